Context: an optimization exercise on an open-source flow, tuned for small area, a short achievable clock period and few clock cycles per item. The choices shown serve that exercise and are no tape-out recipe. In this exercise RTL edits were held to simulation tests only and were not proved equivalent to the original. Runs are listed by start time; runs that overlapped did not see each other's results, and the first one shown may already differ from the original design. Not every run is shown, and edits may drop behaviour that the tests do not exercise. Power is estimated from default activity; no workload was simulated.

$ cat flow/run.sh
#!/bin/bash
# synth_recipe.tcl (not shown) runs the flow's synth.tcl, then flattens the netlist and writes it again
# the make line also repeats each setting of config.mk as NAME=value (left out here)
make -C /OpenROAD-flow-scripts/flow DESIGN_CONFIG=/design/flow/config.mk WORK_HOME=/design/flow/orfs CLKGATE_MAP_FILE= SYNTH_SCRIPT=/design/flow/synth_recipe.tcl finish
$ cat flow/config.mk
export PLATFORM = sky130hd
export DESIGN_NAME = ordered_list_engine
export DESIGN_NICKNAME = ordered_list_engine
export VERILOG_FILES = /design/flow/design.v
export SDC_FILE = /design/flow/constraint.sdc
export NUM_CORES = 4
export LEC_CHECK = 0
export CAP_MARGIN = 20
export CORE_MARGIN = 2
export CORE_UTILIZATION = 40
export SLEW_MARGIN = 20
$ cat flow/constraint.sdc
create_clock -name core_clock -period 5.5 [get_ports {clk_i}]
set_input_delay 1.1000 -clock core_clock [delete_from_list [all_inputs] [get_ports {clk_i}]]
set_output_delay 1.1000 -clock core_clock [all_outputs]
set_load 0.01 [all_outputs]
$ cat flow/design.v
`timescale 1ns / 1ps
package ole_pkg;
  localparam int unsigned VALUE_W = 32;
  localparam int unsigned POS_W   = 9;    
  typedef enum logic [2:0] {
    FUNC_SEARCH    = 3'd0,
    FUNC_INS_FRONT = 3'd1,
    FUNC_INS_END   = 3'd2,
    FUNC_DEL_FRONT = 3'd3,
    FUNC_DEL_END   = 3'd4,
    FUNC_INS_AT    = 3'd5,
    FUNC_DEL_AT    = 3'd6,
    FUNC_UPDATE_AT = 3'd7
  } func_e;
  typedef enum logic [1:0] {
    ST_OK     = 2'd0,
    ST_EMPTY  = 2'd1,
    ST_BADIDX = 2'd2,
    ST_FULL   = 2'd3
  } status_e;
  typedef enum logic [1:0] {
    OP_HOLD   = 2'd0,
    OP_INSERT = 2'd1,
    OP_DELETE = 2'd2,
    OP_WRITE  = 2'd3
  } cell_op_e;
  typedef struct packed {
    cell_op_e           op;
    logic [POS_W-1:0]   pos;
    logic [POS_W-1:0]   len;
    logic [VALUE_W-1:0] value;
  } cell_cmd_t;
endpackage
`timescale 1ns / 1ps
module ole_cell #(
  parameter int unsigned IDX = 0
) (
  input  logic                        clk_i,
  input  ole_pkg::cell_cmd_t          cmd_i,
  input  logic [ole_pkg::VALUE_W-1:0] left_i,
  input  logic [ole_pkg::VALUE_W-1:0] right_i,
  output logic [ole_pkg::VALUE_W-1:0] data_o,
  output logic                        match_o
);
  logic [ole_pkg::VALUE_W-1:0] data_q, data_d;
  logic [ole_pkg::POS_W-1:0]   my_pos;
  assign my_pos = ole_pkg::POS_W'(IDX);
  always_comb begin
    data_d = data_q;
    unique case (cmd_i.op)
      ole_pkg::OP_INSERT: begin
        if (my_pos > cmd_i.pos) begin
          data_d = left_i;
        end else if (my_pos == cmd_i.pos) begin
          data_d = cmd_i.value;
        end
      end
      ole_pkg::OP_DELETE: begin
        if (my_pos >= cmd_i.pos) begin
          data_d = right_i;
        end
      end
      ole_pkg::OP_WRITE: begin
        if (my_pos == cmd_i.pos) begin
          data_d = cmd_i.value;
        end
      end
      ole_pkg::OP_HOLD: begin
        data_d = data_q;
      end
    endcase
  end
  always_ff @(posedge clk_i) begin
    data_q <= data_d;
  end
  assign match_o = (data_q == cmd_i.value) && (my_pos < cmd_i.len);
  assign data_o  = data_q;
endmodule
`timescale 1ns / 1ps
module ole_ctrl #(
  parameter int unsigned CAPACITY = 16
) (
  input  logic                        clk_i,
  input  logic                        rst_ni,
  input  logic                        accept_i,
  input  logic [2:0]                  func_i,
  input  logic [7:0]                  index_i,
  input  logic [ole_pkg::VALUE_W-1:0] value_i,
  output ole_pkg::cell_cmd_t          cmd_o,
  output ole_pkg::status_e            status_o,
  output logic                        search_o,
  output logic [ole_pkg::POS_W-1:0]   count_o
);
  localparam int unsigned LEN_W = $clog2(CAPACITY + 1);
  logic [LEN_W-1:0]          len_q, len_d;
  logic [ole_pkg::POS_W-1:0] len9, idx9, pos;
  logic                      full, empty, idx_ok;
  ole_pkg::cell_op_e         op;
  assign len9   = ole_pkg::POS_W'(len_q);
  assign idx9   = ole_pkg::POS_W'(index_i);
  assign full   = (len9 == ole_pkg::POS_W'(CAPACITY));
  assign empty  = (len_q == '0);
  assign idx_ok = (idx9 < len9);
  always_comb begin
    op       = ole_pkg::OP_HOLD;
    pos      = '0;
    status_o = ole_pkg::ST_OK;
    unique case (func_i)
      ole_pkg::FUNC_SEARCH: begin
        op = ole_pkg::OP_HOLD;
      end
      ole_pkg::FUNC_INS_FRONT: begin
        if (full) status_o = ole_pkg::ST_FULL;
        else op = ole_pkg::OP_INSERT;
      end
      ole_pkg::FUNC_INS_END: begin
        pos = len9;
        if (full) status_o = ole_pkg::ST_FULL;
        else op = ole_pkg::OP_INSERT;
      end
      ole_pkg::FUNC_INS_AT: begin
        pos = idx_ok ? idx9 : len9;
        if (full) status_o = ole_pkg::ST_FULL;
        else op = ole_pkg::OP_INSERT;
      end
      ole_pkg::FUNC_DEL_FRONT: begin
        if (empty) status_o = ole_pkg::ST_EMPTY;
        else op = ole_pkg::OP_DELETE;
      end
      ole_pkg::FUNC_DEL_END: begin
        pos = len9 - ole_pkg::POS_W'(1);
        if (empty) status_o = ole_pkg::ST_EMPTY;
        else op = ole_pkg::OP_DELETE;
      end
      ole_pkg::FUNC_DEL_AT: begin
        pos = idx9;
        if (empty) status_o = ole_pkg::ST_EMPTY;
        else if (!idx_ok) status_o = ole_pkg::ST_BADIDX;
        else op = ole_pkg::OP_DELETE;
      end
      ole_pkg::FUNC_UPDATE_AT: begin
        pos = idx9;
        if (!idx_ok) status_o = ole_pkg::ST_BADIDX;
        else op = ole_pkg::OP_WRITE;
      end
    endcase
  end
  always_comb begin
    len_d = len_q;
    if (op == ole_pkg::OP_INSERT) begin
      len_d = len_q + LEN_W'(1);
    end else if (op == ole_pkg::OP_DELETE) begin
      len_d = len_q - LEN_W'(1);
    end
  end
  always_ff @(posedge clk_i or negedge rst_ni) begin
    if (!rst_ni) begin
      len_q <= '0;
    end else if (accept_i) begin
      len_q <= len_d;
    end
  end
  assign cmd_o.op    = accept_i ? op : ole_pkg::OP_HOLD;
  assign cmd_o.pos   = pos;
  assign cmd_o.len   = len9;
  assign cmd_o.value = value_i;
  assign search_o    = (func_i == ole_pkg::FUNC_SEARCH);
  assign count_o     = ole_pkg::POS_W'(len_d);
endmodule
`timescale 1ns / 1ps
module ordered_list_engine #(
  parameter int unsigned CAPACITY = 32
) (
  input  logic                        clk_i,
  input  logic                        rst_ni,
  input  logic                        in_valid_i,
  output logic                        in_stall_o,
  input  logic [2:0]                  func_i,
  input  logic [7:0]                  index_i,
  input  logic signed [31:0]          value_i,
  output logic                        out_valid_o,
  input  logic                        out_stall_i,
  output logic [1:0]                  status_o,
  output logic                        found_o,
  output logic [8:0]                  count_o
);
  ole_pkg::cell_cmd_t          cmd;
  ole_pkg::status_e            req_status;
  logic                        req_search;
  logic [ole_pkg::POS_W-1:0]   req_count;
  logic                        accept;
  logic [ole_pkg::VALUE_W-1:0] cell_data [CAPACITY];
  logic [CAPACITY-1:0]         cell_match;
  logic                        a_valid_q, a_valid_d;
  logic [CAPACITY-1:0]         a_match_q;
  ole_pkg::status_e            a_status_q;
  logic [ole_pkg::POS_W-1:0]   a_count_q;
  logic                        a_load, b_load;
  logic                        out_valid_q, out_valid_d;
  logic [1:0]                  status_q;
  logic                        found_q;
  logic [8:0]                  count_q;
  assign accept = in_valid_i && !in_stall_o;
  ole_ctrl #(
    .CAPACITY (CAPACITY)
  ) u_ctrl (
    .clk_i    (clk_i),
    .rst_ni   (rst_ni),
    .accept_i (accept),
    .func_i   (func_i),
    .index_i  (index_i),
    .value_i  (value_i),
    .cmd_o    (cmd),
    .status_o (req_status),
    .search_o (req_search),
    .count_o  (req_count)
  );
  for (genvar k = 0; k < CAPACITY; k++) begin : g_cell
    logic [ole_pkg::VALUE_W-1:0] left_data, right_data;
    if (k == 0) begin : g_front
      assign left_data = cmd.value;
    end else begin : g_inner_l
      assign left_data = cell_data[k-1];
    end
    if (k == CAPACITY - 1) begin : g_back
      assign right_data = cell_data[k];
    end else begin : g_inner_r
      assign right_data = cell_data[k+1];
    end
    ole_cell #(
      .IDX (k)
    ) u_cell (
      .clk_i   (clk_i),
      .cmd_i   (cmd),
      .left_i  (left_data),
      .right_i (right_data),
      .data_o  (cell_data[k]),
      .match_o (cell_match[k])
    );
  end
  assign b_load      = a_valid_q && (!out_valid_q || !out_stall_i);
  assign a_load      = accept;
  assign in_stall_o  = a_valid_q && !b_load;
  assign a_valid_d   = a_load || (a_valid_q && !b_load);
  assign out_valid_d = b_load || (out_valid_q && out_stall_i);
  always_ff @(posedge clk_i or negedge rst_ni) begin
    if (!rst_ni) begin
      a_valid_q   <= 1'b0;
      out_valid_q <= 1'b0;
    end else begin
      a_valid_q   <= a_valid_d;
      out_valid_q <= out_valid_d;
    end
  end
  always_ff @(posedge clk_i) begin
    if (a_load) begin
      a_match_q  <= req_search ? cell_match : '0;
      a_status_q <= req_status;
      a_count_q  <= req_count;
    end
  end
  always_ff @(posedge clk_i) begin
    if (b_load) begin
      status_q <= a_status_q;
      found_q  <= |a_match_q;
      count_q  <= a_count_q;
    end
  end
  assign out_valid_o = out_valid_q;
  assign status_o    = status_q;
  assign found_o     = found_q;
  assign count_o     = count_q;
endmodule
==> impl_metrics.toml, run 1 <==
[outcome]
outcome = "finished clean"

[route]
routed-wl-met3_mm = 29.2
drc = 0
met2_length_mm = 128
drt.antenna.violating_nets = 0
dr.max_layer_used = "met5"
wl_met1_mm = 116
firstDrtPassIters = 8
vias_per_cell = 6.72
drtIter0Drc = 9251
avgRoutedWirePerCell_microns = 31.9
wl_mm = 288
vias = 60551

[yosys]
synth_cell_types = 78
synth_seq_cells = 1081
synthXorXnorAreaFrac = 0.126
synth_comb_area_leader = "compound AO/OA/AOI/OAI gates"
synth.area.top_cells = "edfxtp_1 45%, mux2i_1 13%, a22oi_1 7.7%"
synth_compound_area_frac = 0.190
synthMuxAreaShare = 0.134
yosys.area_share.adder = 0.00138
yosys.area.top_type = "edfxtp_1"
synth-simple-area-share = 0.0543
syn-cell-area_sq_um = 72300
synth_top_area_share = 0.445
ys_async_sr_fraction = 0.00740
synthFlopType = "edfxtp_1"
yosysSeqAreaShare = 0.448
synth_warnings = 35
synth-edff-count = 1073
synth.avg_cell_area_sq_um = 10.7
synthCells = 6746

[critical_path]
cp_max_fo = 32
r2r_slack_ns = 0.80
arrival_ns = 5.22
worst-setup-path-type = "flop to flop"
crit_path_max_incr_delay_ns = 0.58
cp_cell_sequence = "inv_1 > ha_1 > buf_4 > nor3b_1 > o21ai_0 > a31oi_1 > o211ai_2 > nor3_4 > buf_12 > o21ai_0 > a21oi_2 > buf_4 > o21ai_0"
crit_top_cell = "o21ai_0"
cp-start-kind = "flop"
reg2reg_from = "u_ctrl.len_q[1]"
r2r_end = "g_cell[15].u_cell.data_q[24]"
end_kind = "flop"
reg2reg_depth = 13
critPathRequiredTime_ns = 6.01
crit_slowest_cell = "nor3_4"

[sta]
rsz0062_at_grt = "no"
slew_viol_final = 0
fin_crit_sh = 0.855
finalClockSkew_ns = 0.0360
slew_headroom = 0.215
max_freq_ghz = 0.213
min_period_ns = 4.70
worstMarginPinSlew_ns = 1.17
finalHoldViolations = 0
setup_viol = 0
setup_tns_ns = 0

[place]
dp_hpwl_mm = 197
gp_congestion = 0.966
port_buffers = 57
dpl_cell_area_sq_um = 77200

[clock_tree]
cts_buffer_depth = 3
h-tree-depth = 4
cts-hold-fix-buffers = 0
path_clk_slew_ns = 0.07
cts_tree = "done"
clock_latency_ns = 0.82
cts.sinks = 1081
clockRootBuffer = "clkbuf_16"
numCtsBuffers = 132
cts_resized = 0
cts_setup_buffers = 0

[finish]
post-route-util = 0.451
post_route_cells_drive_above_1_share = 0.0964
fin_nets = 6604
final_common_cell = "edfxtp_1"
areaGrowthSynthToFinish_pct = 12.3
design_area_sq_um = 81200
final_cell_mix = "1073 x edfxtp_1, 960 x mux2i_1, 887 x o21ai_0"

[hold_path]
whs_endpoint = "count_q[3]"
min_delay_path_depth = 0
min_from = "a_count_q[3]"
hold_path_class = "flop to flop"

[grt]
gr-total-overflow = 0
grt_start_max_net_pins = 108
grt_pass1_wl_mm = 416
antenna_found_initial = 7
grt_pass1_vias = 57456
grtUsageTotal = 0.300

[die]
die_width_microns = 429
row_count = 156
start_util = 0.402
die_area_sq_um = 184000
core-area_sq_um = 180000
ioPinCount = 61
die_h_microns = 429

[job]
max-cap-violations = 0

[power_and_ir_drop]
vdd.ir_drop.worst_mv = 0.387
leakagePower_nw = 32.3
cellPowerDensity_nw_per_um2 = 395
where the power goes:
part	internal, mW	total [mW]	switching [mW]
Clock	4.76	8.50	3.74
Combinational	3.74	10.0	6.28
Sequential	11.4	13.5	2.18
Total	19.9	32.1	12.2
per-stage QoR:
step / setup WS [ns] / std cells / total power, mW / hold WS (ns)
after floorplan: 0.115 / 6748 / 19.1 / 0.400
after global placement: 0.297 / 8784 / 23.1 / 0.403
after detailed placement: 0.264 / 8785 / 23.4 / 0.405
after CTS: 0.877 / 9010 / 31.8 / 0.418
after global routing: 0.655 / 9011 / 33.2 / 0.426
final: 0.798 / 9011 / 32.1 / 0.418
registers in the layout, indices dropped and copies added, names as in the netlist:
name,count
status_q,2
found_q,1
g_cell.u_cell.data_q,1024
a_status_q,2
a_count_q,6
count_q,6
a_valid_q,1
out_valid_q,1
a_match_q,32
u_ctrl.len_q,6
synthesized netlist by cell type (12+ instances only):
| master | number |
|---|---|
| a21oi_1 | 62 |
| a221o_1 | 32 |
| a22oi_1 | 738 |
| a2bb2oi_1 | 33 |
| a31oi_1 | 15 |
| a32oi_1 | 96 |
| buf_1 | 69 |
| buf_2 | 202 |
| buf_4 | 12 |
| clkbuf_1 | 414 |
| edfxtp_1 | 1073 |
| inv_1 | 108 |
| mux2i_1 | 961 |
| nand2_1 | 246 |
| nand3_1 | 52 |
| nand4_1 | 148 |
| nor2_1 | 38 |
| nor3_1 | 28 |
| nor4_1 | 182 |
| o21ai_0 | 890 |
| o21ai_1 | 32 |
| o221ai_1 | 97 |
| o22ai_1 | 35 |
| xnor2_1 | 453 |
| xor2_1 | 584 |
worst max-delay path, delay by kind of cell, from the launching register on:
family / cells / cell delay (ns)
AOI/OAI and AO/OA: 6 / 1.54
adders and majority gates: 1 / 0.40
buffers and inverters: 4 / 1.19
DFF: 1 / 0.38
and+or+nand+nor: 2 / 0.85
per-layer routing:
layer | GRT usage | up-vias
met5 | 0 | -
met4 | 0.136 | 8
met3 | 0.0582 | 700
met2 | 0.454 | 4021
met1 | 0.415 | 30220
li1 | - | 25602
logic make-up after synthesis:
logic type / after synthesis
DFF: 1081
xor gates and xnor gates: 1037
other: 1
muxes: 967
adders and majority gates: 8
AOI/OAI and AO/OA: 2106
buffers and inverters: 806
and+or+nand+nor: 740
worst max-delay path by stage:
stage | endpoint | slack, ns | depth (start not counted) | from
floorplan | g_cell[11].u_cell.data_q[0] | 0.12 | 12 | index_i[5]
global placement | g_cell[19].u_cell.data_q[26] | 0.30 | 10 | index_i[5]
detailed placement | g_cell[19].u_cell.data_q[26] | 0.26 | 10 | index_i[5]
CTS | g_cell[15].u_cell.data_q[24] | 0.88 | 13 | u_ctrl.len_q[1]
global route | g_cell[15].u_cell.data_q[24] | 0.65 | 13 | u_ctrl.len_q[1]
finish | g_cell[15].u_cell.data_q[24] | 0.80 | 13 | u_ctrl.len_q[1]
area by class of cell:
type / count / area, sq um
repair buffers: 364 / 4110
inverters: 109 / 413
multi-input cells: 4861 / 37300
flip-flops and latches: 1081 / 32400
fillers: 16693 / 99000
clock buffers: 160 / 3430
well taps: 2370 / 2970
clock inverters: 65 / 563
diodes: 1 / 2.50
Testbench counts, summed over its fixed seeds: cycles 16,016, items 16,000.
==> inputs of run 2 (changes only) <==
==> flow/design.v (replaced) <==
`timescale 1ns / 1ps
package ole_pkg;
  localparam int unsigned VALUE_W = 32;
  localparam int unsigned CAP     = 32;
  localparam int unsigned LEN_W   = 6;    
  localparam int unsigned FIFO_N  = 4;    
  localparam logic [2:0] FUNC_SEARCH    = 3'd0;
  localparam logic [2:0] FUNC_INS_FRONT = 3'd1;
  localparam logic [2:0] FUNC_INS_END   = 3'd2;
  localparam logic [2:0] FUNC_DEL_FRONT = 3'd3;
  localparam logic [2:0] FUNC_DEL_END   = 3'd4;
  localparam logic [2:0] FUNC_INS_AT    = 3'd5;
  localparam logic [2:0] FUNC_DEL_AT    = 3'd6;
  localparam logic [2:0] FUNC_UPDATE_AT = 3'd7;
  localparam logic [1:0] ST_OK     = 2'd0;
  localparam logic [1:0] ST_EMPTY  = 2'd1;
  localparam logic [1:0] ST_BADIDX = 2'd2;
  localparam logic [1:0] ST_FULL   = 2'd3;
endpackage
`timescale 1ns / 1ps
module ole_cell (
  input  logic                        clk_i,
  input  logic                        sel_left_i,
  input  logic                        sel_right_i,
  input  logic                        sel_value_i,
  input  logic [ole_pkg::VALUE_W-1:0] value_i,
  input  logic [ole_pkg::VALUE_W-1:0] left_i,
  input  logic [ole_pkg::VALUE_W-1:0] right_i,
  output logic [ole_pkg::VALUE_W-1:0] data_o,
  output logic                        eq_o
);
  logic [ole_pkg::VALUE_W-1:0] data_q, data_d;
  logic                        hold;
  assign hold   = !(sel_left_i || sel_right_i || sel_value_i);
  assign data_d = ({ole_pkg::VALUE_W{sel_left_i}}  & left_i)
                | ({ole_pkg::VALUE_W{sel_right_i}} & right_i)
                | ({ole_pkg::VALUE_W{sel_value_i}} & value_i)
                | ({ole_pkg::VALUE_W{hold}}        & data_q);
  always_ff @(posedge clk_i) begin
    data_q <= data_d;
  end
  assign eq_o   = (data_q == value_i);
  assign data_o = data_q;
endmodule
`timescale 1ns / 1ps
module ole_ctrl (
  input  logic                          clk_i,
  input  logic                          rst_ni,
  input  logic                          accept_i,
  input  logic [2:0]                    func_i,
  input  logic [7:0]                    index_i,
  input  logic [ole_pkg::VALUE_W-1:0]   value_i,
  output logic [ole_pkg::CAP-1:0]       sel_left_o,
  output logic [ole_pkg::CAP-1:0]       sel_right_o,
  output logic [ole_pkg::CAP-1:0]       sel_value_o,
  output logic [ole_pkg::VALUE_W-1:0]   value_o,
  output logic [ole_pkg::CAP-1:0]       held_o,
  output logic                          x_valid_o,
  output logic                          x_search_o,
  output logic [1:0]                    x_status_o,
  output logic [ole_pkg::LEN_W-1:0]     x_count_o
);
  localparam int unsigned CAP = ole_pkg::CAP;
  logic                        i_valid;
  logic                        i_search, i_ins, i_del, i_wr, i_del_fe, i_del_at;
  logic                        i_fa, i_fb, i_fc;
  logic [CAP-1:0]              i_ge;       
  logic [ole_pkg::VALUE_W-1:0] i_value;
  logic [CAP-1:0]              ge_d;
  for (genvar k = 0; k < CAP; k++) begin : g_ge
    assign ge_d[k] = (index_i <= 8'(k));
  end
  always_ff @(posedge clk_i or negedge rst_ni) begin
    if (!rst_ni) i_valid <= 1'b0;
    else         i_valid <= accept_i;
  end
  always_ff @(posedge clk_i) begin
    i_search <= (func_i == ole_pkg::FUNC_SEARCH);
    i_ins    <= (func_i == ole_pkg::FUNC_INS_FRONT) || (func_i == ole_pkg::FUNC_INS_END)
             || (func_i == ole_pkg::FUNC_INS_AT);
    i_del    <= (func_i == ole_pkg::FUNC_DEL_FRONT) || (func_i == ole_pkg::FUNC_DEL_END)
             || (func_i == ole_pkg::FUNC_DEL_AT);
    i_wr     <= (func_i == ole_pkg::FUNC_UPDATE_AT);
    i_del_fe <= (func_i == ole_pkg::FUNC_DEL_FRONT) || (func_i == ole_pkg::FUNC_DEL_END);
    i_del_at <= (func_i == ole_pkg::FUNC_DEL_AT);
    i_fa     <= (func_i == ole_pkg::FUNC_INS_FRONT) || (func_i == ole_pkg::FUNC_DEL_FRONT);
    i_fb     <= (func_i == ole_pkg::FUNC_INS_END) || (func_i == ole_pkg::FUNC_DEL_END)
             || (func_i == ole_pkg::FUNC_INS_AT);
    i_fc     <= (func_i == ole_pkg::FUNC_INS_AT) || (func_i == ole_pkg::FUNC_DEL_AT)
             || (func_i == ole_pkg::FUNC_UPDATE_AT);
    i_ge     <= ge_d;
    i_value  <= value_i;
  end
  logic [CAP-1:0]          held_q, held_d;    
  logic [ole_pkg::LEN_W-1:0] len_q, len_d;
  logic                    full, empty, idx_ok;
  logic                    ins, del_row, wr, del_len;
  logic [CAP-1:0]          pos;                
  assign full   = held_q[CAP-1];
  assign empty  = !held_q[0];
  assign idx_ok = |(i_ge & held_q);
  assign ins     = i_valid && i_ins && !full;
  assign del_row = i_valid && i_del;
  assign wr      = i_valid && i_wr;
  assign del_len = i_valid && ((i_del_fe && !empty) || (i_del_at && idx_ok));
  assign pos = {CAP{i_fa}} | ({CAP{i_fb}} & ~held_q) | ({CAP{i_fc}} & i_ge);
  for (genvar k = 0; k < CAP; k++) begin : g_sel
    if (k == 0) begin : g_front
      assign sel_left_o[k]  = 1'b0;
      assign sel_value_o[k] = (ins || wr) && pos[k];
    end else begin : g_inner
      assign sel_left_o[k]  = ins && pos[k-1];
      assign sel_value_o[k] = (ins || wr) && pos[k] && !pos[k-1];
    end
    assign sel_right_o[k] = del_row && pos[k];
  end
  always_comb begin
    held_d = held_q;
    len_d  = len_q;
    if (ins) begin
      held_d = {held_q[CAP-2:0], 1'b1};
      len_d  = len_q + ole_pkg::LEN_W'(1);
    end else if (del_len) begin
      held_d = {1'b0, held_q[CAP-1:1]};
      len_d  = len_q - ole_pkg::LEN_W'(1);
    end
  end
  always_ff @(posedge clk_i or negedge rst_ni) begin
    if (!rst_ni) begin
      held_q <= '0;
      len_q  <= '0;
    end else begin
      held_q <= held_d;
      len_q  <= len_d;
    end
  end
  always_comb begin
    x_status_o = ole_pkg::ST_OK;
    if (i_ins && full)                          x_status_o = ole_pkg::ST_FULL;
    else if ((i_del_fe || i_del_at) && empty)   x_status_o = ole_pkg::ST_EMPTY;
    else if ((i_del_at || i_wr) && !idx_ok)     x_status_o = ole_pkg::ST_BADIDX;
  end
  assign value_o    = i_value;
  assign held_o     = held_q;
  assign x_valid_o  = i_valid;
  assign x_search_o = i_search;
  assign x_count_o  = len_d;
endmodule
`timescale 1ns / 1ps
module ordered_list_engine #(
  parameter int unsigned CAPACITY = 32
) (
  input  logic                        clk_i,
  input  logic                        rst_ni,
  input  logic                        in_valid_i,
  output logic                        in_stall_o,
  input  logic [2:0]                  func_i,
  input  logic [7:0]                  index_i,
  input  logic signed [31:0]          value_i,
  output logic                        out_valid_o,
  input  logic                        out_stall_i,
  output logic [1:0]                  status_o,
  output logic                        found_o,
  output logic [8:0]                  count_o
);
  localparam int unsigned CAP    = ole_pkg::CAP;
  localparam int unsigned LEN_W  = ole_pkg::LEN_W;
  localparam int unsigned FIFO_N = ole_pkg::FIFO_N;
  localparam int unsigned RES_W  = 3 + LEN_W;
  logic accept, pop;
  logic stall_q;
  assign accept = in_valid_i && !stall_q;
  logic [CAP-1:0]              sel_left, sel_right, sel_value, held, eq;
  logic [ole_pkg::VALUE_W-1:0] value;
  logic [ole_pkg::VALUE_W-1:0] cell_data [CAP];
  logic                        x_valid, x_search;
  logic [1:0]                  x_status;
  logic [LEN_W-1:0]            x_count;
  ole_ctrl u_ctrl (
    .clk_i       (clk_i),
    .rst_ni      (rst_ni),
    .accept_i    (accept),
    .func_i      (func_i),
    .index_i     (index_i),
    .value_i     (value_i),
    .sel_left_o  (sel_left),
    .sel_right_o (sel_right),
    .sel_value_o (sel_value),
    .value_o     (value),
    .held_o      (held),
    .x_valid_o   (x_valid),
    .x_search_o  (x_search),
    .x_status_o  (x_status),
    .x_count_o   (x_count)
  );
  for (genvar k = 0; k < CAP; k++) begin : g_cell
    logic [ole_pkg::VALUE_W-1:0] left_data, right_data;
    if (k == 0) begin : g_front
      assign left_data = value;
    end else begin : g_inner_l
      assign left_data = cell_data[k-1];
    end
    if (k == CAP - 1) begin : g_back
      assign right_data = cell_data[k];
    end else begin : g_inner_r
      assign right_data = cell_data[k+1];
    end
    ole_cell u_cell (
      .clk_i       (clk_i),
      .sel_left_i  (sel_left[k]),
      .sel_right_i (sel_right[k]),
      .sel_value_i (sel_value[k]),
      .value_i     (value),
      .left_i      (left_data),
      .right_i     (right_data),
      .data_o      (cell_data[k]),
      .eq_o        (eq[k])
    );
  end
  logic             y_valid, y_search;
  logic [CAP-1:0]   y_match;
  logic [1:0]       y_status;
  logic [LEN_W-1:0] y_count;
  always_ff @(posedge clk_i or negedge rst_ni) begin
    if (!rst_ni) y_valid <= 1'b0;
    else         y_valid <= x_valid;
  end
  always_ff @(posedge clk_i) begin
    y_search <= x_search;
    y_match  <= eq & held;
    y_status <= x_status;
    y_count  <= x_count;
  end
  logic [RES_W-1:0] y_res;
  assign y_res = {y_status, y_search && (|y_match), y_count};
  logic [RES_W-1:0]  q_data [FIFO_N];
  logic [FIFO_N-1:0] occ_q, occ_d;
  assign pop = occ_q[0] && !out_stall_i;
  for (genvar i = 0; i < FIFO_N; i++) begin : g_q
    logic             load;
    logic [RES_W-1:0] nxt;
    assign load = pop || !occ_q[i];
    if (i == FIFO_N - 1) begin : g_last
      assign nxt = y_res;
    end else begin : g_mid
      assign nxt = (pop && occ_q[i+1]) ? q_data[i+1] : y_res;
    end
    always_ff @(posedge clk_i) begin
      if (load) q_data[i] <= nxt;
    end
  end
  always_comb begin
    occ_d = occ_q;
    if (y_valid && !pop)      occ_d = {occ_q[FIFO_N-2:0], 1'b1};
    else if (!y_valid && pop) occ_d = {1'b0, occ_q[FIFO_N-1:1]};
  end
  logic [FIFO_N-1:0] fl_q, fl_d;
  always_comb begin
    fl_d = fl_q;
    if (accept && !pop)      fl_d = {fl_q[FIFO_N-2:0], 1'b1};
    else if (!accept && pop) fl_d = {1'b0, fl_q[FIFO_N-1:1]};
  end
  always_ff @(posedge clk_i or negedge rst_ni) begin
    if (!rst_ni) begin
      occ_q   <= '0;
      fl_q    <= '0;
      stall_q <= 1'b0;
    end else begin
      occ_q   <= occ_d;
      fl_q    <= fl_d;
      stall_q <= fl_d[FIFO_N-1];
    end
  end
  assign in_stall_o  = stall_q;
  assign out_valid_o = occ_q[0];
  assign status_o    = q_data[0][RES_W-1 -: 2];
  assign found_o     = q_data[0][LEN_W];
  assign count_o     = 9'(q_data[0][LEN_W-1:0]);
endmodule
==> run 2 against run 1 <==
Final cell count down 4.7%. Die area down 17%. Combinational power about the same. Highest routed layer is now met4. Critical endpoint is now y_match[12]. Maximum frequency up 34%. Non-clock buffer count down 91. Sequential power up about 50%.
==> impl_metrics.toml, run 2 <==
[die]
die_h_microns = 390
ioPinCount = 61
row_count = 141
start_util = 0.404
die_area_sq_um = 152000
core-area_sq_um = 148000
die_width_microns = 390

[route]
drc = 0
drt.antenna.violating_nets = 0
dr.max_layer_used = "met4"
firstDrtPassIters = 15
wl_met1_mm = 94.6
vias = 56374
met2_length_mm = 101
avgRoutedWirePerCell_microns = 27.4
wl_mm = 235
drtIter0Drc = 13972
vias_per_cell = 6.57
routed-wl-met3_mm = 28.7

[place]
dp.cells = 8330
port_buffers = 57
dpl_cell_area_sq_um = 62400
dp_hpwl_mm = 164
gp_congestion = 0.953

[grt]
gr-total-overflow = 0
grt_start_max_net_pins = 63
grt_pass1_vias = 52110
antenna_found_initial = 2
grtUsageTotal = 0.296
grt_pass1_wl_mm = 350

[power_and_ir_drop]
leakagePower_nw = 27.0
p_switching_mw = 16.4
p_int_mw = 23.5
power_mw = 39.9
power_frac_clock = 0.242
vdd.ir_drop.worst_mv = 0.349
sw_frac_of_total = 0.410
p_comb_frac = 0.248
cellPowerDensity_nw_per_um2 = 595
seqPwrFrac = 0.510

[finish]
multi_input_area_sq_um = 32200
areaGrowthSynthToFinish_pct = 12.5
top_regs = "g_cell.u_cell.data_q x1024, q_data x36"
largest_reg_flops = 1024
fill_cells = 14067
design_area_sq_um = 67100
fin_nets = 6597
top_register = "g_cell.u_cell.data_q"
finalNonFillerCells = 8587
post_route_cells_drive_above_1_share = 0.0944
final_common_cell = "nand2_1"
register_area_sq_um = 25200
final_cell_mix = "2038 x nand2_1, 1106 x dfxtp_1, 992 x a222oi_1"

[yosys]
yosys.area.top_type = "dfxtp_1"
yosysSeqAreaShare = 0.420
synth_top_area_share = 0.382
synth_cell_types = 51
synthCells = 6775
synth_seq_cells = 1222
ys_async_sr_fraction = 0.0393
synth-edff-count = 36
synth.avg_cell_area_sq_um = 8.81
synthFlopType = "dfxtp_1"
ys_top_cells_by_count = "2040 x nand2_1, 1138 x dfxtp_1, 992 x a222oi_1, 872 x xnor2_1, 465 x clkbuf_1"
synth.area.top_cells = "dfxtp_1 38%, a222oi_1 17%, nand2_1 13%"
synth.most_common_cell = "nand2_1"
syn-cell-area_sq_um = 59700
synth_warnings = 6

[critical_path]
worst-setup-path-type = "flop to flop"
cp.depth = 7
critPathRequiredTime_ns = 6.18
cp_max_fo = 16
cp-start-kind = "flop"
arrival_ns = 4.20
r2r_slack_ns = 1.98
critical_path.endpoint = "y_match[12]"
crit_path_max_incr_delay_ns = 0.95
end_kind = "flop"
crit_slowest_cell = "nor4_1"
reg2reg_from = "u_ctrl.i_value[16]"
crit_family = "simple AND/OR/NAND/NOR gates"
crit_buf_inv = 2
crit_start = "u_ctrl.i_value[16]"
r2r_end = "y_match[12]"
reg2reg_depth = 7
cp_cell_sequence = "buf_4 > buf_4 > xnor2_1 > nand4_1 > nor4_1 > nand4_1 > nor4_1"

[sta]
min_period_ns = 3.52
finalHoldViolations = 0
slew_viol_final = 0
worstMarginPinSlew_ns = 1.14
finalClockSkew_ns = 0.0322
setup_viol = 0
slew_headroom = 0.232
max_freq_ghz = 0.284
setup_tns_ns = 0
fin_crit_sh = 0.639
rsz0062_at_grt = "no"

[outcome]
outcome = "finished clean"

[clock_tree]
cts.sinks = 1222
numCtsBuffers = 141
clockRootBuffer = "clkbuf_16"
cts_resized = 0
cts-hold-fix-buffers = 0
cts_buffer_depth = 3
path_clk_slew_ns = 0.06
clock_latency_ns = 0.81
cts_setup_buffers = 0
cts_tree = "done"
h-tree-depth = 4

[job]
max-cap-violations = 0

[hold_path]
hold_path_class = "flop to flop"
min_delay_path_depth = 0
## run 2: cells by family (layout without fill, tap and decap cells)
kind of cell | count (synthesis) | count (layout) | synth area share
DFF | 1222 | 1222 | 0.420
muxes | 58 | 58 | 0.0103
and+or+nand+nor | 2577 | 2577 | 0.183
buffers and inverters | 724 | 603 | 0.0488
xor gates and xnor gates | 1028 | 1028 | 0.151
AOI/OAI and AO/OA | 1160 | 1160 | 0.186
adders and majority gates | 5 | 5 | 0.00105
other | 1 | 4 | 0.0000628
## run 2: layer usage
layer | vias to the layer above | track usage
li1 | 24697 | -
met1 | 27139 | 0.415
met2 | 3925 | 0.435
met3 | 613 | 0.0560
met4 | 0 | 0.141
met5 | - | 0
## run 2: power groups by stage
stage,clock network (mW),registers (mW),logic [mW]
after global placement,0,20.1,9.48
after detailed placement,0,20.2,9.72
final,9.67,20.3,9.88
after global routing,10.1,20.6,11.0
after CTS,9.76,20.0,9.76
after floorplan,0,16.8,7.79
## run 2: layout make-up
cell class                      count  share of cell area
Antenna cell                        1           0.0000373
Multi-Input combinational cell   4831               0.480
Timing Repair Buffer              273              0.0342
Clock buffer                      213              0.0625
Sequential cell                  1222               0.375
Clock inverter                     41             0.00735
Inverter                           76             0.00425
Tap cell                         1930              0.0360
## run 2: per-stage QoR
stage                     hold WS (ns)  setup slack, ns  utilization
after floorplan                  0.310             3.15            -
after global placement           0.318             1.97        0.422
after detailed placement         0.322             2.09        0.422
after CTS                        0.335             2.01        0.454
after global routing             0.340             1.83        0.454
final                            0.333             1.98        0.454
## run 2: worst min path at each step
stage | startpoint | end | slack, ns
3_5_place_dp | u_ctrl.i_search | y_search | 0.32
3_3_place_gp | u_ctrl.i_search | y_search | 0.32
4_1_cts | u_ctrl.i_search | y_search | 0.33
6_report | u_ctrl.i_search | y_search | 0.33
2_1_floorplan | u_ctrl.i_search | y_search | 0.31
5_1_grt | u_ctrl.i_search | y_search | 0.34
Testbench counts for the RTL of run 2, summed over its fixed seeds: cycles 16,024, items 16,000.
==> inputs of run 3 (changes only) <==
--- a/flow/design.v
+++ b/flow/design.v
@@ -62,88 +62,110 @@
 );
   localparam int unsigned CAP = ole_pkg::CAP;
-  logic                        i_valid;
-  logic                        i_search, i_ins, i_del, i_wr, i_del_fe, i_del_at;
-  logic                        i_fa, i_fb, i_fc;
-  logic [CAP-1:0]              i_ge;       
-  logic [ole_pkg::VALUE_W-1:0] i_value;
-  logic [CAP-1:0]              ge_d;
+  logic                        f_search, f_ins, f_del, f_wr, f_del_fe, f_del_at;
+  logic                        f_fa, f_fb, f_fc;
+  logic [CAP-1:0]              ge;         
   for (genvar k = 0; k < CAP; k++) begin : g_ge
-    assign ge_d[k] = (index_i <= 8'(k));
-  end
-  always_ff @(posedge clk_i or negedge rst_ni) begin
-    if (!rst_ni) i_valid <= 1'b0;
-    else         i_valid <= accept_i;
-  end
-  always_ff @(posedge clk_i) begin
-    i_search <= (func_i == ole_pkg::FUNC_SEARCH);
-    i_ins    <= (func_i == ole_pkg::FUNC_INS_FRONT) || (func_i == ole_pkg::FUNC_INS_END)
-             || (func_i == ole_pkg::FUNC_INS_AT);
-    i_del    <= (func_i == ole_pkg::FUNC_DEL_FRONT) || (func_i == ole_pkg::FUNC_DEL_END)
-             || (func_i == ole_pkg::FUNC_DEL_AT);
-    i_wr     <= (func_i == ole_pkg::FUNC_UPDATE_AT);
-    i_del_fe <= (func_i == ole_pkg::FUNC_DEL_FRONT) || (func_i == ole_pkg::FUNC_DEL_END);
-    i_del_at <= (func_i == ole_pkg::FUNC_DEL_AT);
-    i_fa     <= (func_i == ole_pkg::FUNC_INS_FRONT) || (func_i == ole_pkg::FUNC_DEL_FRONT);
-    i_fb     <= (func_i == ole_pkg::FUNC_INS_END) || (func_i == ole_pkg::FUNC_DEL_END)
-             || (func_i == ole_pkg::FUNC_INS_AT);
-    i_fc     <= (func_i == ole_pkg::FUNC_INS_AT) || (func_i == ole_pkg::FUNC_DEL_AT)
-             || (func_i == ole_pkg::FUNC_UPDATE_AT);
-    i_ge     <= ge_d;
-    i_value  <= value_i;
-  end
-  logic [CAP-1:0]          held_q, held_d;    
+    assign ge[k] = (index_i <= 8'(k));
+  end
+  assign f_search = (func_i == ole_pkg::FUNC_SEARCH);
+  assign f_ins    = (func_i == ole_pkg::FUNC_INS_FRONT) || (func_i == ole_pkg::FUNC_INS_END)
+                 || (func_i == ole_pkg::FUNC_INS_AT);
+  assign f_del    = (func_i == ole_pkg::FUNC_DEL_FRONT) || (func_i == ole_pkg::FUNC_DEL_END)
+                 || (func_i == ole_pkg::FUNC_DEL_AT);
+  assign f_wr     = (func_i == ole_pkg::FUNC_UPDATE_AT);
+  assign f_del_fe = (func_i == ole_pkg::FUNC_DEL_FRONT) || (func_i == ole_pkg::FUNC_DEL_END);
+  assign f_del_at = (func_i == ole_pkg::FUNC_DEL_AT);
+  assign f_fa     = (func_i == ole_pkg::FUNC_INS_FRONT) || (func_i == ole_pkg::FUNC_DEL_FRONT);
+  assign f_fb     = (func_i == ole_pkg::FUNC_INS_END) || (func_i == ole_pkg::FUNC_DEL_END)
+                 || (func_i == ole_pkg::FUNC_INS_AT);
+  assign f_fc     = (func_i == ole_pkg::FUNC_INS_AT) || (func_i == ole_pkg::FUNC_DEL_AT)
+                 || (func_i == ole_pkg::FUNC_UPDATE_AT);
+  logic [CAP-1:0]            held_q, held_d;    
   logic [ole_pkg::LEN_W-1:0] len_q, len_d;
-  logic                    full, empty, idx_ok;
-  logic                    ins, del_row, wr, del_len;
-  logic [CAP-1:0]          pos;                
+  logic                      full, empty, idx_ok;
+  logic                      ins, del_len;
+  logic [CAP-1:0]            pos;                
+  logic [1:0]                status;
   assign full   = held_q[CAP-1];
   assign empty  = !held_q[0];
-  assign idx_ok = |(i_ge & held_q);
-  assign ins     = i_valid && i_ins && !full;
-  assign del_row = i_valid && i_del;
-  assign wr      = i_valid && i_wr;
-  assign del_len = i_valid && ((i_del_fe && !empty) || (i_del_at && idx_ok));
-  assign pos = {CAP{i_fa}} | ({CAP{i_fb}} & ~held_q) | ({CAP{i_fc}} & i_ge);
+  assign idx_ok = (index_i < 8'(len_q));
+  assign ins     = accept_i && f_ins && !full;
+  assign del_len = accept_i && ((f_del_fe && !empty) || (f_del_at && idx_ok));
+  assign pos = {CAP{f_fa}} | ({CAP{f_fb}} & ~held_q) | ({CAP{f_fc}} & ge);
+  for (genvar k = 0; k < CAP; k++) begin : g_held
+    logic below, above;
+    if (k == 0) begin : g_lo
+      assign below = 1'b1;
+    end else begin : g_mid_lo
+      assign below = held_q[k-1];
+    end
+    if (k == CAP - 1) begin : g_hi
+      assign above = 1'b0;
+    end else begin : g_mid_hi
+      assign above = held_q[k+1];
+    end
+    always_comb begin
+      held_d[k] = held_q[k];
+      if (accept_i && f_ins)         held_d[k] = below;
+      else if (accept_i && f_del_fe) held_d[k] = above;
+      else if (accept_i && f_del_at) held_d[k] = held_q[k] && (above || !ge[k]);
+    end
+  end
+  always_comb begin
+    len_d = len_q;
+    if (ins)          len_d = len_q + ole_pkg::LEN_W'(1);
+    else if (del_len) len_d = len_q - ole_pkg::LEN_W'(1);
+  end
+  always_comb begin
+    status = ole_pkg::ST_OK;
+    if (f_ins && full)                      status = ole_pkg::ST_FULL;
+    else if ((f_del_fe || f_del_at) && empty) status = ole_pkg::ST_EMPTY;
+    else if ((f_del_at || f_wr) && !idx_ok) status = ole_pkg::ST_BADIDX;
+  end
+  logic                        s_valid, s_ins, s_del, s_insw, s_search;
+  logic [CAP-1:0]              s_pos;
+  logic [ole_pkg::VALUE_W-1:0] s_value;
+  logic [1:0]                  s_status;
+  logic [ole_pkg::LEN_W-1:0]   s_count;
+  always_ff @(posedge clk_i or negedge rst_ni) begin
+    if (!rst_ni) begin
+      held_q  <= '0;
+      len_q   <= '0;
+      s_valid <= 1'b0;
+      s_ins   <= 1'b0;
+      s_del   <= 1'b0;
+      s_insw  <= 1'b0;
+    end else begin
+      held_q  <= held_d;
+      len_q   <= len_d;
+      s_valid <= accept_i;
+      s_ins   <= ins;
+      s_del   <= accept_i && f_del;
+      s_insw  <= ins || (accept_i && f_wr);
+    end
+  end
+  always_ff @(posedge clk_i) begin
+    s_pos    <= pos;
+    s_value  <= value_i;
+    s_search <= f_search;
+    s_status <= status;
+    s_count  <= len_d;
+  end
   for (genvar k = 0; k < CAP; k++) begin : g_sel
     if (k == 0) begin : g_front
       assign sel_left_o[k]  = 1'b0;
-      assign sel_value_o[k] = (ins || wr) && pos[k];
+      assign sel_value_o[k] = s_insw && s_pos[k];
     end else begin : g_inner
-      assign sel_left_o[k]  = ins && pos[k-1];
-      assign sel_value_o[k] = (ins || wr) && pos[k] && !pos[k-1];
-    end
-    assign sel_right_o[k] = del_row && pos[k];
-  end
-  always_comb begin
-    held_d = held_q;
-    len_d  = len_q;
-    if (ins) begin
-      held_d = {held_q[CAP-2:0], 1'b1};
-      len_d  = len_q + ole_pkg::LEN_W'(1);
-    end else if (del_len) begin
-      held_d = {1'b0, held_q[CAP-1:1]};
-      len_d  = len_q - ole_pkg::LEN_W'(1);
-    end
-  end
-  always_ff @(posedge clk_i or negedge rst_ni) begin
-    if (!rst_ni) begin
-      held_q <= '0;
-      len_q  <= '0;
-    end else begin
-      held_q <= held_d;
-      len_q  <= len_d;
-    end
-  end
-  always_comb begin
-    x_status_o = ole_pkg::ST_OK;
-    if (i_ins && full)                          x_status_o = ole_pkg::ST_FULL;
-    else if ((i_del_fe || i_del_at) && empty)   x_status_o = ole_pkg::ST_EMPTY;
-    else if ((i_del_at || i_wr) && !idx_ok)     x_status_o = ole_pkg::ST_BADIDX;
-  end
-  assign value_o    = i_value;
+      assign sel_left_o[k]  = s_ins && s_pos[k-1];
+      assign sel_value_o[k] = s_insw && s_pos[k] && !s_pos[k-1];
+    end
+    assign sel_right_o[k] = s_del && s_pos[k];
+  end
+  assign value_o    = s_value;
   assign held_o     = held_q;
-  assign x_valid_o  = i_valid;
-  assign x_search_o = i_search;
-  assign x_count_o  = len_d;
+  assign x_valid_o  = s_valid;
+  assign x_search_o = s_search;
+  assign x_status_o = s_status;
+  assign x_count_o  = s_count;
 endmodule
 `timescale 1ns / 1ps
@@ -218,8 +240,11 @@
     );
   end
-  logic             y_valid, y_search;
-  logic [CAP-1:0]   y_match;
-  logic [1:0]       y_status;
-  logic [LEN_W-1:0] y_count;
+  localparam int unsigned GRP = 4;
+  logic                 y_valid, y_search;
+  logic [CAP/GRP-1:0]   y_match;
+  logic [1:0]           y_status;
+  logic [LEN_W-1:0]     y_count;
+  logic [CAP-1:0]       hit;
+  assign hit = eq & held;
   always_ff @(posedge clk_i or negedge rst_ni) begin
     if (!rst_ni) y_valid <= 1'b0;
@@ -227,6 +252,6 @@
   end
   always_ff @(posedge clk_i) begin
+    for (int g = 0; g < CAP / GRP; g++) y_match[g] <= |hit[g*GRP +: GRP];
     y_search <= x_search;
-    y_match  <= eq & held;
     y_status <= x_status;
     y_count  <= x_count;
--- a/flow/config.mk
+++ b/flow/config.mk
@@ -9,3 +9,4 @@
 export CORE_MARGIN = 2
 export CORE_UTILIZATION = 40
+export SETUP_SLACK_MARGIN = 3.0
 export SLEW_MARGIN = 20
==> run 3 against run 2 <==
Clock skew grew 0.0022 ns. Final cell count grew 3.5%. Maximum frequency grew 41%. Count of clock-buffer cells in the layout grew 3. Largest power group unchanged. First-iteration DRC count shrank 1.8%. Critical endpoint is now y_match[5]. Synthesized cell count grew 2.0%. Non-clock buffer count grew 150. Synthesized area grew 1.2%. Via count grew 3.7%. Combinational power grew 6%.
==> impl_metrics.toml, run 3 <==
[place]
dp_hpwl_mm = 162
dp_slack_ns = 1.38
port_buffers = 57
gp_congestion = 0.933
dp.cells = 8463
dpl_cell_area_sq_um = 62200

[power_and_ir_drop]
sw_frac_of_total = 0.414
power_mw = 39.7
p_comb_frac = 0.264
cellPowerDensity_nw_per_um2 = 575
leakagePower_nw = 28.1
seqPwrFrac = 0.499
power_frac_clock = 0.237
p_int_mw = 23.3
p_switching_mw = 16.4
vdd.ir_drop.worst_mv = 0.343

[finish]
finalNonFillerCells = 8890
fill_cells = 14411
post_route_cells_drive_above_1_share = 0.110
fin_nets = 6820
areaGrowthSynthToFinish_pct = 14.2
final_common_cell = "nand2_1"
design_area_sq_um = 69000
top_register = "g_cell.u_cell.data_q"
top_regs = "g_cell.u_cell.data_q x1024, q_data x36"
post-route-util = 0.460
largest_reg_flops = 1024
final_cell_mix = "2087 x nand2_1, 1082 x dfxtp_1, 993 x a222oi_1"

[clock_tree]
cts_buffer_depth = 3
cts.sinks = 1201
path_clk_slew_ns = 0.06
h-tree-depth = 4
clockRootBuffer = "clkbuf_16"
cts_tree = "done"
numCtsBuffers = 139
clock_latency_ns = 0.80

[grt]
gr-total-overflow = 0
antenna_found_initial = 11
grt_pass1_wl_mm = 372
grt_pass1_vias = 54134
grt_start_max_net_pins = 65
grtUsageTotal = 0.318

[yosys]
ys_async_sr_fraction = 0.0425
synth.most_common_cell = "nand2_1"
synth_warnings = 6
yosys.area.top_type = "dfxtp_1"
synth_cell_types = 63
ys_top_cells_by_count = "2088 x nand2_1, 1114 x dfxtp_1, 993 x a222oi_1, 855 x xnor2_1, 511 x clkbuf_1"
synthCells = 6912
syn-cell-area_sq_um = 60400
synth.area.top_cells = "dfxtp_1 37%, a222oi_1 16%, nand2_1 13%"
synth_top_area_share = 0.369
synthFlopType = "dfxtp_1"
synth-edff-count = 36
synth_seq_cells = 1201
synth.avg_cell_area_sq_um = 8.74
yosysSeqAreaShare = 0.408

[route]
drc = 0
drtIter0Drc = 13726
wl_mm = 255
avgRoutedWirePerCell_microns = 28.7
vias_per_cell = 6.57
firstDrtPassIters = 19
vias = 58448
drt.antenna.violating_nets = 0

[sta]
slew_headroom = 0.347
slew_viol_final = 0
fin_crit_sh = 0.454
min_period_ns = 2.50
rsz0062_at_grt = "yes"
finalClockSkew_ns = 0.0344
setup_tns_ns = 0
setup_viol = 0
finalHoldViolations = 0
worst_slack_ns = 3.00
hold_slack_ns = 0.332
worstMarginPinSlew_ns = 0.977
max_freq_ghz = 0.401

[die]
die_area_sq_um = 154000
ioPinCount = 61
die_width_microns = 393
core-area_sq_um = 150000
start_util = 0.403
row_count = 142
die_h_microns = 393

[critical_path]
end_kind = "flop"
arrival_ns = 3.18
critPathRequiredTime_ns = 6.18
worst-setup-path-type = "flop to flop"
cp_max_fo = 38
cp-start-kind = "flop"

[outcome]
outcome = "finished clean"

[hold_path]
hold_path_class = "flop to flop"

[job]
max-cap-violations = 0
run 3: final timing paths:
kind / slack (ns) / startpoint / endpoint / cells after the start
max in group asynchronous: 4.45 / rst_ni / u_ctrl.s_insw / 2
min in group asynchronous: 0.46 / rst_ni / occ_q[0] / 2
min reg2reg: 0.33 / u_ctrl.s_search / y_search / 0
max: 3.00 / u_ctrl.s_value[0] / y_match[5] / 7
min: 0.33 / u_ctrl.s_search / y_search / 0
max reg2reg: 3.00 / u_ctrl.s_value[0] / y_match[5] / 7
run 3: power groups by stage:
stage	registers, mW	clock network, mW	logic, mW
after floorplan	16.5	0	7.90
after global placement	19.8	0	9.46
after detailed placement	19.8	0	9.71
after CTS	19.5	9.45	10.1
after global routing	20.0	9.82	11.5
final	19.8	9.41	10.5
run 3: cell families after synthesis:
kind of cell               count (synthesis)  share of synthesized area
AOI/OAI and AO/OA                       1215                      0.191
xor gates and xnor gates                1024                      0.149
adders and majority gates                 10                    0.00207
buffers and inverters                    768                     0.0592
DFF                                     1201                      0.408
muxes                                     31                    0.00570
other                                      1                  0.0000621
and+or+nand+nor                         2662                      0.185
run 3: critical path: stages (launching register included):
cell	delay, ns
dfxtp_4	0.51
buf_16	0.31
xnor2_1	0.17
nand4_1	0.09
nor4_1	0.28
nand4_1	0.25
nor4_4	0.42
or4_1	0.25
run 3: cell type report:
| class | instances | area [sq um] | area share |
|---|---|---|---|
| clock buffers | 216 | 4270 | 0.0618 |
| repair buffers | 423 | 4190 | 0.0607 |
| well taps | 2016 | 2520 | 0.0366 |
| flip-flops and latches | 1201 | 24800 | 0.359 |
| multi-input cells | 4947 | 32800 | 0.475 |
| diodes | 3 | 7.51 | 0.000109 |
| clock inverters | 33 | 279 | 0.00404 |
| inverters | 51 | 196 | 0.00285 |
run 3: what timing repair did:
action / 4_1_cts / 5_1_grt
hold endpoints to repair: 0 / 0
hold buffers: 0 / 0
endpoints found under the setup margin: 356 / 230
gates cloned: 2 / 0
resized for setup: 105 / 37
setup buffers: 121 / 52
pin swaps: 7 / 5
run 3: layer usage:
layer	vias to the layer above	track usage	wire length, microns
li1	25278	-	-
met1	28250	0.432	99200
met2	4211	0.473	110000
met3	699	0.0777	34300
met4	10	0.145	12000
met5	-	0	54
Testbench counts for the RTL of run 3, summed over its fixed seeds: cycles 16,024, items 16,000.
==> inputs of run 4 (changes only) <==
--- a/flow/design.v
+++ b/flow/design.v
@@ -81,5 +81,5 @@
   assign f_fc     = (func_i == ole_pkg::FUNC_INS_AT) || (func_i == ole_pkg::FUNC_DEL_AT)
                  || (func_i == ole_pkg::FUNC_UPDATE_AT);
-  logic [CAP-1:0]            held_q, held_d;    
+  logic [CAP-1:0]            held_q;            
   logic [ole_pkg::LEN_W-1:0] len_q, len_d;
   logic                      full, empty, idx_ok;
@@ -87,40 +87,50 @@
   logic [CAP-1:0]            pos;                
   logic [1:0]                status;
-  assign full   = held_q[CAP-1];
-  assign empty  = !held_q[0];
+  for (genvar k = 0; k < CAP; k++) begin : g_held
+    assign held_q[k] = (len_q > ole_pkg::LEN_W'(k));
+  end
+  logic                      full_q, empty_q, full_d, empty_d;
+  logic [ole_pkg::LEN_W-1:0] len_inc_q, len_dec_q, len_inc_d, len_dec_d;
+  assign full   = full_q;
+  assign empty  = empty_q;
   assign idx_ok = (index_i < 8'(len_q));
   assign ins     = accept_i && f_ins && !full;
   assign del_len = accept_i && ((f_del_fe && !empty) || (f_del_at && idx_ok));
   assign pos = {CAP{f_fa}} | ({CAP{f_fb}} & ~held_q) | ({CAP{f_fc}} & ge);
-  for (genvar k = 0; k < CAP; k++) begin : g_held
-    logic below, above;
-    if (k == 0) begin : g_lo
-      assign below = 1'b1;
-    end else begin : g_mid_lo
-      assign below = held_q[k-1];
-    end
-    if (k == CAP - 1) begin : g_hi
-      assign above = 1'b0;
-    end else begin : g_mid_hi
-      assign above = held_q[k+1];
-    end
-    always_comb begin
-      held_d[k] = held_q[k];
-      if (accept_i && f_ins)         held_d[k] = below;
-      else if (accept_i && f_del_fe) held_d[k] = above;
-      else if (accept_i && f_del_at) held_d[k] = held_q[k] && (above || !ge[k]);
-    end
-  end
+  logic [ole_pkg::LEN_W-1:0] c_len [2], c_inc [2], c_dec [2];
+  logic                      c_full [2], c_empty [2];
+  logic [1:0]                c_status [2];
   always_comb begin
-    len_d = len_q;
-    if (ins)          len_d = len_q + ole_pkg::LEN_W'(1);
-    else if (del_len) len_d = len_q - ole_pkg::LEN_W'(1);
-  end
-  always_comb begin
-    status = ole_pkg::ST_OK;
-    if (f_ins && full)                      status = ole_pkg::ST_FULL;
-    else if ((f_del_fe || f_del_at) && empty) status = ole_pkg::ST_EMPTY;
-    else if ((f_del_at || f_wr) && !idx_ok) status = ole_pkg::ST_BADIDX;
-  end
+    for (int ok = 0; ok < 2; ok++) begin
+      c_len[ok]   = len_q;
+      c_inc[ok]   = len_inc_q;
+      c_dec[ok]   = len_dec_q;
+      c_full[ok]  = full_q;
+      c_empty[ok] = empty_q;
+      if (ins) begin
+        c_len[ok]   = len_inc_q;
+        c_inc[ok]   = len_inc_q + ole_pkg::LEN_W'(1);
+        c_dec[ok]   = len_q;
+        c_full[ok]  = (len_q == ole_pkg::LEN_W'(CAP - 1));
+        c_empty[ok] = 1'b0;
+      end else if (accept_i && ((f_del_fe && !empty) || (f_del_at && (ok == 1)))) begin
+        c_len[ok]   = len_dec_q;
+        c_inc[ok]   = len_q;
+        c_dec[ok]   = len_dec_q - ole_pkg::LEN_W'(1);
+        c_full[ok]  = 1'b0;
+        c_empty[ok] = (len_q == ole_pkg::LEN_W'(1));
+      end
+      c_status[ok] = ole_pkg::ST_OK;
+      if (f_ins && full)                          c_status[ok] = ole_pkg::ST_FULL;
+      else if ((f_del_fe || f_del_at) && empty)   c_status[ok] = ole_pkg::ST_EMPTY;
+      else if ((f_del_at || f_wr) && (ok == 0))   c_status[ok] = ole_pkg::ST_BADIDX;
+    end
+  end
+  assign len_d     = idx_ok ? c_len[1]    : c_len[0];
+  assign len_inc_d = idx_ok ? c_inc[1]    : c_inc[0];
+  assign len_dec_d = idx_ok ? c_dec[1]    : c_dec[0];
+  assign full_d    = idx_ok ? c_full[1]   : c_full[0];
+  assign empty_d   = idx_ok ? c_empty[1]  : c_empty[0];
+  assign status    = idx_ok ? c_status[1] : c_status[0];
   logic                        s_valid, s_ins, s_del, s_insw, s_search;
   logic [CAP-1:0]              s_pos;
@@ -130,6 +140,9 @@
   always_ff @(posedge clk_i or negedge rst_ni) begin
     if (!rst_ni) begin
-      held_q  <= '0;
-      len_q   <= '0;
+      len_q     <= '0;
+      len_inc_q <= ole_pkg::LEN_W'(1);
+      len_dec_q <= '1;
+      full_q    <= 1'b0;
+      empty_q   <= 1'b1;
       s_valid <= 1'b0;
       s_ins   <= 1'b0;
@@ -137,6 +150,9 @@
       s_insw  <= 1'b0;
     end else begin
-      held_q  <= held_d;
-      len_q   <= len_d;
+      len_q     <= len_d;
+      len_inc_q <= len_inc_d;
+      len_dec_q <= len_dec_d;
+      full_q    <= full_d;
+      empty_q   <= empty_d;
       s_valid <= accept_i;
       s_ins   <= ins;
@@ -263,15 +279,20 @@
   assign pop = occ_q[0] && !out_stall_i;
   for (genvar i = 0; i < FIFO_N; i++) begin : g_q
-    logic             load;
-    logic [RES_W-1:0] nxt;
-    assign load = pop || !occ_q[i];
+    logic sel_shift, sel_new, sel_hold;
     if (i == FIFO_N - 1) begin : g_last
-      assign nxt = y_res;
+      assign sel_shift = 1'b0;
+      assign sel_new   = pop || !occ_q[i];
+      always_ff @(posedge clk_i) begin
+        q_data[i] <= ({RES_W{sel_new}} & y_res) | ({RES_W{sel_hold}} & q_data[i]);
+      end
     end else begin : g_mid
-      assign nxt = (pop && occ_q[i+1]) ? q_data[i+1] : y_res;
-    end
-    always_ff @(posedge clk_i) begin
-      if (load) q_data[i] <= nxt;
+      assign sel_shift = pop && occ_q[i+1];
+      assign sel_new   = (pop && !occ_q[i+1]) || !occ_q[i];
+      always_ff @(posedge clk_i) begin
+        q_data[i] <= ({RES_W{sel_shift}} & q_data[i+1]) | ({RES_W{sel_new}} & y_res)
+                   | ({RES_W{sel_hold}} & q_data[i]);
+      end
     end
+    assign sel_hold = !pop && occ_q[i];
   end
   always_comb begin
@@ -290,11 +311,12 @@
       occ_q   <= '0;
       fl_q    <= '0;
-      stall_q <= 1'b0;
     end else begin
       occ_q   <= occ_d;
       fl_q    <= fl_d;
-      stall_q <= fl_d[FIFO_N-1];
     end
   end
+  always_ff @(posedge clk_i) begin
+    stall_q <= fl_d[FIFO_N-1];
+  end
   assign in_stall_o  = stall_q;
   assign out_valid_o = occ_q[0];
--- a/flow/config.mk
+++ b/flow/config.mk
@@ -8,5 +8,7 @@
 export CAP_MARGIN = 20
 export CORE_MARGIN = 2
-export CORE_UTILIZATION = 40
-export SETUP_SLACK_MARGIN = 3.0
+export CORE_UTILIZATION = 60
+export CTS_CLUSTER_DIAMETER = 60
+export CTS_CLUSTER_SIZE = 30
+export SETUP_SLACK_MARGIN = 3.1
 export SLEW_MARGIN = 20
==> run 4 against run 3 <==
Flip-flop and latch count fell by 17. Still clean on timing, DRC and antenna. Maximum frequency rose by 1.7%. Synthesized area is 2.0% lower. Register-to-register slack improved by 0.04 ns.
==> impl_metrics.toml, run 4 <==
[outcome]
outcome = "finished clean"

[grt]
grt_start_max_net_pins = 42
gr-total-overflow = 0
grt_pass1_wl_mm = 362
antenna_found_initial = 4
grtUsageTotal = 0.467
grt_pass1_vias = 53571

[die]
die_area_sq_um = 101000
core-area_sq_um = 98000
die_h_microns = 318
row_count = 115
die_width_microns = 318
start_util = 0.604
ioPinCount = 61

[yosys]
yosysSeqAreaShare = 0.405
synthXorXnorAreaFrac = 0.152
synth_comb_area_leader = "compound AO/OA/AOI/OAI gates"
synth-simple-area-share = 0.189
synthMuxAreaShare = 0.000698
syn-cell-area_sq_um = 59200
synthCells = 6886
ys_async_sr_fraction = 0.0279
yosys.area.top_type = "dfxtp_1"
synth_cell_types = 65
yosys.area_share.adder = 0.00211
synth_seq_cells = 1184
synth_top_area_share = 0.386
synth.avg_cell_area_sq_um = 8.59
synth_warnings = 12
synthFlopType = "dfxtp_1"
synth-edff-count = 9
synth_compound_area_frac = 0.195
synth.area.top_cells = "dfxtp_1 39%, a222oi_1 17%, nand2_1 13%"
synth.most_common_cell = "nand2_1"
ys_top_cells_by_count = "2079 x nand2_1, 1142 x dfxtp_1, 1008 x a222oi_1, 591 x xnor2_1, 495 x clkbuf_1"

[clock_tree]
clock_latency_ns = 0.74
h-tree-depth = 3
path_clk_slew_ns = 0.08
cts.sinks = 1184
cts_buffer_depth = 3
cts_tree = "done"
clockRootBuffer = "clkbuf_16"
numCtsBuffers = 107

[critical_path]
cp-start-kind = "flop"
end_kind = "flop"
cp_max_fo = 38
arrival_ns = 3.10
worst-setup-path-type = "flop to flop"
r2r_slack_ns = 3.05
crit_buf_inv = 1
cp_cell_sequence = "buf_4 > xor2_1 > nor4_1 > nand4_1 > a211o_1 > nand4_1"
crit_path_max_incr_delay_ns = 0.53
crit_slowest_cell = "buf_4"
critPathRequiredTime_ns = 6.15
crit_top_cell = "nand4_1"
crit_family = "simple AND/OR/NAND/NOR gates"

[power_and_ir_drop]
vdd.ir_drop.worst_mv = 0.386
leakagePower_nw = 28.2
cellPowerDensity_nw_per_um2 = 572
power_mw = 38.1

[finish]
fill_cells = 7921
top_regs = "g_cell.u_cell.data_q x1024, u_ctrl.s_pos x32, u_ctrl.s_value x32"
fin_nets = 6768
post_route_cells_drive_above_1_share = 0.113
largest_reg_flops = 1024
final_cell_mix = "2077 x nand2_1, 1101 x dfxtp_1, 1008 x a222oi_1"
top_register = "g_cell.u_cell.data_q"
final_common_cell = "nand2_1"
design_area_sq_um = 66600
areaGrowthSynthToFinish_pct = 12.6

[sta]
hold_slack_ns = 0.329
setup_viol = 0
finalHoldViolations = 0
rsz0062_at_grt = "yes"
finalClockSkew_ns = 0.0316
max_freq_ghz = 0.408
worst_slack_ns = 3.05
fin_crit_sh = 0.446
slew_headroom = 0.389
worstMarginPinSlew_ns = 0.917
setup_tns_ns = 0
min_period_ns = 2.45
slew_viol_final = 0

[place]
dpl_cell_area_sq_um = 60200
dp_slack_ns = 1.55
dp_hpwl_mm = 159
gp_congestion = 0.954
port_buffers = 57

[route]
drc = 0
firstDrtPassIters = 17
wl_mm = 252
avgRoutedWirePerCell_microns = 31.2
drtIter0Drc = 15919
vias = 59155
vias_per_cell = 7.31
drt.antenna.violating_nets = 0

[hold_path]
hold_path_class = "flop to flop"

[job]
max-cap-violations = 0
[run 4: logic make-up (layout without fill, tap and decap cells)]
group / after synthesis / after routing
mux: 4 / 4
compound gates: 1219 / 1219
flops: 1184 / 1184
fa+ha+maj: 10 / 10
xor+xnor: 1024 / 1024
buf+inv: 785 / 701
other cells: 1 / 5
simple gates: 2659 / 2660
[run 4: layer usage]
layer / up-vias / GRT usage / routed length (microns)
met4: 4 / 0.286 / 19200
li1: 25094 / - / -
met1: 27825 / 0.619 / 90800
met3: 1108 / 0.139 / 39200
met2: 5124 / 0.666 / 103000
met5: - / 0 / 24
[run 4: area by class of cell]
class,instances,area [sq um],area share
diodes,2,5.00,0.0000751
repair buffers,429,4270,0.0641
multi-input cells,4920,32500,0.487
clock buffers,120,2850,0.0428
well taps,1287,1610,0.0242
clock inverters,83,1030,0.0154
flip-flops and latches,1184,24100,0.362
inverters,69,285,0.00428
[run 4: worst paths after layout]
path,start,to,cells past startpoint
worst max-delay path,u_ctrl.s_value[23],y_match[5],6
worst min-delay path,u_ctrl.s_count[0],y_count[0],0
worst max register to register,u_ctrl.s_value[23],y_match[5],6
worst min register to register,u_ctrl.s_count[0],y_count[0],0
max in group asynchronous,rst_ni,u_ctrl.s_insw,1
min in group asynchronous,rst_ni,fl_q[0],1
[run 4: repair_timing]
item	in CTS	in global routing
hold buffers	0	0
cloned	2	1
endpoints found under the setup margin	346	330
gates resized for setup	139	59
setup buffers	83	97
pin swaps	4	18
[run 4: per-stage QoR]
step / cells / util
final: 8094 / 0.680
after global routing: 8092 / 0.680
after CTS: 7994 / 0.668
after detailed placement: 7706 / 0.615
after global placement: 7705 / 0.614
after floorplan: 6888 / -
[run 4: report_power, final]
| group | leakage [nW] | internal, mW | switching, mW |
|---|---|---|---|
| combinational | 16.2 | 4.83 | 6.24 |
| sequential | 10.1 | 12.3 | 6.36 |
| clock | 1.90 | 4.22 | 4.13 |
Testbench counts for the RTL of run 4, summed over its fixed seeds: cycles 16,024, items 16,000.
==> inputs of run 5 (changes only) <==
--- a/flow/config.mk
+++ b/flow/config.mk
@@ -9,6 +9,6 @@
 export CORE_MARGIN = 2
 export CORE_UTILIZATION = 60
-export CTS_CLUSTER_DIAMETER = 60
-export CTS_CLUSTER_SIZE = 30
+export CTS_CLUSTER_DIAMETER = 100
+export CTS_CLUSTER_SIZE = 20
 export SETUP_SLACK_MARGIN = 3.1
 export SLEW_MARGIN = 20
==> run 5 against run 4 <==
Power fell by 7.8%. Setup slack better by 0.024 ns. Clock power is 35% lower. Largest power group unchanged. Synthesized area is the same. Routed wire length is 0.58% lower. Global-route usage down 0.44 points. Count of clock-buffer cells in the layout fell by 35. Sequential power is essentially flat. Flip-flop and latch count unchanged. Design area is 3.0% lower.
==> impl_metrics.toml, run 5 <==
[grt]
grt_start_max_net_pins = 42
gr-total-overflow = 0
grt_pass1_wl_mm = 359
antenna_found_initial = 10
grtUsageTotal = 0.463
grt_pass1_vias = 52859

[finish]
multi_input_area_sq_um = 32400
top_regs = "g_cell.u_cell.data_q x1024, u_ctrl.s_pos x32, u_ctrl.s_value x32"
register_area_sq_um = 24100
largest_reg_flops = 1024
final_common_cell = "nand2_1"
post_route_cells_drive_above_1_share = 0.0947
top_register = "g_cell.u_cell.data_q"
fill_cells = 8172
areaGrowthSynthToFinish_pct = 9.18
post-route-util = 0.659
final_cell_mix = "2077 x nand2_1, 1109 x dfxtp_1, 1008 x a222oi_1"
fin_nets = 6738

[sta]
setup_tns_ns = 0
min_period_ns = 2.43
worstMarginPinSlew_ns = 0.876
finalHoldViolations = 0
fin_crit_sh = 0.442
slew_headroom = 0.410
setup_viol = 0
slew_viol_final = 0
rsz0062_at_grt = "yes"
max_freq_ghz = 0.412
finalClockSkew_ns = 0.0283

[clock_tree]
clockRootBuffer = "clkbuf_16"
path_clk_slew_ns = 0.09
cts_buffer_depth = 3
cts_tree = "done"
h-tree-depth = 3
clock_latency_ns = 0.69
numCtsBuffers = 69
cts.sinks = 1184

[yosys]
ys_async_sr_fraction = 0.0279
synthFlopType = "dfxtp_1"
synthCells = 6886
yosys.area.top_type = "dfxtp_1"
synth.area.top_cells = "dfxtp_1 39%, a222oi_1 17%, nand2_1 13%"
synth_warnings = 12
synth.most_common_cell = "nand2_1"
synth_cell_types = 65
synth_seq_cells = 1184
synth.avg_cell_area_sq_um = 8.59
syn-cell-area_sq_um = 59200
yosysSeqAreaShare = 0.405
synth_top_area_share = 0.386
synth-edff-count = 9
ys_top_cells_by_count = "2079 x nand2_1, 1142 x dfxtp_1, 1008 x a222oi_1, 591 x xnor2_1, 495 x clkbuf_1"

[route]
vias = 58752
drc = 0
avgRoutedWirePerCell_microns = 31.4
drtIter0Drc = 16044
firstDrtPassIters = 17
drt.antenna.violating_nets = 0
vias_per_cell = 7.35
wl_mm = 251

[job]
max-cap-violations = 0

[place]
port_buffers = 57
dp_hpwl_mm = 159
gp_congestion = 0.954

[critical_path]
worst-setup-path-type = "flop to flop"
reg2reg_depth = 6
arrival_ns = 3.04
cp-start-kind = "flop"
cp_max_fo = 25
end_kind = "flop"
critPathRequiredTime_ns = 6.11

[die]
row_count = 115
die_h_microns = 318
die_area_sq_um = 101000
core-area_sq_um = 98000
start_util = 0.604
ioPinCount = 61
die_width_microns = 318

[power_and_ir_drop]
cellPowerDensity_nw_per_um2 = 544
leakagePower_nw = 27.2
vdd.ir_drop.worst_mv = 0.390

[hold_path]
min_delay_path_depth = 0
hold_path_class = "flop to flop"

[outcome]
outcome = "finished clean"
==> run 5: worst paths after layout <==
check / startpoint / end / slack [ns]
max in group asynchronous: rst_ni / u_ctrl.len_q[0] / 4.36
setup / recovery: u_ctrl.s_value[10] / y_match[5] / 3.07
setup reg to reg: u_ctrl.s_value[10] / y_match[5] / 3.07
hold reg to reg: u_ctrl.s_count[5] / y_count[5] / 0.33
hold / removal: u_ctrl.s_count[5] / y_count[5] / 0.33
min in group asynchronous: rst_ni / fl_q[1] / 0.53
==> run 5: through the flow <==
stage | power, mW | cells | hold WS, ns | setup WS [ns] | instance area [sq um]
final | 35.1 | 7989 | 0.331 | 3.07 | 64600
after global routing | 36.4 | 7985 | 0.338 | 3.07 | 64600
after CTS | 34.1 | 7873 | 0.332 | 3.10 | 63400
after detailed placement | 28.5 | 7706 | 0.312 | 1.55 | 60200
after global placement | 28.2 | 7705 | 0.312 | 1.56 | 60200
after floorplan | 23.6 | 6888 | 0.310 | 2.87 | 59300
==> run 5: layout make-up <==
cell class / instances / area share
Multi-Input combinational cell: 4920 / 0.502
Sequential cell: 1184 / 0.373
Timing Repair Buffer: 437 / 0.0665
Clock buffer: 85 / 0.0283
Tap cell: 1287 / 0.0249
Inverter: 69 / 0.00446
Clock inverter: 3 / 0.000426
Antenna cell: 4 / 0.000155
==> run 5: where the power goes <==
group,total [mW],switching [mW],internal [mW]
Clock,5.43,3.08,2.36
Combinational,11.0,6.22,4.82
Sequential,18.6,6.34,12.3
==> run 5: routing by layer <==
layer,GRT usage,vias up,part of all wire
li1,-,24909,-
met1,0.615,27593,0.36
met2,0.666,5198,0.41
met3,0.132,1044,0.16
met4,0.274,8,0.073
met5,0,-,0.00021
==> run 5: logic make-up after synthesis <==
family / count (synthesis) / synth area share
XOR/XNOR: 1024 / 0.152
multiplexers: 4 / 0.000698
adder cells (fa/ha/maj): 10 / 0.00211
buffers and inverters: 785 / 0.0566
other: 1 / 0.0000634
AND/OR/NAND/NOR: 2659 / 0.189
AO/OA/AOI/OAI: 1219 / 0.195
flip-flops: 1184 / 0.405
==> run 5: timing repair <==
| item | 4_1_cts | 5_1_grt |
|---|---|---|
| hold buffers | 0 | 0 |
| setup buffers | 77 | 112 |
| resized for setup | 124 | 54 |
| endpoints found under the setup margin | 384 | 354 |
| cloned | 2 | 0 |
| pin swaps | 7 | 14 |
==> run 5: critical path: stages (launching register included) <==
cell     delay (ns)
dfxtp_4        0.60
buf_6          0.36
xor2_1         0.11
nor4_1         0.44
nand3_1        0.13
or4_1          0.49
nand4_1        0.20
==> inputs of run 6 (changes only) <==
--- a/flow/design.v
+++ b/flow/design.v
@@ -146,7 +146,4 @@
       empty_q   <= 1'b1;
       s_valid <= 1'b0;
-      s_ins   <= 1'b0;
-      s_del   <= 1'b0;
-      s_insw  <= 1'b0;
     end else begin
       len_q     <= len_d;
@@ -156,10 +153,12 @@
       empty_q   <= empty_d;
       s_valid <= accept_i;
-      s_ins   <= ins;
-      s_del   <= accept_i && f_del;
-      s_insw  <= ins || (accept_i && f_wr);
     end
   end
   always_ff @(posedge clk_i) begin
+    s_ins  <= ins;
+    s_del  <= accept_i && f_del;
+    s_insw <= ins || (accept_i && f_wr);
+  end
+  always_ff @(posedge clk_i) begin
     s_pos    <= pos;
     s_value  <= value_i;
@@ -316,9 +315,14 @@
     end
   end
+  logic out_valid_q;
+  always_ff @(posedge clk_i or negedge rst_ni) begin
+    if (!rst_ni) out_valid_q <= 1'b0;
+    else         out_valid_q <= y_valid || occ_q[1] || (out_valid_q && out_stall_i);
+  end
   always_ff @(posedge clk_i) begin
     stall_q <= fl_d[FIFO_N-1];
   end
   assign in_stall_o  = stall_q;
-  assign out_valid_o = occ_q[0];
+  assign out_valid_o = out_valid_q;
   assign status_o    = q_data[0][RES_W-1 -: 2];
   assign found_o     = q_data[0][LEN_W];
==> run 6 against run 5 <==
Via count down 0.84%. Critical path depth unchanged. Non-clock buffer count down 37. Still clean on timing, DRC and antenna. Worst hold slack worse by 0.00065 ns. Clock power up 1%. Synthesized area down 0.28%. Sequential power about the same.
==> impl_metrics.toml, run 6 <==
[grt]
grtUsageTotal = 0.451
gr-total-overflow = 0
grt_pass1_wl_mm = 351
grt_pass1_vias = 52652
grt_start_max_net_pins = 65
antenna_found_initial = 9

[yosys]
synth.most_common_cell = "nand2_1"
synth-edff-count = 9
synth_top_area_share = 0.389
ys_top_cells_by_count = "2077 x nand2_1, 1145 x dfxtp_1, 1008 x a222oi_1, 564 x xnor2_1, 552 x clkbuf_1"
synth.area.top_cells = "dfxtp_1 39%, a222oi_1 17%, nand2_1 13%"
syn-cell-area_sq_um = 59000
yosysSeqAreaShare = 0.406
ys_async_sr_fraction = 0.0262
synth_warnings = 12
yosys.area.top_type = "dfxtp_1"
synthFlopType = "dfxtp_1"
synth_cell_types = 64
synth_seq_cells = 1185
synth.avg_cell_area_sq_um = 8.57
synthCells = 6888

[critical_path]
critical_path.endpoint = "y_match[3]"
crit_start = "u_ctrl.s_value[17]"
worst-setup-path-type = "flop to flop"
end_kind = "flop"
r2r_slack_ns = 3.00
cp-start-kind = "flop"
crit_path_max_incr_delay_ns = 0.66
r2r_end = "y_match[3]"
crit_top_cell = "nor4_1"
crit_slowest_cell = "dfxtp_4"
arrival_ns = 3.14
critPathRequiredTime_ns = 6.14
cp_max_fo = 20
reg2reg_from = "u_ctrl.s_value[17]"
reg2reg_depth = 6
cp_cell_sequence = "buf_4 > xor2_1 > nor4_1 > nand3_1 > nor4_1 > or4_1"

[power_and_ir_drop]
cellPowerDensity_nw_per_um2 = 552
vdd.ir_drop.worst_mv = 0.368
p_switching_mw = 15.8
power_frac_clock = 0.155
seqPwrFrac = 0.530
leakagePower_nw = 27.1
sw_frac_of_total = 0.445
p_int_mw = 19.7
p_comb_frac = 0.315

[die]
start_util = 0.602
die_width_microns = 318
row_count = 115
die_h_microns = 318
core-area_sq_um = 98000
ioPinCount = 61
die_area_sq_um = 101000

[clock_tree]
numCtsBuffers = 69
clock_latency_ns = 0.69
cts_tree = "done"
path_clk_slew_ns = 0.09
cts.sinks = 1185
h-tree-depth = 3
clockRootBuffer = "clkbuf_16"
cts_buffer_depth = 3

[sta]
worstMarginPinSlew_ns = 1.02
slew_viol_final = 0
min_period_ns = 2.50
rsz0062_at_grt = "yes"
slew_headroom = 0.317
hold_slack_ns = 0.330
max_freq_ghz = 0.400
setup_viol = 0
setup_tns_ns = 0
finalHoldViolations = 0
finalClockSkew_ns = 0.0301
fin_crit_sh = 0.454

[hold_path]
hold_path_class = "flop to flop"

[route]
vias = 58259
vias_per_cell = 7.32
drtIter0Drc = 15701
avgRoutedWirePerCell_microns = 30.6
firstDrtPassIters = 22
drt.antenna.violating_nets = 0
drc = 0
wl_mm = 244

[finish]
largest_reg_flops = 1024
areaGrowthSynthToFinish_pct = 8.97
post_route_cells_drive_above_1_share = 0.0890
multi_input_area_sq_um = 32500
fill_cells = 8224
post-route-util = 0.656
fin_nets = 6707
final_common_cell = "nand2_1"
design_area_sq_um = 64300
register_area_sq_um = 24100
final_cell_mix = "2074 x nand2_1, 1109 x dfxtp_1, 1008 x a222oi_1"
top_regs = "g_cell.u_cell.data_q x1024, u_ctrl.s_pos x32, u_ctrl.s_value x32"
top_register = "g_cell.u_cell.data_q"

[place]
gp_congestion = 0.974
dp_hpwl_mm = 156
dpl_cell_area_sq_um = 60200
port_buffers = 57

[outcome]
outcome = "finished clean"

[job]
max-cap-violations = 0
-- run 6: layout make-up --
type | instances | share of cell area
Tap cell | 1287 | 0.0250
Multi-Input combinational cell | 4929 | 0.505
Antenna cell | 4 | 0.000156
Sequential cell | 1185 | 0.375
Inverter | 63 | 0.00391
Timing Repair inverter | 2 | 0.000195
Clock inverter | 1 | 0.000253
Timing Repair Buffer | 400 | 0.0612
Clock buffer | 91 | 0.0295
-- run 6: worst min-delay path by stage --
stage	endpoint	cells past startpoint	slack, ns	from
after floorplan	y_count[0]	0	0.31	u_ctrl.s_count[0]
after detailed placement	y_search	0	0.31	u_ctrl.s_search
final	y_search	0	0.33	u_ctrl.s_search
after global placement	y_search	0	0.31	u_ctrl.s_search
after CTS	y_count[1]	0	0.33	u_ctrl.s_count[1]
after global routing	y_count[1]	0	0.35	u_ctrl.s_count[1]
-- run 6: logic make-up after synthesis --
| logic type | share of synthesized area |
|---|---|
| AND/OR/NAND/NOR | 0.190 |
| adder cells (fa/ha/maj) | 0.00212 |
| multiplexers | 0.000891 |
| buffers and inverters | 0.0528 |
| flip-flops | 0.406 |
| AO/OA/AOI/OAI | 0.196 |
| XOR/XNOR | 0.152 |
| other | 0.0000636 |
-- run 6: power groups by stage --
stage	Sequential, mW	Combinational [mW]	Clock, mW
4_1_cts	18.5	10.6	5.49
3_3_place_gp	18.6	9.95	0
3_5_place_dp	18.7	10.2	0
6_report	18.8	11.2	5.50
2_1_floorplan	15.8	7.95	0
5_1_grt	19.0	12.2	5.76
-- run 6: routing by layer --
metal  vias to the layer above  global-route usage  routed length (microns)
li1                      24861                   -                        -
met1                     27473               0.608                    88900
met2                      5003               0.658                   102000
met3                       916               0.109                    36500
met4                         6               0.262                    16200
met5                         -                   0                       36
-- run 6: stage by stage --
| stage | std cells | total power, mW | setup WS [ns] |
|---|---|---|---|
| 5_1_grt | 7958 | 36.9 | 2.98 |
| 2_1_floorplan | 6890 | 23.7 | 2.78 |
| 6_report | 7962 | 35.5 | 3.00 |
| 4_1_cts | 7863 | 34.5 | 3.10 |
| 3_5_place_dp | 7704 | 28.9 | 1.36 |
| 3_3_place_gp | 7704 | 28.6 | 1.33 |
-- run 6: what timing repair did --
item | CTS | global route
endpoints found under the hold margin | 0 | 0
setup buffers | 60 | 94
setup endpoints to repair | 389 | 502
resized for setup | 117 | 71
pin swaps | 8 | 15
gates cloned | 7 | 1
hold buffers | 0 | 0
-- run 6: critical path, delay by kind of cell, from the launching register on --
kind / cells / cell delay (ns)
xor+xnor: 1 / 0.12
buf+inv: 1 / 0.44
flops: 1 / 0.66
simple gates: 4 / 1.19
Testbench counts for the RTL of run 6, summed over its fixed seeds: cycles 16,024, items 16,000.

separate check: timing with driven ports:
In the flow no input, the clock included, has a driving cell. The finished layouts below were timed again as built, in two steps. Step 1, drivers: a clkbuf_16 drives clk_i and a buf_2 each remaining input, both assumed. Step 2 times the ports against the registers' clock, not the clock port: input delays grow and output delays shrink by t, the midpoint of the rising clock arrivals with the driver on. Slacks: ideal ports / drivers / drivers and shift; pairs: ideal ports / drivers.
run	t, ns	slack for setup (ns)	hold slack, ns	worst setup path after step 2	pins driven straight from the clock port
run 1	0.877	0.798 / 0.798 / 0.152	0.418 / 0.418 / 0.418	input to register	1
run 2	0.877	1.984 / 1.984 / 1.984	0.333 / 0.333 / 0.333	register to register	1
run 3	0.873	3.005 / 2.959 / 2.184	0.332 / 0.332 / 0.332	input to register	1
run 4	0.808	3.047 / 3.022 / 2.351	0.329 / 0.329 / 0.329	input to register	1
run 5	0.756	3.071 / 3.064 / 2.378	0.331 / 0.331 / 0.331	input to register	1
run 6	0.754	3.002 / 3.002 / 2.288	0.330 / 0.330 / 0.330	input to register	1
After both steps every run listed still meets setup and hold. For run 3, which loses most, drivers alone change the setup slack by -0.046 ns; drivers and shift together by -0.821 ns.
